Context: an optimization exercise on an open-source flow, tuned for small area, a short achievable clock period and few clock cycles per item. The choices shown serve that exercise and are no tape-out recipe. Only simulation tests tie the RTL to the original design; equivalence was not proved. The runs stand in the order in which they began. Some may have run side by side, so a run need not build on the results above it, and the first need not be the original design. Some runs may be left out. An edit can pass the tests and still lose a function that they never use. No activity file was given, so power comes from the tool's default toggle rates.

### flow/config.mk
export PLATFORM = sky130hd
export DESIGN_NAME = parallel_sort
export DESIGN_NICKNAME = parallel_sort
export VERILOG_FILES = /design/flow/design.v
export SDC_FILE = /design/flow/constraint.sdc
export NUM_CORES = 4
export LEC_CHECK = 0
export CAP_MARGIN = 20
export CORE_MARGIN = 2
export CORE_UTILIZATION = 30
export PLACE_DENSITY = 0.45
export SETUP_SLACK_MARGIN = 2.6
export SLEW_MARGIN = 20
### flow/constraint.sdc
create_clock -name core_clock -period 5.0 [get_ports {clk}]
set_input_delay 1.0000 -clock core_clock [delete_from_list [all_inputs] [get_ports {clk}]]
set_output_delay 1.0000 -clock core_clock [all_outputs]
set_load 0.01 [all_outputs]
### flow/design.v
`timescale 1ns/100ps
module compare_matrix
(
    input  logic [16*8-1:0]          keys,
    output logic [16*(16-1)/2-1:0]    lt
);
    function automatic logic key_lt(input logic [8-1:0] a,
                                    input logic [8-1:0] b);
        logic [7:0] l1, g1;
        logic [3:0] l2, g2;
        logic [1:0] l3, g3;
        for (int k = 0; k < 8; k++)
        begin
            l1[k] = ~a[k] & b[k];
            g1[k] = a[k] & ~b[k];
        end
        for (int k = 0; k < 4; k++)
        begin
            l2[k] = l1[2*k+1] | (~g1[2*k+1] & l1[2*k]);
            g2[k] = g1[2*k+1] | (~l1[2*k+1] & g1[2*k]);
        end
        for (int k = 0; k < 2; k++)
        begin
            l3[k] = l2[2*k+1] | (~g2[2*k+1] & l2[2*k]);
            g3[k] = g2[2*k+1] | (~l2[2*k+1] & g2[2*k]);
        end
        key_lt = l3[1] | (~g3[1] & l3[0]);
    endfunction
    for (genvar i = 1; i < 16; i++)
    begin : g_row
        for (genvar j = 0; j < i; j++)
        begin : g_col
            assign lt[i*(i-1)/2 + j] = key_lt(keys[i*8 +: 8],
                                              keys[j*8 +: 8]);
        end
    end
endmodule
`timescale 1ns/100ps
module rank_level1
(
    input  logic [16*(16-1)/2-1:0]    lt,
    output logic [16*5-1:0]                    ones,
    output logic [16*5-1:0]                    twos
);
    function automatic logic [1:0] rank_fa(input logic a, input logic b, input logic c);
        rank_fa = {(a & b) | (a & c) | (b & c), a ^ b ^ c};
    endfunction
    for (genvar i = 0; i < 16; i++)
    begin : g_lane
        logic [14:0] prior;
        for (genvar j = 0; j < 16; j++)
        begin : g_other
            if (j < i)
            begin : g_lower
                assign prior[j] = ~lt[i*(i-1)/2 + j];
            end
            else if (j > i)
            begin : g_upper
                assign prior[j-1] = lt[j*(j-1)/2 + i];
            end
        end
        for (genvar n = 0; n < 5; n++)
        begin : g_fa
            assign {twos[i*5 + n], ones[i*5 + n]} = rank_fa(prior[3*n], prior[3*n+1], prior[3*n+2]);
        end
    end
endmodule
module rank_level23
(
    input  logic [16*5-1:0]                    ones,
    input  logic [16*5-1:0]                    twos,
    output logic [16-1:0]                      bit0,
    output logic [16*3-1:0]                    twos_left,
    output logic [16*2-1:0]                    fours
);
    function automatic logic [1:0] rank_fa(input logic a, input logic b, input logic c);
        rank_fa = {(a & b) | (a & c) | (b & c), a ^ b ^ c};
    endfunction
    for (genvar i = 0; i < 16; i++)
    begin : g_lane
        logic [4:0] o, t;
        logic [1:0] f5, f6, f7, f8;
        assign o = ones[i*5 +: 5];
        assign t = twos[i*5 +: 5];
        assign f5 = rank_fa(o[0], o[1], o[2]);
        assign f7 = rank_fa(t[0], t[1], t[2]);
        assign f6 = rank_fa(f5[0], o[3], o[4]);
        assign f8 = rank_fa(t[3], t[4], f5[1]);
        assign bit0[i]            = f6[0];
        assign twos_left[i*3 +: 3] = {f6[1], f8[0], f7[0]};
        assign fours[i*2 +: 2]     = {f8[1], f7[1]};
    end
endmodule
module rank_digits
(
    input  logic [16-1:0]                      bit0,
    input  logic [16*3-1:0]                    twos_left,
    input  logic [16*2-1:0]                    fours,
    output logic [16*4-1:0]                    lo_hot,
    output logic [16*4-1:0]                    hi_hot
);
    function automatic logic [1:0] rank_fa(input logic a, input logic b, input logic c);
        rank_fa = {(a & b) | (a & c) | (b & c), a ^ b ^ c};
    endfunction
    for (genvar i = 0; i < 16; i++)
    begin : g_lane
        logic [1:0] f9;
        logic [1:0] lo;
        logic [2:0] f;
        assign f9 = rank_fa(twos_left[i*3], twos_left[i*3+1], twos_left[i*3+2]);
        assign lo = {f9[0], bit0[i]};
        assign f  = {f9[1], fours[i*2 +: 2]};
        for (genvar v = 0; v < 4; v++)
        begin : g_val
            assign lo_hot[i*4 + v] = (lo == v);
        end
        assign hi_hot[i*4 + 0] = ~(f[0] | f[1] | f[2]);
        assign hi_hot[i*4 + 1] = (f[0] ^ f[1] ^ f[2]) & ~(f[0] & f[1] & f[2]);
        assign hi_hot[i*4 + 2] = ((f[0] & f[1]) | (f[0] & f[2]) | (f[1] & f[2])) & ~(f[0] & f[1] & f[2]);
        assign hi_hot[i*4 + 3] = f[0] & f[1] & f[2];
    end
endmodule
`timescale 1ns/100ps
module rank_scatter
(
    input  logic [16*8-1:0]      keys,
    input  logic [16*4-1:0]                lo_hot,
    input  logic [16*4-1:0]                hi_hot,
    output logic [16*8-1:0]      slot_keys,
    output logic [16*4-1:0]      slot_index
);
    for (genvar s = 0; s < 16; s++)
    begin : g_slot
        logic [16-1:0] claim;
        logic [8-1:0] key_sel;
        logic [4-1:0] idx_sel;
        for (genvar l = 0; l < 16; l++)
        begin : g_lane
            assign claim[l] = hi_hot[l*4 + s/4] & lo_hot[l*4 + s%4];
        end
        always_comb
        begin
            key_sel = '0;
            idx_sel = '0;
            for (int l = 0; l < 16; l++)
            begin
                key_sel = key_sel | ({8{claim[l]}} & keys[l*8 +: 8]);
                idx_sel = idx_sel | ({4{claim[l]}} & l[4-1:0]);
            end
        end
        assign slot_keys[s*8 +: 8]  = key_sel;
        assign slot_index[s*4 +: 4] = idx_sel;
    end
endmodule
`timescale 1ns/100ps
module parallel_sort
(
    input  logic                                    clk,
    input  logic                                    rst,
    input  logic                                    in_valid,
    input  logic [16*8-1:0]      in_keys,
    output logic                                    out_valid,
    output logic [16*8-1:0]      out_keys,
    output logic [16*4-1:0]      out_index
);
    localparam int PAIRS = 16*(16-1)/2;
    logic [PAIRS-1:0]                   lt_next;
    logic                               s1_valid;
    logic [16*8-1:0] s1_keys;
    logic [PAIRS-1:0]                   s1_lt;
    logic [16*5-1:0]           ones;
    logic [16*5-1:0]           twos;
    logic [16-1:0]             bit0_next;
    logic [16*3-1:0]           twos_left_next;
    logic [16*2-1:0]           fours_next;
    logic                               s2_valid;
    logic [16*8-1:0] s2_keys;
    logic [16-1:0]             s2_bit0;
    logic [16*3-1:0]           s2_twos_left;
    logic [16*2-1:0]           s2_fours;
    logic [16*4-1:0]           lo_hot_next;
    logic [16*4-1:0]           hi_hot_next;
    logic                               s3_valid;
    logic [16*8-1:0] s3_keys;
    logic [16*4-1:0]           s3_lo_hot;
    logic [16*4-1:0]           s3_hi_hot;
    logic [16*8-1:0] slot_keys;
    logic [16*4-1:0] slot_index;
    compare_matrix compare_matrix_inst (
        .keys (in_keys),
        .lt   (lt_next)
    );
    rank_level1 rank_level1_inst (
        .lt   (s1_lt),
        .ones (ones),
        .twos (twos)
    );
    rank_level23 rank_level23_inst (
        .ones      (ones),
        .twos      (twos),
        .bit0      (bit0_next),
        .twos_left (twos_left_next),
        .fours     (fours_next)
    );
    rank_digits rank_digits_inst (
        .bit0      (s2_bit0),
        .twos_left (s2_twos_left),
        .fours     (s2_fours),
        .lo_hot    (lo_hot_next),
        .hi_hot    (hi_hot_next)
    );
    rank_scatter rank_scatter_inst (
        .keys       (s3_keys),
        .lo_hot     (s3_lo_hot),
        .hi_hot     (s3_hi_hot),
        .slot_keys  (slot_keys),
        .slot_index (slot_index)
    );
    always_ff @(posedge clk)
    begin
        if (rst)
        begin
            s1_valid  <= 1'b0;
            s2_valid  <= 1'b0;
            s3_valid  <= 1'b0;
            out_valid <= 1'b0;
        end
        else
        begin
            s1_valid  <= in_valid;
            s2_valid  <= s1_valid;
            s3_valid  <= s2_valid;
            out_valid <= s3_valid;
        end
    end
    always_ff @(posedge clk)
    begin
        s1_keys      <= in_keys;
        s1_lt        <= lt_next;
        s2_keys      <= s1_keys;
        s2_bit0      <= bit0_next;
        s2_twos_left <= twos_left_next;
        s2_fours     <= fours_next;
        s3_keys      <= s2_keys;
        s3_lo_hot    <= lo_hot_next;
        s3_hi_hot    <= hi_hot_next;
        out_keys     <= slot_keys;
        out_index    <= slot_index;
    end
endmodule
### flow/flow/run.sh
#!/bin/bash
# The standard layout (standard.sh: the standard flow's synthesis, floorplan, placement,
# CTS, routing and finish), with one change: the port buffers that placement
# inserts on every input and output are plain buffers (buf_2) rather than the
# delay-buffer cell buffer_ports picks by default, so the resizer can size them
# for speed. The make output goes to flow.log in this folder; ORFS writes each
# step's own log under orfs/logs/.
set -euo pipefail
export BUFFER_PORTS_ARGS="-buffer_cell sky130_fd_sc_hd__buf_2"
bash standard.sh finish > flow.log 2>&1
### flow/standard.sh
#!/bin/bash
# synth_recipe.tcl (not shown) runs the flow's synth.tcl, then flattens the netlist and writes it again
# the make line also repeats each setting of config.mk as NAME=value (left out here)
make -C /OpenROAD-flow-scripts/flow DESIGN_CONFIG=/design/flow/config.mk WORK_HOME=/design/flow/orfs CLKGATE_MAP_FILE= SYNTH_SCRIPT=/design/flow/synth_recipe.tcl "${@:-finish}"
==> results of run 1 <==
synth_stat cells, drive strengths merged, types with 5 or more instances:
library cell,count,area [um2]
nand4,128,801
a21boi,8,60.1
nor2b,65,407
and2,273,1710
o22ai,137,857
a22o,391,3420
o221ai,137,1200
ha,32,400
a31oi,71,444
clkinv,22,82.6
nor2,212,796
nand3,94,470
clkbuf,781,2930
dfxtp,924,18500
a21oi,239,1200
and3,11,68.8
a311o,8,80.1
a2bb2oi,57,499
a2111oi,8,70.1
inv,297,1120
o211a,5,50.1
a22oi,59,443
buf,52,245
a211oi,8,60.1
fa,176,3520
nor3,43,215
o21ai,258,1290
and3b,5,43.8
a222oi,13,130
a32o,75,751
nand4b,7,61.3
nor4,60,375
nand2,276,1040
maj3,201,2020
a32oi,61,534
o31ai,11,82.6
nand2b,113,707
a221oi,491,4300
placed cells by master (no fill, tap or decap), drive strengths merged, types with 212 or more instances in the layout:
cell	instances
a21oi	239
o21ai	258
a22o	391
and2	273
buf	561
inv	283
nor2	212
nand2	276
a221oi	491
dfxtp	924
per-layer routing:
metal	up-vias	track usage	part of all wire
met4	20	0.415	0.12
met3	2241	0.168	0.12
met1	28230	0.478	0.35
met5	-	0.00945	0.00069
met2	5878	0.629	0.41
li1	21499	-	-
cells by family after synthesis:
| kind of cell | count (synthesis) | synth area share |
|---|---|---|
| AO/OA/AOI/OAI | 2047 | 0.304 |
| AND/OR/NAND/NOR | 1292 | 0.132 |
| flip-flops | 924 | 0.362 |
| adder cells (fa/ha/maj) | 409 | 0.116 |
| buffers and inverters | 1152 | 0.0857 |
cell type report:
type                    count  area, um2
fillers                 17482     110000
multi-input cells        3748      28900
flip-flops and latches    924      18600
repair buffers            579       3790
clock buffers             133       2830
well taps                2218       2780
inverters                 319       1370
clock inverters            54        607
diodes                     67        168
repair inverters            6       45.0
through the flow:
| stage | setup slack (ns) | power [W] | util | std cells | hold WS [ns] |
|---|---|---|---|---|---|
| floorplan | 2.27 | 0.0181 | - | 5824 | 0.310 |
| global placement | 0.944 | 0.0260 | 0.320 | 7716 | 0.310 |
| detailed placement | 1.29 | 0.0260 | 0.320 | 7717 | 0.312 |
| CTS | 2.45 | 0.0338 | 0.345 | 7959 | 0.288 |
| global route | 2.14 | 0.0358 | 0.348 | 8004 | 0.301 |
| finish | 2.05 | 0.0353 | 0.349 | 8048 | 0.288 |
how the worst max path moves through the flow:
| stage | startpoint | to | slack [ns] | cells past startpoint |
|---|---|---|---|---|
| after floorplan | in_keys[112] | s1_lt[101]$_DFF_P_ | 2.27 | 7 |
| final | s3_lo_hot[1]$_DFF_P_ | out_keys[77]$_DFF_P_ | 2.05 | 5 |
| after CTS | in_keys[85] | s1_lt[88]$_DFF_P_ | 2.45 | 7 |
| after detailed placement | in_keys[84] | s1_lt[88]$_DFF_P_ | 1.29 | 7 |
| after global placement | in_keys[118] | s1_lt[98]$_DFF_P_ | 0.94 | 6 |
| after global routing | s3_lo_hot[9]$_DFF_P_ | out_keys[77]$_DFF_P_ | 2.14 | 4 |
power groups by stage:
stage | logic (W) | registers, W | clock network, W
2_1_floorplan | 0.00754 | 0.0105 | 0
6_report | 0.0153 | 0.0122 | 0.00783
5_1_grt | 0.0155 | 0.0120 | 0.00818
4_1_cts | 0.0142 | 0.0118 | 0.00788
3_5_place_dp | 0.0141 | 0.0119 | 0
3_3_place_gp | 0.0141 | 0.0119 | 0
worst max-delay path, cell delays in order, from the launching register on:
cell	delay (ns)
dfxtp_2	0.44
buf_4	0.26
and2_1	0.30
a22o_1	0.29
a221oi_1	0.22
nand4_1	0.90
state kept, by name (all words and copies together), names as in the netlist:
| signal | count |
|---|---|
| s2_bit0 | 16 |
| out_keys | 128 |
| s1_valid | 1 |
| s3_hi_hot | 64 |
| out_valid | 1 |
| s3_lo_hot | 64 |
| s1_keys | 128 |
| s3_valid | 1 |
| s2_fours | 32 |
| s3_keys | 128 |
| s2_valid | 1 |
| s2_keys | 128 |
| out_index | 64 |
| s2_twos_left | 48 |
| s1_lt | 120 |
repair_timing:
item                                    in CTS  in global routing
endpoints found under the setup margin     100                 85
resized for setup                          100                147
setup buffers                               50                 20
pin swaps                                    2                  5
hold endpoints to repair                     0                  0
cloned                                       5                  1
==> flow_summary.yaml, run 1 <==
power:
  p_int_w: 0.0187
  ir_drop_mv: 0.284
  power_frac_clock: 0.222
  p_leak_nw: 22.6
  pwr-share-seq: 0.344
  cellPowerDensity_mw_per_mm2: 598
  netSwitchingFraction: 0.469
  p_comb_frac: 0.434
  power.switching_w: 0.0166
global_route:
  antenna_found_initial: 63
  grt_start_max_net_pins: 30
  overflow: 0
  grt_pass1_vias: 53876
  grt_pass1_wl_mm: 510
  track_usage: 0.432
clocking:
  cts_inserted_buffers: 101
  clock_path_buffers: 3
  root_buffer: "clkbuf_16"
  cts_tree: "done"
  htree_levels: 3
  clkLatencyLatePin_ns: 0.83
  cts_hold_buf: 0
  cts.clk_slew.worst_paths_ns: 0.07
  cts.sinks: 924
timing:
  slew_viol_final: 0
  period_needed_ns: 2.95
  worst_pin_slew_ns: 1.18
  timing_hold_violations_final: 0
  max_slew_margin: 0.217
  final.period_utilization: 0.591
  fmax_ghz: 0.338
  finClkSkew_ns: 0.0930
  fin_setup_tns_ns: 0
  rsz0062_at_grt: "yes"
  setup-violations-final: 0
critical_path:
  r2r_end: "out_keys[77]$_DFF_P_"
  worstPathArrival_ns: 3.25
  rr_worst_depth: 5
  crit_path_start_kind: "flop"
  path_class: "flop to flop"
  regToRegSetupSlack_ns: 2.05
  timing.rr.start: "s3_lo_hot[1]$_DFF_P_"
  cp-end-kind: "flop"
  required_ns: 5.30
  crit_fanout: 12
layout:
  final_nets: 6018
  area_growth_pct: 15.6
  drive_gt1_frac: 0.187
  fin_area_mm2: 0.0591
detailed_routing:
  routed-via-count: 57868
  drtPass1Iterations: 9
  wire_per_inst_um: 48.5
  drtIter0Drc: 10722
  drc_errors: 0
  ant_nets: 0
  wl_mm: 390
  via_per_inst: 7.19
yosys:
  yosysUniqueCellTypes: 55
  synth_edf_count: 0
  synthArstFlopShare: 0
  synth_warnings: 6
  syn_area_mm2: 0.0511
  synth_flop_cell: "dfxtp_1"
  syn_area_per_cell_um2: 8.78
  ys_ff_latch: 924
  syn_inst: 5824
  ys_seq_area_frac: 0.362
  synth_fp_nets: 6163
die:
  die_x_um: 417
  die_h_um: 417
  start_util: 0.302
  num_rows: 151
  core_mm2: 0.169
  ios: 324
  die_area_mm2: 0.174
worst_hold_path:
  worstHoldEndpoint: "s3_keys[77]$_DFF_P_"
  hp-start: "s2_keys[77]$_DFF_P_"
  hold_class: "flop to flop"
  min_path_cells: 0
job:
  drv_cap: 0
run_status:
  outcome: "timing/DRC/antenna clean"
placed_design:
  gp_routability_congestion: 1.14
  portBuffers: 323
  dp.final_hpwl_mm: 267
  place_area_mm2: 0.0541
Testbench counts, summed over its fixed seeds: cycles 8,032, sets 8,000.
==> run 2: changes to the inputs <==
--- a/flow/design.v
+++ b/flow/design.v
@@ -166,2 +166,4 @@
     localparam int PAIRS = 16*(16-1)/2;
+    logic                               s0_valid;
+    logic [16*8-1:0] s0_keys;
     logic [PAIRS-1:0]                   lt_next;
@@ -189,3 +191,3 @@
     compare_matrix compare_matrix_inst (
-        .keys (in_keys),
+        .keys (s0_keys),
         .lt   (lt_next)
@@ -222,2 +224,3 @@
         begin
+            s0_valid  <= 1'b0;
             s1_valid  <= 1'b0;
@@ -229,3 +232,4 @@
         begin
-            s1_valid  <= in_valid;
+            s0_valid  <= in_valid;
+            s1_valid  <= s0_valid;
             s2_valid  <= s1_valid;
@@ -237,3 +241,4 @@
     begin
-        s1_keys      <= in_keys;
+        s0_keys      <= in_keys;
+        s1_keys      <= s0_keys;
         s1_lt        <= lt_next;
--- a/flow/config.mk
+++ b/flow/config.mk
@@ -10,2 +10,4 @@
 export CORE_UTILIZATION = 30
+export CTS_CLUSTER_DIAMETER = 100
+export CTS_CLUSTER_SIZE = 30
 export PLACE_DENSITY = 0.45
==> flow_summary.yaml, run 2 <==
die:
  die_h_um: 428
  start_util: 0.302
  die_area_mm2: 0.183
  num_rows: 155
  ios: 324
  die_x_um: 428
  core_mm2: 0.178
run_status:
  outcome: "timing/DRC/antenna clean"
detailed_routing:
  drtIter0Drc: 10547
  drc_errors: 0
  wire_per_inst_um: 51.1
  wl_mm: 424
  routed-via-count: 59962
  drtPass1Iterations: 11
  via_per_inst: 7.24
  ant_nets: 0
critical_path:
  crit_buf_inv: 0
  regToRegSetupSlack_ns: 2.45
  cp-end-kind: "flop"
  crit_path_start_kind: "flop"
  path_depth: 4
  path_class: "flop to flop"
  crit_fanout: 10
  rr_worst_depth: 4
  required_ns: 5.46
  worstPathCellList: "and2_1, a32o_1, a221oi_1, nand4_1"
  cpMaxStageDelayCell: "dfxtp_1"
  timing.rr.start: "s3_lo_hot[57]$_DFF_P_"
  critPathMaxStageDelay_ns: 0.55
  path_delay_family: "simple AND/OR/NAND/NOR gates"
  worstPathArrival_ns: 3.01
  r2r_end: "out_keys[11]$_DFF_P_"
clocking:
  cts_tree: "done"
  htree_levels: 2
  clock_path_buffers: 3
  cts_hold_buf: 0
  cts.sinks: 1053
  root_buffer: "clkbuf_16"
  cts_inserted_buffers: 52
  cts.clk_slew.worst_paths_ns: 0.11
  clkLatencyLatePin_ns: 0.82
global_route:
  antenna_found_initial: 53
  grt_pass1_vias: 56008
  grt_pass1_wl_mm: 551
  grt_start_max_net_pins: 31
  overflow: 0
  track_usage: 0.443
yosys:
  ys_seq_area_frac: 0.391
  synth_most_common_cell: "dfxtp_1"
  syn_inst: 5994
  syn_area_mm2: 0.0539
  ys_ff_latch: 1053
  synth_fp_nets: 6333
  synth_edf_count: 0
  yosysUniqueCellTypes: 61
  synth_warnings: 6
  yosysTopAreaCellShare: 0.391
  synth_commonest_cells: "dfxtp_1 (1053), clkbuf_1 (784), a221oi_1 (548), a22o_1 (375), nand2_1 (313)"
  synth_flop_cell: "dfxtp_1"
  syn_area_per_cell_um2: 8.99
  synth_area_leader_cell: "dfxtp_1"
  ys_top_cells_by_area: "dfxtp_1 (39%), a221oi_1 (8.9%), fa_1 (6.5%)"
  synthArstFlopShare: 0
placed_design:
  portBuffers: 323
  gp_routability_congestion: 1.08
  dp.final_hpwl_mm: 292
timing:
  timing_hold_violations_final: 0
  worst_pin_slew_ns: 1.32
  slew_viol_final: 0
  rsz0062_at_grt: "yes"
  setup-violations-final: 0
  whs_ns: 0.273
  max_slew_margin: 0.121
  fmax_ghz: 0.393
  final.period_utilization: 0.509
  finClkSkew_ns: 0.0735
  fin_setup_tns_ns: 0
  period_needed_ns: 2.55
layout:
  utilization: 0.341
  mostFrequentLayoutCells: "dfxtp_1 (932), a221oi_1 (533), a22o_1 (375)"
  drive_gt1_frac: 0.175
  final_nets: 6187
  layout_commonest_cell: "dfxtp_1"
  area_growth_pct: 12.8
  nFillCells: 18447
worst_hold_path:
  hold_class: "primary input to flop"
  worstHoldEndpoint: "s0_keys[23]$_DFF_P_"
  hp-start: "in_keys[23]"
  min_path_cells: 1
job:
  drv_cap: 0
power:
  p_leak_nw: 23.1
  ir_drop_mv: 0.357
  power.total_w: 0.0348
  cellPowerDensity_mw_per_mm2: 572
-- run 2: changes by cell type after synthesis, sizes merged, moves of 55 or more --
cell | before | now
o221ai | 137 | 34
a221oi | 491 | 548
dfxtp | 924 | 1053
maj3 | 201 | 146
nor2 | 212 | 286
o22ai | 137 | 196
o21ai | 258 | 111
nand3 | 94 | 33
-- run 2: report_power, final --
group          switching, W  internal [W]  leakage [nW]
sequential          0.00330        0.0105          8.87
combinational        0.0105       0.00495          13.4
clock               0.00340       0.00214         0.874
-- run 2: cell families (layout without fill, tap and decap cells) --
logic type               count (synthesis)  after routing  share of synthesized area
AO/OA/AOI/OAI                         2090           2090                      0.301
adder cells (fa/ha/maj)                354            354                      0.100
buffers and inverters                 1174           1054                     0.0827
flip-flops                            1053           1053                      0.391
other                                    0             57                          0
AND/OR/NAND/NOR                       1323           1323                      0.125
-- run 2: through the flow --
step | area [um2] | std cells | worst slack, ns
CTS | 59900 | 8190 | 2.52
floorplan | 53900 | 5994 | 2.98
finish | 60800 | 8286 | 2.45
global route | 60700 | 8238 | 2.54
global placement | 57100 | 8065 | 0.554
detailed placement | 57100 | 8065 | 1.03
-- run 2: cell type report --
| type | instances | area, um2 | area share |
|---|---|---|---|
| timing repair inverter | 6 | 40.0 | 0.000659 |
| clock inverter | 27 | 537 | 0.00883 |
| sequential | 1053 | 21300 | 0.350 |
| inverter | 323 | 1380 | 0.0227 |
| tap | 2355 | 2950 | 0.0485 |
| multi-input combinational | 3767 | 29000 | 0.476 |
| antenna | 57 | 143 | 0.00235 |
| clock buffer | 53 | 1310 | 0.0215 |
| timing repair buffer | 645 | 4200 | 0.0691 |
-- run 2: how the worst max path moves through the flow --
stage                                startpoint              endpoint
final                     s3_lo_hot[57]$_DFF_P_  out_keys[11]$_DFF_P_
after CTS                  s0_keys[107]$_DFF_P_    s1_lt[104]$_DFF_P_
after detailed placement    s0_keys[47]$_DFF_P_     s1_lt[41]$_DFF_P_
after global routing       s0_keys[107]$_DFF_P_     s1_lt[84]$_DFF_P_
after global placement      s0_keys[47]$_DFF_P_     s1_lt[83]$_DFF_P_
after floorplan                s1_lt[5]$_DFF_P_    s2_bit0[2]$_DFF_P_
-- run 2: per-layer routing --
layer	global-route usage	up-vias	wire length (um)
li1	-	22108	-
met1	0.487	29350	145000
met2	0.654	6196	176000
met3	0.174	2282	51400
met4	0.413	26	50500
met5	0.0101	-	336
-- run 2: timing repair --
item                       4_1_cts  5_1_grt
cloned                           4        3
gates resized for setup        172      144
setup buffers                   41       35
pin swaps                        7       21
setup endpoints to repair      117       95
-- run 2: worst reg2reg max path: stages (launching register included) --
cell,delay [ns]
dfxtp_1,0.55
and2_1,0.55
a32o_1,0.34
a221oi_1,0.27
nand4_1,0.48
Testbench counts for the RTL of run 2, summed over its fixed seeds: cycles 8,040, sets 8,000.
==> run 3: changes to the inputs <==
--- a/flow/design.v
+++ b/flow/design.v
@@ -123,5 +123,50 @@
 `timescale 1ns/100ps
+module msb_count_a
+(
+    input  logic [16*8-1:0]      keys,
+    output logic [2*3*4-1:0]                        half_counts
+);
+    function automatic logic [1:0] cnt_fa(input logic a, input logic b, input logic c);
+        cnt_fa = {(a & b) | (a & c) | (b & c), a ^ b ^ c};
+    endfunction
+    function automatic logic [3:0] count8(input logic [7:0] x);
+        logic [1:0] f0, f1, f2, f3, f4;
+        f0 = cnt_fa(x[0], x[1], x[2]);
+        f1 = cnt_fa(x[3], x[4], x[5]);
+        f2 = cnt_fa(f0[0], f1[0], x[6]);
+        f3 = cnt_fa(f0[1], f1[1], f2[1]);
+        f4 = {f2[0] & x[7], f2[0] ^ x[7]};
+        count8 = {1'b0, f3[1], f3[0], 1'b0} + {2'b00, f4[1], f4[0]};
+    endfunction
+    logic [16-1:0] zero7, top00, top11;
+    for (genvar l = 0; l < 16; l++)
+    begin : g_lane
+        logic b7, b6;
+        assign b7 = keys[l*8 + 7];
+        assign b6 = keys[l*8 + 6];
+        assign zero7[l] = ~b7;
+        assign top00[l] = ~b7 & ~b6;
+        assign top11[l] = b7 & b6;
+    end
+    assign half_counts[ 3: 0] = count8(zero7[7:0]);
+    assign half_counts[ 7: 4] = count8(zero7[15:8]);
+    assign half_counts[11: 8] = count8(top00[7:0]);
+    assign half_counts[15:12] = count8(top00[15:8]);
+    assign half_counts[19:16] = count8(top11[7:0]);
+    assign half_counts[23:20] = count8(top11[15:8]);
+endmodule
+module msb_count_b
+(
+    input  logic [2*3*4-1:0]                        half_counts,
+    output logic [3*5-1:0]                          counts
+);
+    for (genvar c = 0; c < 3; c++)
+    begin : g_count
+        assign counts[c*5 +: 5] = {1'b0, half_counts[c*8 +: 4]} + {1'b0, half_counts[c*8+4 +: 4]};
+    end
+endmodule
 module rank_scatter
 (
-    input  logic [16*8-1:0]      keys,
+    input  logic [16*6-1:0]                keys_lo,
+    input  logic [3*5-1:0]                          counts,
     input  logic [16*4-1:0]                lo_hot,
@@ -131,2 +176,6 @@
 );
+    logic [4:0] zeros7, n00, n11;
+    assign zeros7 = counts[0 +: 5];
+    assign n00    = counts[5 +: 5];
+    assign n11    = counts[10 +: 5];
     for (genvar s = 0; s < 16; s++)
@@ -134,4 +183,5 @@
         logic [16-1:0] claim;
-        logic [8-1:0] key_sel;
+        logic [5:0]             key_sel;
         logic [4-1:0] idx_sel;
+        logic                   b7, b6;
         for (genvar l = 0; l < 16; l++)
@@ -146,3 +196,3 @@
             begin
-                key_sel = key_sel | ({8{claim[l]}} & keys[l*8 +: 8]);
+                key_sel = key_sel | ({6{claim[l]}} & keys_lo[l*6 +: 6]);
                 idx_sel = idx_sel | ({4{claim[l]}} & l[4-1:0]);
@@ -150,3 +200,5 @@
         end
-        assign slot_keys[s*8 +: 8]  = key_sel;
+        assign b7 = (5'(s) >= zeros7);
+        assign b6 = b7 ? (5'(s) + n11 >= 5'd16) : (5'(s) >= n00);
+        assign slot_keys[s*8 +: 8]  = {b7, b6, key_sel};
         assign slot_index[s*4 +: 4] = idx_sel;
@@ -170,4 +222,7 @@
     logic                               s1_valid;
-    logic [16*8-1:0] s1_keys;
+    logic [2*3*4-1:0]                   half_counts_next;
+    logic [16*6-1:0]           s0_keys_lo;
+    logic [16*6-1:0]           s1_keys;
     logic [PAIRS-1:0]                   s1_lt;
+    logic [2*3*4-1:0]                   s1_half_counts;
     logic [16*5-1:0]           ones;
@@ -178,3 +233,5 @@
     logic                               s2_valid;
-    logic [16*8-1:0] s2_keys;
+    logic [3*5-1:0]                     counts_next;
+    logic [16*6-1:0]           s2_keys;
+    logic [3*5-1:0]                     s2_counts;
     logic [16-1:0]             s2_bit0;
@@ -185,3 +242,4 @@
     logic                               s3_valid;
-    logic [16*8-1:0] s3_keys;
+    logic [16*6-1:0]           s3_keys;
+    logic [3*5-1:0]                     s3_counts;
     logic [16*4-1:0]           s3_lo_hot;
@@ -194,2 +252,14 @@
     );
+    msb_count_a msb_count_a_inst (
+        .keys        (s0_keys),
+        .half_counts (half_counts_next)
+    );
+    msb_count_b msb_count_b_inst (
+        .half_counts (s1_half_counts),
+        .counts      (counts_next)
+    );
+    for (genvar l = 0; l < 16; l++)
+    begin : g_keys_lo
+        assign s0_keys_lo[l*6 +: 6] = s0_keys[l*8 +: 6];
+    end
     rank_level1 rank_level1_inst (
@@ -214,3 +284,4 @@
     rank_scatter rank_scatter_inst (
-        .keys       (s3_keys),
+        .keys_lo    (s3_keys),
+        .counts     (s3_counts),
         .lo_hot     (s3_lo_hot),
@@ -242,5 +313,7 @@
         s0_keys      <= in_keys;
-        s1_keys      <= s0_keys;
+        s1_keys      <= s0_keys_lo;
         s1_lt        <= lt_next;
+        s1_half_counts <= half_counts_next;
         s2_keys      <= s1_keys;
+        s2_counts    <= counts_next;
         s2_bit0      <= bit0_next;
@@ -249,2 +322,3 @@
         s3_keys      <= s2_keys;
+        s3_counts    <= s2_counts;
         s3_lo_hot    <= lo_hot_next;
--- a/flow/config.mk
+++ b/flow/config.mk
@@ -9,6 +9,6 @@
 export CORE_MARGIN = 2
-export CORE_UTILIZATION = 30
+export CORE_UTILIZATION = 34
 export CTS_CLUSTER_DIAMETER = 100
 export CTS_CLUSTER_SIZE = 30
-export PLACE_DENSITY = 0.45
+export PLACE_DENSITY = 0.5
 export SETUP_SLACK_MARGIN = 2.6
==> flow_summary.yaml, run 3 <==
run_status:
  outcome: "timing/DRC/antenna clean"
clocking:
  cts_inserted_buffers: 48
  cts.sinks: 1011
  root_buffer: "clkbuf_16"
  cts_hold_buf: 0
  cts.clk_slew.worst_paths_ns: 0.11
  clock_path_buffers: 3
  clkLatencyLatePin_ns: 0.76
  htree_levels: 2
  cts_tree: "done"
detailed_routing:
  drc_errors: 0
  top_layer_used: "met5"
  drtPass1Iterations: 9
  via_per_inst: 7.00
  routed-via-count: 56425
  wl_met3_mm: 45.4
  wl_mm: 334
  ant_nets: 0
  wire_per_inst_um: 41.4
  wl_met1_mm: 120
  wl_met2_mm: 134
  drtIter0Drc: 10027
layout:
  multiInputGateArea_mm2: 0.0289
  fin_area_mm2: 0.0604
  layout_commonest_cell: "dfxtp_1"
  mostFrequentLayoutCells: "dfxtp_1 (922), buf_4 (355), buf_2 (323)"
  nFillCells: 15465
  largestRegisters: "out_keys (128), s0_keys (128), s1_lt (120)"
  final_nets: 6371
  drive_gt1_frac: 0.188
  area_growth_pct: 13.9
  seqCellArea_mm2: 0.0205
critical_path:
  cp-end-kind: "flop"
  worstPathArrival_ns: 3.38
  cp-startpoint: "s0_keys[7]$_DFF_P_"
  required_ns: 5.71
  timing.rr.start: "s0_keys[7]$_DFF_P_"
  path_class: "flop to flop"
  crit_fanout: 4
  crit_path_start_kind: "flop"
yosys:
  syn_area_mm2: 0.0530
  ys_seq_area_frac: 0.382
  syn_area_per_cell_um2: 8.92
  synth_area_leader_cell: "dfxtp_1"
  yosysUniqueCellTypes: 78
  syn_inst: 5945
  synth_warnings: 7
  ys_top_cells_by_area: "dfxtp_1 (38%), fa_1 (7.7%), a221oi_1 (4.9%)"
  synth_most_common_cell: "dfxtp_1"
  synth_fp_nets: 6350
  synth_flop_cell: "dfxtp_1"
  ys_ff_latch: 1011
  synth_edf_count: 0
  yosysTopAreaCellShare: 0.382
  synthArstFlopShare: 0
  synth_commonest_cells: "dfxtp_1 (1011), clkbuf_1 (616), inv_1 (323), a21oi_1 (320), a221oi_1 (297)"
placed_design:
  portBuffers: 323
  gp_routability_congestion: 1.08
  dp.final_hpwl_mm: 222
  place_area_mm2: 0.0560
timing:
  max_slew_margin: 0.185
  slew_viol_final: 0
  rsz0062_at_grt: "yes"
  period_needed_ns: 2.67
  fmax_ghz: 0.374
  timing_hold_violations_final: 0
  finClkSkew_ns: 0.0854
  whs_ns: 0.324
  worst_pin_slew_ns: 1.22
  fin_setup_tns_ns: 0
  setup-violations-final: 0
  final.period_utilization: 0.534
power:
  cellPowerDensity_mw_per_mm2: 530
  ir_drop_mv: 0.346
  p_leak_nw: 23.6
die:
  ios: 324
  die_area_mm2: 0.159
  start_util: 0.343
  die_h_um: 399
  core_mm2: 0.154
  die_x_um: 399
  num_rows: 144
job:
  drv_cap: 0
global_route:
  grt_pass1_wl_mm: 448
  overflow: 0
  grt_pass1_vias: 52779
  track_usage: 0.406
  grt_start_max_net_pins: 31
  antenna_found_initial: 30
worst_hold_path:
  hold_class: "flop to flop"
  hp-start: "s1_keys[3]$_DFF_P_"
-- run 3: changes by cell type in the layout (fill, tap and decap cells not counted), moves of 75 or more --
cell | previous run | this run
nand3_1 | 33 | 190
a32oi_1 | 42 | 204
nor2b_1 | 68 | 143
o21ai_0 | 104 | 224
a22o_1 | 375 | 181
o22ai_1 | 191 | 78
a221oi_1 | 533 | 291
-- run 3: area by class of cell --
class | count | area share
multi-input combinational | 3808 | 0.480
sequential | 1011 | 0.339
timing repair buffer | 722 | 0.0833
tap | 2044 | 0.0424
inverter | 369 | 0.0266
clock buffer | 48 | 0.0199
clock inverter | 24 | 0.00724
antenna | 32 | 0.00133
timing repair inverter | 6 | 0.000705
-- run 3: power breakdown --
part / switching, W / internal [W] / total, W
clock network: 0.00301 / 0.00200 / 0.00501
logic: 0.00914 / 0.00482 / 0.0140
registers: 0.00283 / 0.0102 / 0.0130
-- run 3: timing repair --
action | 4_1_cts | 5_1_grt
pin swaps | 31 | 37
setup buffers | 117 | 47
endpoints found under the setup margin | 129 | 107
resized for setup | 213 | 124
gates cloned | 12 | 1
-- run 3: cells by family after synthesis --
group,synth area share
buffers and inverters,0.0833
AOI/OAI and AO/OA,0.263
xor gates and xnor gates,0.00330
adders and majority gates,0.121
and+or+nand+nor,0.147
DFF,0.382
muxes,0.000212
-- run 3: final timing paths --
| kind | to | slack, ns | cells past startpoint |
|---|---|---|---|
| max | s1_half_counts[18]$_DFF_P_ | 2.33 | 9 |
| min | s2_keys[3]$_DFF_P_ | 0.32 | 0 |
| max reg2reg | s1_half_counts[18]$_DFF_P_ | 2.33 | 9 |
| min reg2reg | s2_keys[3]$_DFF_P_ | 0.32 | 0 |
-- run 3: per-layer routing --
metal,global-route usage,vias to the layer above
met2,0.585,5559
met3,0.162,1875
met5,0.00545,-
met4,0.303,12
met1,0.483,27175
li1,-,21804
-- run 3: through the flow --
stage | setup WS (ns) | instances | total power [W] | utilization
4_1_cts | 2.35 | 7984 | 0.0310 | 0.385
6_report | 2.33 | 8064 | 0.0320 | 0.391
5_1_grt | 2.27 | 8040 | 0.0329 | 0.390
3_3_place_gp | 1.82 | 7783 | 0.0259 | 0.363
3_5_place_dp | 1.82 | 7783 | 0.0259 | 0.363
2_1_floorplan | 2.40 | 5945 | 0.0190 | -
-- run 3: worst max-delay path: stages, from the launching register on --
cell and delay (ns):
dfxtp_4 0.37, buf_12 0.11, clkinvlp_4 0.12, buf_4 0.16, nor2_2 0.13, fa_1 0.46
fa_2 0.36, fa_1 0.48, ha_4 0.19, ha_4 0.25
Testbench counts for the RTL of run 3, summed over its fixed seeds: cycles 8,040, sets 8,000.
==> run 4: changes to the inputs <==
--- a/flow/design.v
+++ b/flow/design.v
@@ -218,4 +218,2 @@
     localparam int PAIRS = 16*(16-1)/2;
-    logic                               s0_valid;
-    logic [16*8-1:0] s0_keys;
     logic [PAIRS-1:0]                   lt_next;
@@ -223,3 +221,2 @@
     logic [2*3*4-1:0]                   half_counts_next;
-    logic [16*6-1:0]           s0_keys_lo;
     logic [16*6-1:0]           s1_keys;
@@ -246,2 +243,3 @@
     logic [16*4-1:0]           s3_hi_hot;
+    logic [16*6-1:0]           keys_lo;
     logic [16*8-1:0] slot_keys;
@@ -249,3 +247,3 @@
     compare_matrix compare_matrix_inst (
-        .keys (s0_keys),
+        .keys (in_keys),
         .lt   (lt_next)
@@ -253,3 +251,3 @@
     msb_count_a msb_count_a_inst (
-        .keys        (s0_keys),
+        .keys        (in_keys),
         .half_counts (half_counts_next)
@@ -262,3 +260,3 @@
     begin : g_keys_lo
-        assign s0_keys_lo[l*6 +: 6] = s0_keys[l*8 +: 6];
+        assign keys_lo[l*6 +: 6] = in_keys[l*8 +: 6];
     end
@@ -295,3 +293,2 @@
         begin
-            s0_valid  <= 1'b0;
             s1_valid  <= 1'b0;
@@ -303,4 +300,3 @@
         begin
-            s0_valid  <= in_valid;
-            s1_valid  <= s0_valid;
+            s1_valid  <= in_valid;
             s2_valid  <= s1_valid;
@@ -312,4 +308,3 @@
     begin
-        s0_keys      <= in_keys;
-        s1_keys      <= s0_keys_lo;
+        s1_keys      <= keys_lo;
         s1_lt        <= lt_next;
==> flow_summary.yaml, run 4 <==
die:
  die_h_um: 389
  start_util: 0.342
  num_rows: 141
  die_x_um: 389
  core_mm2: 0.147
  ios: 324
  die_area_mm2: 0.151
critical_path:
  worstPathCellList: "buf_2, clkinvlp_4, buf_4, a21oi_1, nand3_2, maj3_1, o22ai_1"
  worstPathArrival_ns: 3.24
  crit_buf_inv: 3
  path_class: "primary input to flop"
  path_delay_family: "buffers and inverters"
  crit_path_start_kind: "primary input"
  crit_fanout: 17
  critPathMaxStageDelay_ns: 0.57
  cp-end-kind: "flop"
  cpMaxStageDelayCell: "maj3_1"
  required_ns: 5.63
layout:
  registers.top_by_ff_count: "out_keys"
  mostFrequentLayoutCells: "dfxtp_1 (865), a21oi_1 (354), buf_4 (334)"
  final_nets: 6195
  largest_register_ffs: 128
  largestRegisters: "out_keys (128), s1_lt (120)"
  drive_gt1_frac: 0.169
  layout_commonest_cell: "dfxtp_1"
  area_growth_pct: 15.0
yosys:
  ys_seq_area_frac: 0.351
  ys_top_cells_by_area: "dfxtp_1 (35%), fa_1 (8.1%), a221oi_1 (5.0%)"
  synthArstFlopShare: 0
  synth_edf_count: 0
  syn_area_mm2: 0.0504
  yosysTopAreaCellShare: 0.351
  synth_flop_cell: "dfxtp_1"
  syn_inst: 5854
  syn_area_per_cell_um2: 8.60
  synth_fp_nets: 6259
  synth_warnings: 7
  synth_most_common_cell: "dfxtp_1"
  yosysUniqueCellTypes: 72
  synth_commonest_cells: "dfxtp_1 (882), clkbuf_1 (661), a21oi_1 (360), inv_1 (330), nand2_1 (293)"
  synth_area_leader_cell: "dfxtp_1"
  ys_ff_latch: 882
timing:
  slew_viol_final: 0
  rsz0062_at_grt: "yes"
  finClkSkew_ns: 0.0696
  max_slew_margin: 0.228
  timing_hold_violations_final: 0
  whs_ns: 0.324
  fmax_ghz: 0.383
  setup-violations-final: 0
  period_needed_ns: 2.61
  fin_setup_tns_ns: 0
  final.period_utilization: 0.523
  worst_pin_slew_ns: 1.16
clocking:
  clock_path_buffers: 3
  root_buffer: "clkbuf_16"
  cts_inserted_buffers: 45
  htree_levels: 2
  cts.sinks: 882
  cts_tree: "done"
  cts.clk_slew.worst_paths_ns: 0.11
  cts_hold_buf: 0
  clkLatencyLatePin_ns: 0.74
placed_design:
  portBuffers: 323
  gp_routability_congestion: 1.07
  dp.final_hpwl_mm: 222
detailed_routing:
  via_per_inst: 7.16
  drtPass1Iterations: 14
  ant_nets: 0
  drtIter0Drc: 10100
  drc_errors: 0
  routed-via-count: 55695
  wire_per_inst_um: 42.9
  wl_mm: 333
global_route:
  track_usage: 0.424
  grt_start_max_net_pins: 37
  grt_pass1_wl_mm: 447
  grt_pass1_vias: 52143
  antenna_found_initial: 50
  overflow: 0
run_status:
  outcome: "timing/DRC/antenna clean"
power:
  p_leak_nw: 22.6
  cellPowerDensity_mw_per_mm2: 529
  ir_drop_mv: 0.396
job:
  drv_cap: 0
worst_hold_path:
  hold_class: "flop to flop"
==> run 4: where the power goes <==
| group | internal, W | switching, W | total, W |
|---|---|---|---|
| Combinational | 0.00486 | 0.00945 | 0.0143 |
| Sequential | 0.00912 | 0.00256 | 0.0117 |
| Clock | 0.00188 | 0.00278 | 0.00465 |
==> run 4: layer usage <==
layer  up-vias  GRT usage  part of all wire
met5         -    0.00893           0.00058
met4        18      0.351              0.11
met3      2058      0.176              0.14
met2      5763      0.601              0.39
met1     26657      0.497              0.35
li1      21199          -                 -
==> run 4: logic make-up after synthesis <==
kind of cell,after synthesis,synth area share
buf+inv,1135,0.0863
compound gates,1733,0.260
fa+ha+maj,420,0.128
simple gates,1664,0.172
xor+xnor,20,0.00348
flops,882,0.351
==> run 4: worst reg2reg max path: cells and delay by family (launching register included) <==
kind / cells / cell delay (ns)
buf+inv: 1 / 0.33
simple gates: 3 / 0.83
flops: 1 / 0.53
compound gates: 2 / 0.43
==> run 4: path summary, 6_finish.rpt <==
path                    startpoint                    to  slack [ns]  cells past startpoint
max                     in_keys[4]     s1_lt[55]$_DFF_P_        2.39                      7
min            s2_keys[65]$_DFF_P_   s3_keys[65]$_DFF_P_        0.32                      0
max reg2reg  s3_lo_hot[10]$_DFF_P_  out_keys[51]$_DFF_P_        2.60                      6
min reg2reg    s2_keys[65]$_DFF_P_   s3_keys[65]$_DFF_P_        0.32                      0
==> run 4: per-stage QoR <==
step,area [um2],utilization,setup WS (ns),power [W],cells
detailed placement,53200,0.361,1.19,0.0248,7529
CTS,57100,0.387,2.45,0.0297,7709
global route,57800,0.393,2.41,0.0314,7746
finish,57900,0.393,2.39,0.0306,7780
floorplan,51100,-,1.65,0.0179,5854
global placement,53200,0.361,1.21,0.0248,7529
==> run 4: area by class of cell <==
class	count	area [um2]
repair buffers	654	5150
inverters	367	1670
diodes	38	95.1
clock inverters	23	478
repair inverters	3	21.3
fillers	14810	89400
multi-input cells	3837	29300
flip-flops and latches	882	17700
clock buffers	46	1130
well taps	1930	2410
==> run 4: timing repair <==
item,in CTS,in global routing
endpoints found under the setup margin,129,97
resized for setup,293,109
setup buffers,100,32
hold endpoints to repair,0,0
pin swaps,27,40
cloned,11,1
Testbench counts for the RTL of run 4, summed over its fixed seeds: cycles 8,032, sets 8,000.
==> run 5: changes to the inputs <==
==> flow/design.v: back to that of run 2 <==
==> flow/flow/run.sh (replaced) <==
#!/bin/bash
# The standard layout (standard.sh: the standard flow's synthesis, floorplan, placement,
# CTS, routing and finish), with two changes:
#  - the port buffers that placement inserts on every input and output are
#    plain buffers (buf_2) rather than the delay-buffer cell buffer_ports
#    picks by default, so the resizer can size them for speed;
#  - before the placement resizer, flip-flops with a large fanout are given a
#    stronger drive of the same cell (flow/upsize_flops.tcl).
# The make output goes to flow.log in this folder; ORFS writes each step's
# own log under orfs/logs/.
set -euo pipefail
export BUFFER_PORTS_ARGS="-buffer_cell sky130_fd_sc_hd__buf_2"
export PRE_RESIZE_TCL="$PWD/flow/upsize_flops.tcl"
bash standard.sh finish > flow.log 2>&1
==> flow/flow/upsize_flops.tcl (new file) <==
# Before the placement resizer runs: flip-flops whose output drives many
# pins get a stronger drive (same cell type, larger size), since the
# resizer leaves register sizes alone. Fanout 4 and up: _4; 2 to 3: _2.
set n2 0
set n4 0
foreach inst [get_cells -quiet -filter "ref_name == sky130_fd_sc_hd__dfxtp_1"] {
  set q [get_pins -quiet -of_objects $inst -filter "direction == output"]
  if {[llength $q] == 0} { continue }
  set net [get_nets -quiet -of_objects $q]
  if {[llength $net] == 0} { continue }
  set fo [llength [get_pins -quiet -of_objects $net -filter "direction == input"]]
  if {$fo >= 4} {
    replace_cell $inst sky130_fd_sc_hd__dfxtp_4
    incr n4
  } elseif {$fo >= 2} {
    replace_cell $inst sky130_fd_sc_hd__dfxtp_2
    incr n2
  }
}
puts "upsize_flops: $n4 to dfxtp_4, $n2 to dfxtp_2"
--- a/flow/config.mk
+++ b/flow/config.mk
@@ -9,6 +9,6 @@
 export CORE_MARGIN = 2
-export CORE_UTILIZATION = 34
-export CTS_CLUSTER_DIAMETER = 100
-export CTS_CLUSTER_SIZE = 30
-export PLACE_DENSITY = 0.5
+export CORE_UTILIZATION = 30
+export CTS_CLUSTER_DIAMETER = 90
+export CTS_CLUSTER_SIZE = 25
+export PLACE_DENSITY = 0.45
 export SETUP_SLACK_MARGIN = 2.6
==> flow_summary.yaml, run 5 <==
detailed_routing:
  drtIter0Drc: 10423
  ant_nets: 0
  drtPass1Iterations: 9
  via_per_inst: 7.25
  wire_per_inst_um: 51.2
  routed-via-count: 60180
  drc_errors: 0
  wl_mm: 425
timing:
  finClkSkew_ns: 0.0561
  worst_pin_slew_ns: 1.35
  fin_ws_ns: 2.49
  slew_viol_final: 0
  final.period_utilization: 0.502
  whs_ns: 0.302
  timing_hold_violations_final: 0
  fmax_ghz: 0.398
  max_slew_margin: 0.0991
  fin_setup_tns_ns: 0
  period_needed_ns: 2.51
  setup-violations-final: 0
  rsz0062_at_grt: "yes"
yosys:
  synth_area_leader_cell: "dfxtp_1"
  yosysUniqueCellTypes: 61
  syn_area_mm2: 0.0539
  synth_edf_count: 0
  synth_commonest_cells: "dfxtp_1 (1053), clkbuf_1 (784), a221oi_1 (548), a22o_1 (375), nand2_1 (313)"
  ys_seq_area_frac: 0.391
  yosysTopAreaCellShare: 0.391
  synth_warnings: 6
  synth_fp_nets: 6333
  syn_inst: 5994
  ys_ff_latch: 1053
  syn_area_per_cell_um2: 8.99
  synth_flop_cell: "dfxtp_1"
  ys_top_cells_by_area: "dfxtp_1 (39%), a221oi_1 (8.9%), fa_1 (6.5%)"
  synthArstFlopShare: 0
  synth_most_common_cell: "dfxtp_1"
global_route:
  grt_pass1_vias: 56072
  grt_start_max_net_pins: 30
  grt_pass1_wl_mm: 552
  overflow: 0
  track_usage: 0.445
  antenna_found_initial: 62
placed_design:
  portBuffers: 323
  place_ws_ns: 1.88
  gp_routability_congestion: 1.08
  dp.final_hpwl_mm: 293
layout:
  mostFrequentLayoutCells: "dfxtp_1 (647), a221oi_1 (536), a22o_1 (375)"
  area_growth_pct: 14.7
  layout_commonest_cell: "dfxtp_1"
  final_nets: 6175
  nFillCells: 18299
  drive_gt1_frac: 0.216
clocking:
  cts.clk_slew.worst_paths_ns: 0.10
  htree_levels: 3
  cts_tree: "done"
  root_buffer: "clkbuf_16"
  clkLatencyLatePin_ns: 0.77
  cts.sinks: 1053
  cts_inserted_buffers: 66
  clock_path_buffers: 3
die:
  die_area_mm2: 0.183
  die_x_um: 428
  core_mm2: 0.178
  die_h_um: 428
  ios: 324
  start_util: 0.302
  num_rows: 155
critical_path:
  cp-end-kind: "flop"
  crit_path_start_kind: "flop"
  worstPathArrival_ns: 3.12
  required_ns: 5.61
  crit_fanout: 19
  path_class: "flop to flop"
power:
  p_leak_nw: 23.3
  cellPowerDensity_mw_per_mm2: 581
  ir_drop_mv: 0.246
worst_hold_path:
  hold_class: "flop to flop"
job:
  drv_cap: 0
run_status:
  outcome: "timing/DRC/antenna clean"
[run 5: repair_timing]
item	4_1_cts	5_1_grt
setup endpoints to repair	71	63
hold buffers	0	0
cloned	0	3
pin swaps	6	18
setup buffers	35	19
gates resized for setup	96	96
[run 5: cell families (layout without fill, tap and decap cells)]
family	Yosys count	in the layout	synth area share
buffers and inverters	1174	1069	0.0827
AOI/OAI and AO/OA	2090	2090	0.301
other	0	55	0
adders and majority gates	354	354	0.100
DFF	1053	1053	0.391
and+or+nand+nor	1323	1323	0.125
[run 5: path summary, 6_finish.rpt]
check                       startpoint             endpoint  slack, ns  cells after the start
hold reg to reg    s2_keys[29]$_DFF_P_  s3_keys[29]$_DFF_P_       0.30                      0
hold / removal     s2_keys[29]$_DFF_P_  s3_keys[29]$_DFF_P_       0.30                      0
setup reg to reg  s0_keys[106]$_DFF_P_    s1_lt[79]$_DFF_P_       2.49                      5
setup / recovery  s0_keys[106]$_DFF_P_    s1_lt[79]$_DFF_P_       2.49                      5
[run 5: power by group]
part / total, W / switching, W / leakage [nW] / internal (W)
registers: 0.0141 / 0.00331 / 8.95 / 0.0108
clock network: 0.00634 / 0.00358 / 1.10 / 0.00277
logic: 0.0155 / 0.0105 / 13.3 / 0.00495
[run 5: layout make-up]
| type | count | area (um2) | area share |
|---|---|---|---|
| Antenna cell | 55 | 138 | 0.00223 |
| Clock buffer | 85 | 1750 | 0.0284 |
| Clock inverter | 36 | 568 | 0.00919 |
| Inverter | 323 | 1330 | 0.0215 |
| Multi-Input combinational cell | 3767 | 28900 | 0.468 |
| Sequential cell | 1053 | 22000 | 0.357 |
| Tap cell | 2355 | 2950 | 0.0477 |
| Timing Repair Buffer | 624 | 4090 | 0.0662 |
| Timing Repair inverter | 1 | 5.00 | 0.0000810 |
[run 5: layer usage]
metal | global-route usage | part of all wire | vias to the layer above
met2 | 0.654 | 0.41 | 6168
li1 | - | - | 22142
met4 | 0.416 | 0.12 | 22
met1 | 0.490 | 0.35 | 29547
met3 | 0.175 | 0.12 | 2301
met5 | 0.000520 | 0.00062 | -
[run 5: worst max-delay path, cell delays in order, from the launching register on]
cell and delay (ns):
dfxtp_4 0.46, clkinv_2 0.38, a222oi_1 0.61, a221oi_1 0.14, o221ai_2 0.61, a22oi_1 0.14
[run 5: per-stage QoR]
| stage | power (W) | instance area (um2) | std cells | util |
|---|---|---|---|---|
| global route | 0.0364 | 61700 | 8258 | 0.346 |
| detailed placement | 0.0282 | 58000 | 8065 | 0.325 |
| finish | 0.0359 | 61800 | 8299 | 0.346 |
| global placement | 0.0279 | 57100 | 8065 | 0.320 |
| CTS | 0.0346 | 61000 | 8221 | 0.342 |
| floorplan | 0.0192 | 53900 | 5994 | - |
Testbench counts for the RTL of run 5, summed over its fixed seeds: cycles 8,040, sets 8,000.
==> run 6: changes to the inputs <==
--- a/flow/design.v
+++ b/flow/design.v
@@ -166,4 +166,2 @@
     localparam int PAIRS = 16*(16-1)/2;
-    logic                               s0_valid;
-    logic [16*8-1:0] s0_keys;
     logic [PAIRS-1:0]                   lt_next;
@@ -191,3 +189,3 @@
     compare_matrix compare_matrix_inst (
-        .keys (s0_keys),
+        .keys (in_keys),
         .lt   (lt_next)
@@ -224,3 +222,2 @@
         begin
-            s0_valid  <= 1'b0;
             s1_valid  <= 1'b0;
@@ -232,4 +229,3 @@
         begin
-            s0_valid  <= in_valid;
-            s1_valid  <= s0_valid;
+            s1_valid  <= in_valid;
             s2_valid  <= s1_valid;
@@ -241,4 +237,3 @@
     begin
-        s0_keys      <= in_keys;
-        s1_keys      <= s0_keys;
+        s1_keys      <= in_keys;
         s1_lt        <= lt_next;
==> flow_summary.yaml, run 6 <==
layout:
  layout_commonest_cell: "dfxtp_1"
  area_growth_pct: 13.8
  mostFrequentLayoutCells: "dfxtp_1 (618), a221oi_1 (480), a22o_1 (391)"
  drive_gt1_frac: 0.219
  multiInputGateArea_mm2: 0.0289
  final_nets: 5969
  nFillCells: 17548
  seqCellArea_mm2: 0.0192
timing:
  fmax_ghz: 0.398
  finClkSkew_ns: 0.0640
  period_needed_ns: 2.51
  max_slew_margin: 0.224
  timing_hold_violations_final: 0
  slew_viol_final: 0
  final.period_utilization: 0.503
  fin_setup_tns_ns: 0
  worst_pin_slew_ns: 1.16
  setup-violations-final: 0
  rsz0062_at_grt: "yes"
  fin_ws_ns: 2.49
power:
  p_int_w: 0.0167
  pwr-share-seq: 0.379
  netSwitchingFraction: 0.490
  cellPowerDensity_mw_per_mm2: 564
  ir_drop_mv: 0.355
  p_comb_frac: 0.465
  p_leak_nw: 21.8
  power_frac_clock: 0.156
  power.switching_w: 0.0161
placed_design:
  place_ws_ns: 1.31
  portBuffers: 323
  gp_routability_congestion: 1.14
  dp.final_hpwl_mm: 267
clocking:
  root_buffer: "clkbuf_16"
  htree_levels: 2
  clock_path_buffers: 3
  cts_tree: "done"
  clkLatencyLatePin_ns: 0.76
  cts.sinks: 924
  cts_inserted_buffers: 54
  cts.clk_slew.worst_paths_ns: 0.11
run_status:
  outcome: "timing/DRC/antenna clean"
detailed_routing:
  drtPass1Iterations: 7
  routed-via-count: 57386
  wl_mm: 388
  wire_per_inst_um: 48.9
  via_per_inst: 7.23
  drtIter0Drc: 10691
  drc_errors: 0
  ant_nets: 0
yosys:
  synth_commonest_cells: "dfxtp_1 (924), clkbuf_1 (781), a221oi_1 (491), a22o_1 (391), inv_1 (296)"
  synthArstFlopShare: 0
  yosysTopAreaCellShare: 0.362
  synth_edf_count: 0
  synth_warnings: 6
  synth_fp_nets: 6163
  synth_flop_cell: "dfxtp_1"
  yosysUniqueCellTypes: 55
  ys_seq_area_frac: 0.362
  ys_top_cells_by_area: "dfxtp_1 (36%), a221oi_1 (8.4%), fa_1 (6.9%)"
  syn_area_per_cell_um2: 8.78
  syn_area_mm2: 0.0511
  ys_ff_latch: 924
  synth_area_leader_cell: "dfxtp_1"
  syn_inst: 5824
  synth_most_common_cell: "dfxtp_1"
die:
  die_h_um: 417
  ios: 324
  die_x_um: 417
  die_area_mm2: 0.174
  num_rows: 151
  start_util: 0.302
  core_mm2: 0.169
critical_path:
  critPathMaxStageDelay_ns: 0.37
  cp-end-kind: "flop"
  crit_path_start_kind: "primary input"
  required_ns: 5.56
  cpMaxStageDelayCell: "maj3_1"
  crit_fanout: 21
  path_class: "primary input to flop"
  path_delay_family: "compound AO/OA/AOI/OAI gates"
  worstPathCellList: "clkbuf_4, nor2_1, a21oi_1, nor2_1, maj3_1, maj3_1, a21oi_2, o21ai_0"
  crit_buf_inv: 1
  worstPathArrival_ns: 3.08
global_route:
  antenna_found_initial: 79
  overflow: 0
  grt_start_max_net_pins: 30
  track_usage: 0.430
  grt_pass1_vias: 53687
  grt_pass1_wl_mm: 508
job:
  drv_cap: 0
worst_hold_path:
  hold_class: "flop to flop"
## run 6: cell count changes in the layout (fill, tap and decap cells not counted), sizes merged, moves of 45 or more
cell and delta:
a21oi -50, a221oi -57, a2bb2oi +45, a31oi +48, buf -60, dfxtp -129, maj3 +55, nand2b +49
nand3 +61, nor2 -74, o21ai +147, o221ai +103, o22ai -59, o32ai -47
## run 6: final cells by class
cell class                      count  share of cell area
Antenna cell                       59             0.00254
Clock buffer                       66              0.0240
Clock inverter                     25             0.00712
Inverter                          319              0.0239
Multi-Input combinational cell   3748               0.498
Sequential cell                   924               0.331
Tap cell                         2218              0.0477
Timing Repair Buffer              576              0.0654
Timing Repair inverter              7            0.000861
## run 6: cells by family (layout without fill, tap and decap cells)
kind of cell,Yosys count,count (layout),share of synthesized area
AOI/OAI and AO/OA,2047,2047,0.304
adders and majority gates,409,409,0.116
buffers and inverters,1152,993,0.0857
DFF,924,924,0.362
other,0,59,0
and+or+nand+nor,1292,1292,0.132
## run 6: final timing paths
check	cells past startpoint	to	slack (ns)	start
worst max register to register	6	out_keys[31]$_DFF_P_	2.58	s3_hi_hot[4]$_DFF_P_
worst min register to register	0	s3_keys[22]$_DFF_P_	0.29	s2_keys[22]$_DFF_P_
worst max-delay path	8	s1_lt[5]$_DFF_P_	2.49	in_keys[24]
worst min-delay path	0	s3_keys[22]$_DFF_P_	0.29	s2_keys[22]$_DFF_P_
## run 6: repair_timing
| item | 4_1_cts | 5_1_grt |
|---|---|---|
| cloned | 5 | 2 |
| gates resized for setup | 102 | 109 |
| setup buffers | 48 | 17 |
| hold buffers | 0 | 0 |
| endpoints found under the setup margin | 101 | 83 |
| pin swaps | 1 | 6 |
## run 6: stage by stage
step | instance area (um2) | power, W | hold WS (ns) | utilization | std cells
after floorplan | 52000 | 0.0181 | 0.310 | - | 5824
after global placement | 54100 | 0.0260 | 0.310 | 0.320 | 7716
after detailed placement | 54800 | 0.0263 | 0.312 | 0.324 | 7717
after CTS | 57400 | 0.0315 | 0.300 | 0.339 | 7861
after global routing | 58000 | 0.0333 | 0.292 | 0.343 | 7898
final | 58200 | 0.0328 | 0.286 | 0.344 | 7942
## run 6: routing by layer
layer,wire (um),GRT usage,up-vias
li1,-,-,21367
met1,136000,0.475,27976
met5,376,0.0156,-
met4,45700,0.404,20
met2,161000,0.631,5934
met3,45000,0.165,2089
## run 6: power by group through the flow
stage	clock network, W	registers (W)	logic (W)
6_report	0.00512	0.0125	0.0153
2_1_floorplan	0	0.0105	0.00754
3_3_place_gp	0	0.0119	0.0141
4_1_cts	0.00519	0.0121	0.0141
5_1_grt	0.00543	0.0124	0.0155
3_5_place_dp	0	0.0123	0.0140
## run 6: worst register-to-register path, cell delays in order, from the launching register on
cell and delay, ns:
dfxtp_1 0.31, buf_4 0.30, and2_1 0.45, a22o_1 0.28, a221oi_1 0.22, nand4_1 0.41
buf_6 0.31
Testbench counts for the RTL of run 6, summed over its fixed seeds: cycles 8,032, sets 8,000.
==> run 7: changes to the inputs <==
==> flow/design.v: back to that of run 4 <==
--- a/flow/flow/run.sh
+++ b/flow/flow/run.sh
@@ -6,4 +6,5 @@
 #    picks by default, so the resizer can size them for speed;
-#  - before the placement resizer, flip-flops with a large fanout are given a
-#    stronger drive of the same cell (flow/upsize_flops.tcl).
+#  - before the placement resizer, input port buffers and flip-flops with a
+#    large fanout are given a stronger drive of the same cell
+#    (flow/upsize_drivers.tcl).
 # The make output goes to flow.log in this folder; ORFS writes each step's
@@ -12,3 +13,3 @@
 export BUFFER_PORTS_ARGS="-buffer_cell sky130_fd_sc_hd__buf_2"
-export PRE_RESIZE_TCL="$PWD/flow/upsize_flops.tcl"
+export PRE_RESIZE_TCL="$PWD/flow/upsize_drivers.tcl"
 bash standard.sh finish > flow.log 2>&1
==> flow/flow/upsize_drivers.tcl (new file) <==
# Before the placement resizer runs, give stronger drive (same cell type,
# larger size) to two kinds of cells the resizer tends to leave small:
#  - input port buffers (named input* by buffer_ports) that fan out to many pins: 8 and up buf_8, 4 to 7 buf_4;
#  - flip-flops whose output drives many pins: 4 and up dfxtp_4, 2 to 3 dfxtp_2.
proc fanout_of {inst} {
  set q [get_pins -quiet -of_objects $inst -filter "direction == output"]
  if {[llength $q] == 0} { return 0 }
  set net [get_nets -quiet -of_objects $q]
  if {[llength $net] == 0} { return 0 }
  return [llength [get_pins -quiet -of_objects $net -filter "direction == input"]]
}
set nb 0
foreach inst [get_cells -quiet input*] {
  if {![string match "sky130_fd_sc_hd__buf_*" [get_property $inst ref_name]]} { continue }
  set fo [fanout_of $inst]
  if {$fo >= 8} {
    replace_cell $inst sky130_fd_sc_hd__buf_8
    incr nb
  } elseif {$fo >= 4} {
    replace_cell $inst sky130_fd_sc_hd__buf_4
    incr nb
  }
}
set n2 0
set n4 0
foreach inst [get_cells -quiet -filter "ref_name == sky130_fd_sc_hd__dfxtp_1"] {
  set fo [fanout_of $inst]
  if {$fo >= 4} {
    replace_cell $inst sky130_fd_sc_hd__dfxtp_4
    incr n4
  } elseif {$fo >= 2} {
    replace_cell $inst sky130_fd_sc_hd__dfxtp_2
    incr n2
  }
}
puts "upsize_drivers: $nb input buffers, $n4 to dfxtp_4, $n2 to dfxtp_2"
--- a/flow/config.mk
+++ b/flow/config.mk
@@ -9,6 +9,6 @@
 export CORE_MARGIN = 2
-export CORE_UTILIZATION = 30
-export CTS_CLUSTER_DIAMETER = 90
-export CTS_CLUSTER_SIZE = 25
-export PLACE_DENSITY = 0.45
+export CORE_UTILIZATION = 34
+export CTS_CLUSTER_DIAMETER = 100
+export CTS_CLUSTER_SIZE = 30
+export PLACE_DENSITY = 0.5
 export SETUP_SLACK_MARGIN = 2.6
removed: flow/flow/upsize_flops.tcl
==> flow_summary.yaml, run 7 <==
critical_path:
  required_ns: 5.53
  crit_fanout: 13
  crit_path_start_kind: "primary input"
  path_class: "primary input to flop"
  worstPathArrival_ns: 3.14
  cp-end-kind: "flop"
  regToRegSetupSlack_ns: 2.62
placed_design:
  place_area_mm2: 0.0548
  gp_routability_congestion: 1.07
  portBuffers: 323
  dp.final_hpwl_mm: 222
timing:
  finClkSkew_ns: 0.0661
  fin_setup_tns_ns: 0
  period_needed_ns: 2.61
  slew_viol_final: 0
  timing_hold_violations_final: 0
  final.period_utilization: 0.523
  setup-violations-final: 0
  rsz0062_at_grt: "yes"
  max_slew_margin: 0.164
  fmax_ghz: 0.382
  worst_pin_slew_ns: 1.25
die:
  num_rows: 141
  die_x_um: 389
  core_mm2: 0.147
  die_area_mm2: 0.151
  die_h_um: 389
  start_util: 0.342
  ios: 324
clocking:
  cts_inserted_buffers: 45
  cts_tree: "done"
  htree_levels: 2
  cts.clk_slew.worst_paths_ns: 0.12
  clkLatencyLatePin_ns: 0.72
  cts_hold_buf: 0
  root_buffer: "clkbuf_16"
  cts.sinks: 882
  clock_path_buffers: 3
detailed_routing:
  via_per_inst: 7.19
  wl_mm: 331
  drtPass1Iterations: 13
  drc_errors: 0
  ant_nets: 0
  drtIter0Drc: 9973
  wire_per_inst_um: 43.0
  routed-via-count: 55392
yosys:
  ys_top_cells_by_area: "dfxtp_1 (35%), fa_1 (8.1%), a221oi_1 (5.0%)"
  synth_flop_cell: "dfxtp_1"
  synth_fp_nets: 6259
  synth_edf_count: 0
  yosysTopAreaCellShare: 0.351
  ys_ff_latch: 882
  yosysUniqueCellTypes: 72
  synth_warnings: 7
  synth_commonest_cells: "dfxtp_1 (882), clkbuf_1 (661), a21oi_1 (360), inv_1 (330), nand2_1 (293)"
  ys_seq_area_frac: 0.351
  syn_area_mm2: 0.0504
  syn_inst: 5854
  synth_area_leader_cell: "dfxtp_1"
  synthArstFlopShare: 0
  syn_area_per_cell_um2: 8.60
  synth_most_common_cell: "dfxtp_1"
layout:
  nFillCells: 14591
  largestRegisters: "out_keys (128), s1_lt (120)"
  multiInputGateArea_mm2: 0.0290
  largest_register_ffs: 128
  final_nets: 6126
  seqCellArea_mm2: 0.0183
  drive_gt1_frac: 0.198
  fin_area_mm2: 0.0583
  layout_commonest_cell: "dfxtp_1"
  registers.top_by_ff_count: "out_keys"
  area_growth_pct: 15.8
  mostFrequentLayoutCells: "dfxtp_1 (598), a21oi_1 (354), a221oi_1 (285)"
job:
  drv_cap: 0
power:
  ir_drop_mv: 0.323
  p_leak_nw: 22.5
  cellPowerDensity_mw_per_mm2: 531
  power.total_w: 0.0309
global_route:
  antenna_found_initial: 51
  track_usage: 0.421
  grt_pass1_vias: 52069
  overflow: 0
  grt_pass1_wl_mm: 445
  grt_start_max_net_pins: 37
run_status:
  outcome: "timing/DRC/antenna clean"
worst_hold_path:
  hold_class: "flop to flop"
## run 7: path summary, 6_finish.rpt
kind | startpoint | end | cells after the start
setup / recovery | in_keys[44] | s1_lt[96]$_DFF_P_ | 6
hold / removal | s1_keys[84]$_DFF_P_ | s2_keys[84]$_DFF_P_ | 0
setup reg to reg | s1_lt[5]$_DFF_P_ | s2_bit0[3]$_DFF_P_ | 4
hold reg to reg | s1_keys[84]$_DFF_P_ | s2_keys[84]$_DFF_P_ | 0
## run 7: power breakdown
group	internal, W	switching, W
Clock	0.00189	0.00276
Sequential	0.00946	0.00257
Combinational	0.00487	0.00937
Total	0.0162	0.0147
## run 7: critical path, stage by stage
cell and delay (ns):
buf_8 0.12, inv_1 0.72, o22ai_1 0.20, a221oi_1 0.62, nor3_1 0.21, a2bb2oi_1 0.25
## run 7: area by class of cell
cell class / count / share of cell area
multi-input combinational: 3837 / 0.498
sequential: 882 / 0.315
timing repair buffer: 587 / 0.0889
tap: 1930 / 0.0414
inverter: 367 / 0.0283
clock buffer: 56 / 0.0201
clock inverter: 21 / 0.00738
antenna: 26 / 0.00112
timing repair inverter: 1 / 0.000150
## run 7: through the flow
| stage | std cells | util | hold slack, ns | setup slack, ns |
|---|---|---|---|---|
| global placement | 7529 | 0.361 | 0.310 | 1.21 |
| detailed placement | 7529 | 0.372 | 0.312 | 1.25 |
| finish | 7707 | 0.396 | 0.325 | 2.39 |
| global route | 7687 | 0.395 | 0.335 | 2.38 |
| floorplan | 5854 | - | 0.310 | 1.65 |
| CTS | 7652 | 0.391 | 0.331 | 2.46 |
## run 7: kinds of logic (layout without fill, tap and decap cells)
family	after synthesis	count (layout)	synth area share
other cells	0	26	0
simple gates	1664	1664	0.172
compound gates	1733	1733	0.260
fa+ha+maj	420	420	0.128
buf+inv	1135	1032	0.0863
flops	882	882	0.351
xor+xnor	20	20	0.00348
## run 7: routing by layer
metal,part of all wire,global-route usage,wire (um)
met3,0.14,0.170,46100
met4,0.11,0.354,36900
met5,0.00069,0.00319,227
met2,0.39,0.598,131000
met1,0.35,0.492,117000
## run 7: timing repair
item | CTS | global route
endpoints found under the setup margin | 66 | 57
setup buffers | 38 | 28
resized for setup | 158 | 66
cloned | 8 | 1
pin swaps | 21 | 27
hold endpoints to repair | 0 | 0
Testbench counts for the RTL of run 7, summed over its fixed seeds: cycles 8,032, sets 8,000.
==> run 8: changes to the inputs <==
==> flow/design.v: back to that of run 1 <==
--- a/flow/config.mk
+++ b/flow/config.mk
@@ -9,6 +9,6 @@
 export CORE_MARGIN = 2
-export CORE_UTILIZATION = 34
-export CTS_CLUSTER_DIAMETER = 100
-export CTS_CLUSTER_SIZE = 30
-export PLACE_DENSITY = 0.5
+export CORE_UTILIZATION = 30
+export CTS_CLUSTER_DIAMETER = 90
+export CTS_CLUSTER_SIZE = 25
+export PLACE_DENSITY = 0.45
 export SETUP_SLACK_MARGIN = 2.6
==> flow_summary.yaml, run 8 <==
placed_design:
  place_ws_ns: 1.42
  portBuffers: 323
  gp_routability_congestion: 1.14
  dp.final_hpwl_mm: 267
timing:
  max_slew_margin: 0.238
  rsz0062_at_grt: "yes"
  worst_pin_slew_ns: 1.14
  fmax_ghz: 0.392
  finClkSkew_ns: 0.0773
  timing_hold_violations_final: 0
  setup-violations-final: 0
  fin_setup_tns_ns: 0
  slew_viol_final: 0
  final.period_utilization: 0.510
  fin_ws_ns: 2.45
  period_needed_ns: 2.55
yosys:
  ys_ff_latch: 924
  synthArstFlopShare: 0
  yosysTopAreaCellShare: 0.362
  synth_area_leader_cell: "dfxtp_1"
  syn_area_mm2: 0.0511
  synth_edf_count: 0
  ys_top_cells_by_area: "dfxtp_1 (36%), a221oi_1 (8.4%), fa_1 (6.9%)"
  synth_flop_cell: "dfxtp_1"
  synth_most_common_cell: "dfxtp_1"
  synth_commonest_cells: "dfxtp_1 (924), clkbuf_1 (781), a221oi_1 (491), a22o_1 (391), inv_1 (296)"
  synth_fp_nets: 6163
  yosysUniqueCellTypes: 55
  syn_inst: 5824
  syn_area_per_cell_um2: 8.78
  synth_warnings: 6
  ys_seq_area_frac: 0.362
layout:
  area_growth_pct: 13.9
  mostFrequentLayoutCells: "dfxtp_1 (616), a221oi_1 (485), a22o_1 (391)"
  layout_commonest_cell: "dfxtp_1"
  final_nets: 5916
  drive_gt1_frac: 0.201
global_route:
  grt_start_max_net_pins: 30
  overflow: 0
  grt_pass1_wl_mm: 506
  track_usage: 0.428
  grt_pass1_vias: 53180
  antenna_found_initial: 62
die:
  num_rows: 151
  die_h_um: 417
  core_mm2: 0.169
  ios: 324
  die_area_mm2: 0.174
  start_util: 0.302
  die_x_um: 417
clocking:
  clkLatencyLatePin_ns: 0.77
  htree_levels: 2
  cts_tree: "done"
  cts.clk_slew.worst_paths_ns: 0.10
  root_buffer: "clkbuf_16"
  cts_inserted_buffers: 54
  cts.sinks: 924
  clock_path_buffers: 3
detailed_routing:
  drtPass1Iterations: 11
  drtIter0Drc: 10105
  ant_nets: 0
  routed-via-count: 56907
  wl_mm: 385
  drc_errors: 0
  via_per_inst: 7.21
  wire_per_inst_um: 48.9
critical_path:
  crit_path_start_kind: "flop"
  worstPathArrival_ns: 2.89
  cp-end-kind: "flop"
  required_ns: 5.34
  path_class: "flop to flop"
  crit_fanout: 29
power:
  cellPowerDensity_mw_per_mm2: 563
  p_leak_nw: 21.9
  ir_drop_mv: 0.455
run_status:
  outcome: "timing/DRC/antenna clean"
worst_hold_path:
  hold_class: "flop to flop"
job:
  drv_cap: 0
run 8: cell types whose count changed after synthesis, moves of 57 or more:
cell / delta
o21ai_0: +160
nor2_1: -76
o2111ai_1: -57
a21oi_1: -121
a32oi_1: -108
nand3_1: -136
a22o_1: +210
nor2b_1: -135
clkbuf_1: +120
a221oi_1: +205
o221ai_1: +112
run 8: cells by family after synthesis:
logic type,share of synthesized area
adder cells (fa/ha/maj),0.116
flip-flops,0.362
AO/OA/AOI/OAI,0.304
AND/OR/NAND/NOR,0.132
buffers and inverters,0.0857
run 8: worst paths after layout:
kind	start	endpoint	slack, ns	cells after the start
worst max register to register	s3_hi_hot[4]$_DFF_P_	out_keys[31]$_DFF_P_	2.45	5
worst min-delay path	s1_keys[110]$_DFF_P_	s2_keys[110]$_DFF_P_	0.28	0
worst min register to register	s1_keys[110]$_DFF_P_	s2_keys[110]$_DFF_P_	0.28	0
worst max-delay path	s3_hi_hot[4]$_DFF_P_	out_keys[31]$_DFF_P_	2.45	5
run 8: what timing repair did:
item                       CTS  global route
setup endpoints to repair   35            49
resized for setup           20            60
gates cloned                 2             3
hold buffers                 0             0
setup buffers                8             8
pin swaps                    0             3
run 8: critical path, cell delays in order (launching register included):
cell and delay [ns]:
dfxtp_1 0.31, buf_4 0.30, and2_2 0.39, a22o_1 0.25
a221oi_1 0.20, nand4_1 0.68
run 8: through the flow:
step / total power, W / instances / hold WS [ns] / area, um2 / utilization
2_1_floorplan: 0.0181 / 5824 / 0.310 / 52000 / -
3_3_place_gp: 0.0260 / 7716 / 0.310 / 54100 / 0.320
3_5_place_dp: 0.0264 / 7717 / 0.312 / 55800 / 0.329
4_1_cts: 0.0316 / 7818 / 0.318 / 57800 / 0.341
5_1_grt: 0.0333 / 7847 / 0.282 / 58100 / 0.343
6_report: 0.0328 / 7888 / 0.281 / 58200 / 0.344
run 8: area by class of cell:
cell class	instances	area (um2)
sequential	924	19200
clock inverter	21	373
timing repair inverter	5	35.0
fill	17462	111000
multi-input combinational	3748	28700
inverter	319	1320
timing repair buffer	525	4130
antenna	58	145
tap	2218	2780
clock buffer	70	1480
run 8: power breakdown:
group	leakage (nW)	internal (W)	switching [W]
sequential	7.85	0.00970	0.00276
clock	0.882	0.00223	0.00297
combinational	13.2	0.00489	0.0102
total	21.9	0.0168	0.0159
run 8: per-layer routing:
layer | share of wire | up-vias | wire length [um] | track usage
met4 | 0.12 | 18 | 46900 | 0.406
met5 | 0.00087 | - | 334 | 0.0106
met3 | 0.12 | 2066 | 45700 | 0.164
li1 | - | 21238 | - | -
met1 | 0.35 | 27749 | 133000 | 0.473
met2 | 0.41 | 5836 | 159000 | 0.626
Testbench counts for the RTL of run 8, summed over its fixed seeds: cycles 8,032, sets 8,000.

## separate check: timing with driven ports
In the flow no input, the clock included, has a driving cell. The finished layouts below were timed again as built, in two steps.
Step 1 assumes that a clkbuf_16 drives the clock port and a buf_2 every other input.
Step 2, shift: input delay + t, output delay - t, t = (earliest + latest rising clock arrival at the registers) / 2. This alone moves slack from input paths to output paths.
Three values: ideal ports, drivers, drivers and shift; two values: the first two.
run	shift t [ns]	slack for setup (ns)	worst setup path after step 2
run 1	0.869	2.045 / 2.045 / 1.715	input to register
run 2	0.876	2.453 / 2.453 / 2.453	register to register
run 3	0.799	2.330 / 2.330 / 2.330	register to register
run 4	0.783	2.387 / 2.413 / 1.630	input to register
run 5	0.837	2.490 / 2.490 / 2.490	register to register
run 6	0.823	2.487 / 2.550 / 1.733	input to register
run 7	0.768	2.385 / 2.409 / 1.640	input to register
run 8	0.817	2.452 / 2.452 / 1.662	input to register
After both steps every run listed still meets setup and hold. For run 8, which loses most, drivers alone change the setup slack by 0.000 ns; drivers and shift together by -0.790 ns.
